Source: an optimization exercise on an open RTL-to-GDS flow (aim: small area and a short achievable clock period). Production flows keep margins and buffers that such runs may drop. In this exercise RTL edits were held to simulation tests only and were not proved equivalent to the original. Order is by start time. A run may have started before the one above it ended, and the first run may already hold edits. Not every run is shown, and edits may drop behaviour that the tests do not exercise.

**flow/run.sh**
```bash
#!/bin/bash
# synth_recipe.tcl (not shown) runs the flow's synth.tcl, then flattens the netlist and writes it again
# the make line also repeats each setting of config.mk as NAME=value (left out here)
make -C /OpenROAD-flow-scripts/flow DESIGN_CONFIG=/design/flow/config.mk WORK_HOME=/design/flow/orfs CLKGATE_MAP_FILE= SYNTH_SCRIPT=/design/flow/synth_recipe.tcl finish
```
**flow/config.mk**
```make
export PLATFORM = sky130hd
export DESIGN_NAME = axi_burst_buffer
export DESIGN_NICKNAME = axi_burst_buffer
export VERILOG_FILES = /design/flow/design.v
export SDC_FILE = /design/flow/constraint.sdc
export NUM_CORES = 4
export LEC_CHECK = 0
export CAP_MARGIN = 20
export CORE_MARGIN = 2
export CORE_UTILIZATION = 40
export SLEW_MARGIN = 20
```
**flow/constraint.sdc**
```tcl
create_clock -name core_clock -period 4.8 [get_ports {ACLK}]
set_input_delay 0.9600 -clock core_clock [delete_from_list [all_inputs] [get_ports {ACLK}]]
set_output_delay 0.9600 -clock core_clock [all_outputs]
set_load 0.01 [all_outputs]
```
**flow/design.v**
```verilog
module axi_burst_buffer #(
  parameter int DATA_W    = 64,
  parameter int DEPTH     = 32,
  parameter int BURST_LEN = 16,
  localparam int PW       = $clog2(DEPTH)
) (
  input  logic                  ACLK,
  input  logic                  ARESET,
  input  logic                  s_RVALID,
  input  logic [DATA_W-1:0]     s_RDATA,
  input  logic                  s_RLAST,
  output logic                  s_RREADY,
  output logic                  m_WVALID,
  output logic [DATA_W-1:0]     m_WDATA,
  output logic [DATA_W/8-1:0]   m_WSTRB,
  output logic                  m_WLAST,
  input  logic                  m_WREADY,
  input  logic                  flush,
  output logic [PW:0]           level,
  output logic [PW:0]           burst_cnt,
  output logic                  burst_avail,
  output logic                  len_err
);
  localparam int BW = (BURST_LEN > 1) ? $clog2(BURST_LEN) : 1;
  localparam logic [PW:0] PTR_ONE  = 1;
  localparam logic [BW-1:0] IDX_ONE  = 1;
  localparam logic [BW-1:0] IDX_LAST = BW'(BURST_LEN - 1);
  logic [DATA_W:0] mem [DEPTH];
  logic [PW:0]     wr_ptr;
  logic [PW:0]     rd_ptr;
  logic [BW-1:0]   beat_idx;
  logic [DATA_W:0] head;
  logic            full;
  logic            empty;
  logic            push;
  logic            pop;
  logic            burst_in;
  logic            burst_out;
  logic            idx_at_last;
  assign full  = (wr_ptr[PW] != rd_ptr[PW]) && (wr_ptr[PW-1:0] == rd_ptr[PW-1:0]);
  assign empty = (wr_ptr == rd_ptr);
  assign s_RREADY = !full && !ARESET;
  assign m_WVALID = !empty && !ARESET;
  assign push = s_RVALID && s_RREADY;
  assign pop  = m_WVALID && m_WREADY;
  assign head    = mem[rd_ptr[PW-1:0]];
  assign m_WDATA = head[DATA_W-1:0];
  assign m_WLAST = head[DATA_W];
  assign m_WSTRB = '1;
  assign level       = wr_ptr - rd_ptr;
  assign burst_avail = (burst_cnt != '0);
  assign burst_in    = push && s_RLAST;
  assign burst_out   = pop && m_WLAST;
  assign idx_at_last = (beat_idx == IDX_LAST);
  always_ff @(posedge ACLK) begin
    if (push && !flush) begin
      mem[wr_ptr[PW-1:0]] <= {s_RLAST, s_RDATA};
    end
  end
  always_ff @(posedge ACLK) begin
    if (ARESET || flush) begin
      wr_ptr    <= '0;
      rd_ptr    <= '0;
      burst_cnt <= '0;
      beat_idx  <= '0;
      len_err   <= 1'b0;
    end else begin
      if (push) begin
        wr_ptr <= wr_ptr + PTR_ONE;
      end
      if (pop) begin
        rd_ptr <= rd_ptr + PTR_ONE;
      end
      case ({burst_in, burst_out})
        2'b10:   burst_cnt <= burst_cnt + PTR_ONE;
        2'b01:   burst_cnt <= burst_cnt - PTR_ONE;
        default: burst_cnt <= burst_cnt;
      endcase
      if (push) begin
        if (s_RLAST || idx_at_last) begin
          beat_idx <= '0;
        end else begin
          beat_idx <= beat_idx + IDX_ONE;
        end
        if (s_RLAST != idx_at_last) begin
          len_err <= 1'b1;
        end
      end
    end
  end
endmodule
```
==> results.yml, run 1 <==
timing:
  fmax_mhz: 213.6
  setup_ws_ps: 118.8
  min_period_over_period: 0.9752
  finalHoldViolCount: 0
  worstMarginPinSlew_ps: 1080
  maxSlewHeadroom: 0.2776
  skew_ps: 41.38
  post-route-min-period_ps: 4681
  tns_ps: 0
  setup_viol: 0
  drv_slew: 0
  rsz0062_at_grt: "true"
detailed_routing:
  firstDrtPassIters: 5
  route.vias.total: 37194
  drc: 0
  antenna_left: 0
  drt_wl_total_um: 199100
  wl_per_cell_um: 30.70
  dr.first_iter.drc_count: 4124
  via_per_inst: 5.734
synth:
  ys_warn_count: 1
  synth-edff-count: 2080
  synthCells: 3311
  ys.flop_type: "edfxtp_1"
  avgSynthCellArea_um2: 24.34
  syn_area_um2: 80590
  synth_area_leader_cell: "edfxtp_1"
  ys_seq_area_frac: 0.7820
  ys_async_sr_fraction: 0
  synth.top_cell.area_share: 0.7751
  synth_cell_types: 48
  yosys-top-cells-area: "edfxtp_1 78%, mux4_2 16%, mux2_2 1.1%"
  synth-seq-cells: 2108
layout:
  fillCellCount: 16214
  drive_gt1_frac: 0.3053
  fin_util: 0.4683
  final_common_cell: "edfxtp_1"
  final_nets: 3740
  area_growth_syn_to_layout_pct: 16.25
  layout_common_cells: "2,080 x edfxtp_1, 584 x mux4_2, 211 x clkbuf_16, 132 x clkdlybuf4s50_1, 88 x mux2i_1"
  instances_no_fill: 6487
clock_tree:
  clock-sinks: 2108
  path_clk_slew_ps: 60
  clockRootBuffer: "clkbuf_16"
  htree_levels: 4
  holdBufCountCts: 0
  clockBufferDepth: 3
  cts_made_buffers: 207
  cts_tree: "done"
  clk-insertion-delay-late_ps: 850
floorplanning:
  dieHeight_um: 452.9
  io_pins: 159
  die_area_um2: 205100
  initial_core_util: 0.4028
  die_x_um: 452.9
  core_area_um2: 200100
  rows: 164
worst_setup_path:
  path_class: "reg -> out"
  critical_path_cell_count: 7
  max_stage_delay_ps: 540
  crit_arrival_ps: 3720
  critPathRequiredTime_ps: 3840
  reg2reg_slack_ps: 940
  r2r_cells: 12
  startpoint_type: "flop"
  worstSetupEndpoint: "m_WDATA[49]"
  slowest_stage: "mux4_2"
  critPathBufInv: 4
  r2r_end: "burst_cnt[5]$_SDFFE_PP0P_"
  path_common_cell: "buf_12"
  endpoint_kind: "output port"
  crit_chain: "buf_12 > buf_12 > buf_12 > mux4_2 > mux2_2 > a221o_1 > clkdlybuf4s50_1"
  cp_top_family: "buffers and inverters"
  cp_max_fo: 27
place:
  dp_hpwl_um: 97610
  gp_congestion: 0.7286
  portBuffers: 150
  pre_cts_ws_ps: 627.4
  dp_cells: 6082
run:
  max_cap_violations: 0
grt:
  grt_start_max_net_pins: 69
  gr-total-overflow: 0
  track_usage: 0.1949
  grt_pass1_vias: 38376
  grt_pass1_wl_um: 283000
  antenna_found_initial: 19
worst_hold_path:
  hold_class: "reg -> reg"
  min_from: "len_err$_SDFFE_PP0P_"
status:
  status: "complete, no violations"
==> synthesized netlist by cell type (all sizes together) (4+ instances only) <==
master and number:
a221oi 8, xnor2 10, a31oi 4, ha 17, mux2i 88, nor2 60, edfxtp 2080, dfxtp 28
a22o 8, nor2b 6, xor2 6, clkbuf 62, nand4 5, nand3 7, o22ai 24, buf 118
o21ai 4, a21oi 13, nand2 23, a221o 24, and2 4, inv 14, mux4 584, mux2 82
==> cells by family after synthesis <==
group,Yosys count,share of synthesized area
DFF,2108,0.7820
muxes,754,0.1856
buffers and inverters,194,0.01126
and+or+nand+nor,126,0.007313
AOI/OAI and AO/OA,93,0.008896
adders and majority gates,19,0.003136
xor gates and xnor gates,16,0.001739
other,1,0.00004653
==> worst reg2reg max path, delay by kind of cell, from the launching register on <==
| family | cells | cell delay (ps) |
|---|---|---|
| and+or+nand+nor | 3 | 1140 |
| muxes | 3 | 1050 |
| adders and majority gates | 2 | 540 |
| AOI/OAI and AO/OA | 3 | 440 |
| DFF | 1 | 390 |
| buffers and inverters | 1 | 250 |
==> repair_timing <==
| item | in CTS | in global routing |
|---|---|---|
| resized for setup | 7 | 11 |
| endpoints found under the setup margin | 51 | 15 |
| cloned | 1 | 1 |
| hold endpoints to repair | 0 | 0 |
| setup buffers | 9 | 4 |
==> how the worst min path moves through the flow <==
stage | endpoint | slack [ps] | cells after the start
finish | len_err$_SDFFE_PP0P_ | 490 | 2
global route | beat_idx[3]$_SDFFE_PP0N_ | 510 | 2
CTS | beat_idx[3]$_SDFFE_PP0N_ | 490 | 2
detailed placement | len_err$_SDFFE_PP0P_ | 480 | 2
global placement | beat_idx[3]$_SDFFE_PP0N_ | 460 | 2
floorplan | beat_idx[3]$_SDFFE_PP0N_ | 440 | 2
==> per-stage QoR <==
step,cell area (um^2),hold slack (ps)
global route,93680,506.4
finish,93680,491.0
global placement,86760,457.2
detailed placement,86760,476.1
floorplan,80610,440.7
CTS,93610,492.4
==> flip-flops by register name, summed over array words and instances (netlist names), named ones only <==
name	cells
wr_ptr	6
burst_cnt	6
beat_idx	4
mem	2080
len_err	1
rd_ptr	6
==> cell type report <==
type / instances / area, um^2 / share of cell area
sequential: 2108 / 63040 / 0.6729
clock buffer: 262 / 5450 / 0.05818
clock inverter: 122 / 1232 / 0.01316
timing repair buffer: 304 / 3616 / 0.03860
multi-input combinational: 1016 / 16960 / 0.1810
antenna: 5 / 12.51 / 0.0001336
inverter: 14 / 52.55 / 0.0005609
tap: 2656 / 3323 / 0.03547
==> metal layers <==
metal	up-vias	track usage	routed length (um)
li1	14982	-	-
met1	20441	0.2776	82860
met2	1469	0.3129	97100
met3	288	0.03232	14080
met4	14	0.05260	5005
met5	-	0	87
Power of run 1 is not shown: the default activity estimate is doubtful for this run.
==> inputs of run 2 (changes only) <==
==> flow/design.v (replaced) <==
module axi_burst_buffer #(
  parameter int DATA_W    = 64,
  parameter int DEPTH     = 32,
  parameter int BURST_LEN = 16,
  localparam int PW       = $clog2(DEPTH)
) (
  input  logic                  ACLK,
  input  logic                  ARESET,
  input  logic                  s_RVALID,
  input  logic [DATA_W-1:0]     s_RDATA,
  input  logic                  s_RLAST,
  output logic                  s_RREADY,
  output logic                  m_WVALID,
  output logic [DATA_W-1:0]     m_WDATA,
  output logic [DATA_W/8-1:0]   m_WSTRB,
  output logic                  m_WLAST,
  input  logic                  m_WREADY,
  input  logic                  flush,
  output logic [PW:0]           level,
  output logic [PW:0]           burst_cnt,
  output logic                  burst_avail,
  output logic                  len_err
);
  localparam int BW = (BURST_LEN > 1) ? $clog2(BURST_LEN) : 1;
  localparam int RN = DEPTH - 1;             
  localparam int RW = $clog2(RN);            
  localparam logic [RW-1:0] R_LAST = RW'(RN - 1);
  localparam logic [BW-1:0] IDX_LAST = BW'(BURST_LEN - 1);
  logic [DATA_W:0] ring [RN];
  logic [DATA_W:0] head;
  logic [RW-1:0]   wr;
  logic [RN-1:0]   rsel;         
  logic            hv;           
  logic            ring_empty;   
  logic            full;         
  logic [BW-1:0]   beat_idx;
  logic            clr;
  logic            push;
  logic            pop;
  logic            wr_adv;
  logic            rd_adv;
  logic [DATA_W:0] din;
  logic [DATA_W:0] rdata;
  logic [RN-1:0]   wdec;
  logic [PW:0]     level_n;
  logic [PW:0]     bcnt_n;
  assign clr   = ARESET || flush;
  assign din   = {s_RLAST, s_RDATA};
  assign s_RREADY = !full && !ARESET;
  assign m_WVALID = hv && !ARESET;
  assign m_WDATA  = head[DATA_W-1:0];
  assign m_WLAST  = head[DATA_W];
  assign m_WSTRB  = '1;
  assign push = s_RVALID && s_RREADY;
  assign pop  = m_WVALID && m_WREADY;
  assign wr_adv = push && hv && !(m_WREADY && ring_empty);
  assign rd_adv = pop && !ring_empty;
  for (genvar i = 0; i < RN; i++) begin : g_ring
    always_ff @(posedge ACLK) begin
      if (!full && wdec[i]) begin
        ring[i] <= din;
      end
    end
    assign wdec[i] = (wr == RW'(i));
  end
  always_comb begin
    rdata = {(DATA_W+1){ring_empty}} & din;
    for (int i = 0; i < RN; i++) begin
      rdata = rdata | ({(DATA_W+1){rsel[i]}} & ring[i]);
    end
  end
  always_ff @(posedge ACLK) begin
    if (!hv || m_WREADY) begin
      head <= rdata;
    end
  end
  assign level_n = level + {{PW{1'b0}}, push} - {{PW{1'b0}}, pop};
  assign bcnt_n  = burst_cnt + {{PW{1'b0}}, push && s_RLAST}
                             - {{PW{1'b0}}, pop && head[DATA_W]};
  always_ff @(posedge ACLK) begin
    if (clr) begin
      wr          <= '0;
      rsel        <= '0;
      level       <= '0;
      hv          <= 1'b0;
      ring_empty  <= 1'b1;
      full        <= 1'b0;
      burst_cnt   <= '0;
      burst_avail <= 1'b0;
      beat_idx    <= '0;
      len_err     <= 1'b0;
    end else begin
      if (wr_adv) wr <= (wr == R_LAST) ? '0 : wr + 1'b1;
      if (level_n[PW:1] == '0) rsel <= '0;
      else if (ring_empty)     rsel <= wdec;
      else if (rd_adv)         rsel <= {rsel[RN-2:0], rsel[RN-1]};
      level       <= level_n;
      hv          <= (level_n != '0);
      ring_empty  <= (level_n[PW:1] == '0);
      full        <= level_n[PW];
      burst_cnt   <= bcnt_n;
      burst_avail <= (bcnt_n != '0);
      if (push) begin
        if (s_RLAST || beat_idx == IDX_LAST) beat_idx <= '0;
        else                                 beat_idx <= beat_idx + 1'b1;
        if (s_RLAST != (beat_idx == IDX_LAST)) len_err <= 1'b1;
      end
    end
  end
endmodule
==> run 2 against run 1 <==
Compared with the run above:
- via count grew 21%
- count of clock-buffer cells in the layout shrank 2
- routed wire length grew 26%
- die area shrank 5.1%
- largest cell class unchanged
==> results.yml, run 2 <==
timing:
  drv_slew: 0
  worstMarginPinSlew_ps: 1260
  skew_ps: 25.51
  post-route-min-period_ps: 3492
  min_period_over_period: 0.7275
  maxSlewHeadroom: 0.1598
  setup_ws_ps: 1308
  rsz0062_at_grt: "false"
  fmax_mhz: 286.4
  setup_viol: 0
  finalHoldViolCount: 0
  tns_ps: 0
synth:
  synthCells: 4055
  synth.top_cell.area_share: 0.8172
  synth-edff-count: 2080
  ys.flop_type: "edfxtp_1"
  synth_cell_types: 46
  synth_area_leader_cell: "edfxtp_1"
  avgSynthCellArea_um2: 18.85
  syn_area_um2: 76430
  synth-seq-cells: 2136
  ys_warn_count: 2
  netlist_top_cells_count: "2,080 x edfxtp_1, 1,040 x a22oi_1, 261 x nand4_1, 170 x clkbuf_1, 88 x nor2_1"
  yosys-top-cells-area: "edfxtp_1 82%, a22oi_1 10%, nand4_1 2.1%"
  ys_async_sr_fraction: 0
  synth.most_common_cell: "edfxtp_1"
  ys_seq_area_frac: 0.8318
worst_setup_path:
  startpoint_type: "primary input"
  critical_path_cell_count: 14
  critPathRequiredTime_ps: 5520
  crit_chain: "clkdlybuf4s50_1 > nor3b_2 > inv_1 > ha_1 > inv_1 > ha_1 > inv_1 > fa_1 > nand2b_1 > a21oi_1 > xor2_1 > o41ai_4 > buf_4 > nor2_1"
  path_common_cell: "inv_1"
  cp_max_fo: 32
  r2r_cells: 5
  cp_top_family: "buffers and inverters"
  crit_arrival_ps: 4210
  critPathBufInv: 5
  max_stage_delay_ps: 500
  endpoint_kind: "flop"
  slowest_stage: "clkdlybuf4s50_1"
  path_class: "in -> reg"
run:
  max_cap_violations: 0
layout:
  area_growth_syn_to_layout_pct: 15.50
  final_nets: 4408
  fillCellCount: 15770
  largest_reg_flops: 2015
  layout_common_cells: "2,080 x edfxtp_1, 1,040 x a22oi_1, 261 x nand4_1, 208 x clkbuf_16, 150 x clkdlybuf4s50_1"
  drive_gt1_frac: 0.1095
  final_area_um2: 88280
  largestRegisters: "ring: 2015 flops, head: 65 flops, rsel: 31 flops"
  final_common_cell: "edfxtp_1"
grt:
  grt_pass1_vias: 42425
  track_usage: 0.2536
  gr-total-overflow: 0
  grt_pass1_wl_um: 342900
  antenna_found_initial: 20
  grt_start_max_net_pins: 103
detailed_routing:
  drt_wl_total_um: 251900
  via_per_inst: 6.452
  route.vias.total: 45109
  drc: 0
  dr.first_iter.drc_count: 7107
  firstDrtPassIters: 5
  wl_per_cell_um: 36.03
  antenna_left: 0
floorplanning:
  die_x_um: 441.1
  rows: 160
  initial_core_util: 0.4023
  core_area_um2: 190000
  io_pins: 159
  dieHeight_um: 441.1
  die_area_um2: 194600
clock_tree:
  htree_levels: 4
  path_clk_slew_ps: 60
  cts_made_buffers: 200
  holdBufCountCts: 0
  clockBufferDepth: 3
  clock-sinks: 2136
  cts_tree: "done"
  cts_resized: 0
  clk-insertion-delay-late_ps: 850
  postCtsSetupBuffers: 0
  clockRootBuffer: "clkbuf_16"
place:
  dp_hpwl_um: 118100
  pre_cts_ws_ps: 466.2
  gp_congestion: 0.7900
  portBuffers: 150
  placed_area_um2: 81960
worst_hold_path:
  min_path_cells: 2
  hold_class: "reg -> reg"
status:
  status: "complete, no violations"
run 2: routing by layer:
layer	GRT usage	routed length, um	vias up
li1	-	-	17693
met1	0.3554	97810	23809
met2	0.4066	119400	3155
met3	0.04307	27280	428
met4	0.07745	7105	24
met5	0	304	-
run 2: tightest hold or removal path: stages, from the launching register on:
cell and delay [ps]:
dfxtp_1 330, nand2_1 60, a21oi_1 50
run 2: final cells by class:
cell class                 instances  area, um^2  area share
antenna                            6       15.01   0.0001701
clock buffer                     260        5400     0.06117
clock inverter                    99       900.9     0.01020
inverter                          22       82.58   0.0009354
multi-input combinational       1650       12040      0.1364
sequential                      2136       63700      0.7216
tap                             2511        3142     0.03559
timing repair buffer             307        2993     0.03390
run 2: path summary, 6_finish.rpt:
path | from | to | slack (ps)
max | ARESET | rsel[4]$_SDFFE_PP0P_ | 1310
min | beat_idx[1]$_SDFFE_PP0P_ | beat_idx[1]$_SDFFE_PP0P_ | 490
max reg2reg | wr[4]$_SDFFE_PP0P_ | ring[24][51]$_DFFE_PP_ | 1590
min reg2reg | beat_idx[1]$_SDFFE_PP0P_ | beat_idx[1]$_SDFFE_PP0P_ | 490
run 2: per-stage QoR:
step	std cells	hold WS [ps]	utilization
floorplan	4062	449.2	-
global placement	6626	476.4	0.4314
detailed placement	6626	481.9	0.4314
CTS	6985	490.6	0.4646
global route	6989	520.8	0.4646
finish	6991	490.3	0.4647
run 2: cell families (layout without fill, tap and decap cells):
family | after synthesis | count (layout) | synth area share
mux | 31 | 31 | 0.004109
flops | 2136 | 2136 | 0.8318
buf+inv | 276 | 688 | 0.01436
fa+ha+maj | 21 | 21 | 0.003634
compound gates | 1107 | 1107 | 0.1086
xor+xnor | 8 | 8 | 0.0009167
other cells | 1 | 14 | 0.00004906
simple gates | 475 | 475 | 0.03644
Power of run 2 is not shown: the default activity estimate is doubtful for this run.
==> inputs of run 3 (changes only) <==
--- a/flow/design.v
+++ b/flow/design.v
@@ -74,9 +74,20 @@
       head <= rdata;
     end
   end
-  assign level_n = level + {{PW{1'b0}}, push} - {{PW{1'b0}}, pop};
-  assign bcnt_n  = burst_cnt + {{PW{1'b0}}, push && s_RLAST}
-                             - {{PW{1'b0}}, pop && head[DATA_W]};
+  logic inc, dec, binc, bdec;
+  logic lv1, lv2, lv31, bc1;
+  logic ring_empty_n;
+  assign inc  = push && !pop;
+  assign dec  = pop && !push;
+  assign binc = (push && s_RLAST) && !(pop && head[DATA_W]);
+  assign bdec = (pop && head[DATA_W]) && !(push && s_RLAST);
+  assign lv1  = hv && ring_empty;                   
+  assign lv2  = (level == (PW+1)'(2));
+  assign lv31 = (level == (PW+1)'(DEPTH - 1));
+  assign bc1  = (burst_cnt == (PW+1)'(1));
+  assign level_n = inc ? level + 1'b1 : (dec ? level - 1'b1 : level);
+  assign bcnt_n  = binc ? burst_cnt + 1'b1 : (bdec ? burst_cnt - 1'b1 : burst_cnt);
+  assign ring_empty_n = !hv || (lv1 && !inc) || (lv2 && dec);
   always_ff @(posedge ACLK) begin
     if (clr) begin
       wr          <= '0;
@@ -91,15 +102,15 @@
       len_err     <= 1'b0;
     end else begin
       if (wr_adv) wr <= (wr == R_LAST) ? '0 : wr + 1'b1;
-      if (level_n[PW:1] == '0) rsel <= '0;
-      else if (ring_empty)     rsel <= wdec;
-      else if (rd_adv)         rsel <= {rsel[RN-2:0], rsel[RN-1]};
+      if (ring_empty_n)    rsel <= '0;
+      else if (ring_empty) rsel <= wdec;
+      else if (rd_adv)     rsel <= {rsel[RN-2:0], rsel[RN-1]};
       level       <= level_n;
-      hv          <= (level_n != '0);
-      ring_empty  <= (level_n[PW:1] == '0);
-      full        <= level_n[PW];
+      hv          <= !((!hv && !push) || (lv1 && dec));
+      ring_empty  <= ring_empty_n;
+      full        <= (full && !dec) || (lv31 && inc);
       burst_cnt   <= bcnt_n;
-      burst_avail <= (bcnt_n != '0);
+      burst_avail <= !((!burst_avail && !binc) || (bc1 && bdec));
       if (push) begin
         if (s_RLAST || beat_idx == IDX_LAST) beat_idx <= '0;
         else                                 beat_idx <= beat_idx + 1'b1;
--- a/flow/config.mk
+++ b/flow/config.mk
@@ -7,5 +7,7 @@
 export LEC_CHECK = 0
 export CAP_MARGIN = 20
 export CORE_MARGIN = 2
-export CORE_UTILIZATION = 40
+export CORE_UTILIZATION = 55
+export SETUP_SLACK_MARGIN = 2.4
 export SLEW_MARGIN = 20
+export TNS_END_PERCENT = 100
==> run 3 against run 2 <==
Compared with the run above:
- hold slack better by 2.5 ps
- final cell count shrank 9.0%
- non-clock buffer count increased by 69
- maximum frequency grew 38%
- setup slack better by 950 ps
- flip-flop and latch count grew 1
- synthesized cell count rose by 0.12%
- clock skew is 6.5 ps lower
- global-route usage up 11 points
==> results.yml, run 3 <==
status:
  status: "complete, no violations"
layout:
  multiInputGateArea_um2: 12240
  area_growth_syn_to_layout_pct: 15.62
  largest_reg_flops: 2015
  layout_common_cells: "2,080 x edfxtp_1, 1,040 x a22oi_1, 264 x nand4_1, 209 x clkbuf_16, 157 x buf_4"
  final_common_cell: "edfxtp_1"
  drive_gt1_frac: 0.1552
  register_area_um2: 63770
  final_nets: 4484
  largestRegisters: "ring: 2015 flops, head: 65 flops, rsel: 31 flops"
  fillCellCount: 9581
timing:
  skew_ps: 19.02
  tns_ps: 0
  finalHoldViolCount: 0
  worstMarginPinSlew_ps: 1218
  rsz0062_at_grt: "true"
  fmax_mhz: 394.0
  min_period_over_period: 0.5288
  setup_viol: 0
  setup_ws_ps: 2262
  maxSlewHeadroom: 0.1883
  drv_slew: 0
  post-route-min-period_ps: 2538
synth:
  ys.flop_type: "edfxtp_1"
  synth-simple-area-share: 0.03809
  netlist_top_cells_count: "2,080 x edfxtp_1, 1,040 x a22oi_1, 264 x nand4_1, 120 x clkbuf_1, 79 x buf_2"
  synth-edff-count: 2080
  synth_cell_types: 51
  synthCells: 4060
  synth_xor_xnor_area_share: 0.0009150
  syn_area_um2: 76580
  synth_area_leader_cell: "edfxtp_1"
  synth.most_common_cell: "edfxtp_1"
  ys_seq_area_frac: 0.8305
  synth.top_cell.area_share: 0.8156
  synth-seq-cells: 2137
  ys_warn_count: 2
  synth_compound_area_frac: 0.1077
  yosys-top-cells-area: "edfxtp_1 82%, a22oi_1 10%, nand4_1 2.2%"
  yosys.area_share.adder: 0.003202
  synth_comb_area_leader: "compound AO/OA/AOI/OAI gates"
  avgSynthCellArea_um2: 18.86
  ys_async_sr_fraction: 0
  synth.area.mux_share: 0.004330
worst_setup_path:
  startpoint_type: "flop"
  crit_arrival_ps: 1580
  startpoint: "head[21]$_DFFE_PP_"
  endpoint_kind: "output port"
  critPathBufInv: 1
  cp_max_fo: 1
  r2r_cells: 4
  cp_top_family: "flip-flops"
  critPathRequiredTime_ps: 3840
  slowest_stage: "edfxtp_1"
  r2r_end: "head[63]$_DFFE_PP_"
  timing.rr.start: "rsel[21]$_SDFFE_PP0P_"
  path_class: "reg -> out"
  crit_chain: "buf_2"
  reg2reg_slack_ps: 2380
  max_stage_delay_ps: 530
detailed_routing:
  via_per_inst: 7.216
  route.vias.total: 45932
  wl_per_cell_um: 40.81
  antenna_left: 0
  drt_wl_total_um: 259800
  drc: 0
  firstDrtPassIters: 8
  dr.first_iter.drc_count: 8225
clock_tree:
  cts_tree: "done"
  clockBufferDepth: 3
  clockRootBuffer: "clkbuf_16"
  cts_made_buffers: 206
  path_clk_slew_ps: 60
  clk-insertion-delay-late_ps: 850
  htree_levels: 4
  holdBufCountCts: 0
  clock-sinks: 2137
worst_hold_path:
  whs_endpoint: "beat_idx[1]$_SDFFE_PP0P_"
  min_path_cells: 2
  min_from: "beat_idx[1]$_SDFFE_PP0P_"
  hold_class: "reg -> reg"
floorplanning:
  initial_core_util: 0.5556
  rows: 136
  core_area_um2: 137800
  io_pins: 159
  dieHeight_um: 377.1
  die_area_um2: 142200
  die_x_um: 377.1
grt:
  gr-total-overflow: 0
  grt_pass1_vias: 42367
  grt_start_max_net_pins: 67
  grt_pass1_wl_um: 348000
  track_usage: 0.3594
  antenna_found_initial: 20
place:
  gp_congestion: 0.7761
  dp_hpwl_um: 118900
  pre_cts_ws_ps: 1360
  portBuffers: 150
run:
  max_cap_violations: 0
[run 3: metrics by stage]
step                instance area [um^2]  utilization  hold WS (ps)  cells
CTS                                88310       0.6407         488.6   6351
global route                       88540       0.6424         525.2   6363
finish                             88540       0.6424         492.9   6365
global placement                   81510       0.5914         473.6   5920
detailed placement                 81510       0.5914         480.0   5920
floorplan                          77040            -         449.2   4067
[run 3: cell type report]
cell class / instances / area share
multi-input cells: 1661 / 0.1382
flip-flops and latches: 2137 / 0.7203
well taps: 1794 / 0.02535
repair buffers: 376 / 0.04125
inverters: 13 / 0.0007772
diodes: 4 / 0.0001130
clock inverters: 131 / 0.01318
clock buffers: 249 / 0.06086
[run 3: what timing repair did]
item | in CTS | in global routing
endpoints found under the setup margin | 1258 | 192
pin swaps | 20 | 1
gates cloned | 1 | 1
hold endpoints to repair | 0 | 0
setup buffers | 50 | 8
resized for setup | 368 | 29
[run 3: worst max path at each step]
stage | slack [ps] | end | cells past startpoint
2_1_floorplan | 1750 | ring[27][0]$_DFFE_PP_ | 4
3_3_place_gp | 1410 | level[5]$_SDFFE_PP0P_ | 9
3_5_place_dp | 1360 | level[5]$_SDFFE_PP0P_ | 9
4_1_cts | 2170 | s_RREADY | 2
5_1_grt | 2260 | m_WDATA[21] | 1
6_report | 2260 | m_WDATA[21] | 1
[run 3: layer usage]
layer,routed length [um],up-vias,GRT usage,part of all wire
met2,121300,3515,0.5597,0.47
met1,97270,23996,0.5211,0.37
met5,107,-,0,0.00041
met4,8318,16,0.1105,0.032
met3,32720,493,0.06760,0.13
li1,-,17912,-,-
[run 3: cells by family (layout without fill, tap and decap cells)]
logic type	count (synthesis)	in the layout
adders and majority gates	19	19
and+or+nand+nor	482	483
xor gates and xnor gates	8	8
other	1	12
DFF	2137	2137
AOI/OAI and AO/OA	1110	1110
buffers and inverters	270	769
muxes	33	33
Power of run 3 is not shown: the default activity estimate is doubtful for this run.
==> inputs of run 4 (changes only) <==
--- a/flow/design.v
+++ b/flow/design.v
@@ -63,16 +63,20 @@
     end
     assign wdec[i] = (wr == RW'(i));
   end
+  logic hold;
+  logic take_in;
+  logic [RN-1:0] take_ring;
+  assign hold      = hv && !m_WREADY;
+  assign take_in   = ring_empty && !hold;
+  assign take_ring = rsel & {RN{!hold}};
   always_comb begin
-    rdata = {(DATA_W+1){ring_empty}} & din;
+    rdata = ({(DATA_W+1){hold}} & head) | ({(DATA_W+1){take_in}} & din);
     for (int i = 0; i < RN; i++) begin
-      rdata = rdata | ({(DATA_W+1){rsel[i]}} & ring[i]);
+      rdata = rdata | ({(DATA_W+1){take_ring[i]}} & ring[i]);
     end
   end
   always_ff @(posedge ACLK) begin
-    if (!hv || m_WREADY) begin
-      head <= rdata;
-    end
+    head <= rdata;
   end
   logic inc, dec, binc, bdec;
   logic lv1, lv2, lv31, bc1;
==> flow/flow/run.sh (new file) <==
#!/bin/bash
set -uo pipefail
W=$(pwd)
bash "$W/standard.sh" \
  "BUFFER_PORTS_ARGS=-buffer_cell sky130_fd_sc_hd__buf_2" \
  finish > "$W/flow_make.log" 2>&1
rc=$?
cp -r "$W/orfs/logs" "$W/tool_logs" 2>/dev/null || true
exit $rc
==> flow/standard.sh (new file) <==
#!/bin/bash
# synth_recipe.tcl (not shown) runs the flow's synth.tcl, then flattens the netlist and writes it again
# the make line also repeats each setting of config.mk as NAME=value (left out here)
make -C /OpenROAD-flow-scripts/flow DESIGN_CONFIG=/design/flow/config.mk WORK_HOME=/design/flow/orfs CLKGATE_MAP_FILE= SYNTH_SCRIPT=/design/flow/synth_recipe.tcl "${@:-finish}"
--- a/flow/config.mk
+++ b/flow/config.mk
@@ -8,6 +8,8 @@
 export CAP_MARGIN = 20
 export CORE_MARGIN = 2
 export CORE_UTILIZATION = 55
-export SETUP_SLACK_MARGIN = 2.4
+export CTS_CLUSTER_DIAMETER = 70
+export CTS_CLUSTER_SIZE = 20
+export SETUP_SLACK_MARGIN = 2.5
 export SLEW_MARGIN = 20
 export TNS_END_PERCENT = 100
removed: flow/run.sh
==> run 4 against run 3 <==
Compared with the run above:
- via count increased by 1.5%
- maximum frequency increased by 8.8%
- routed wire length about the same
- critical path depth increased by 1
- cell area decreased by 3.2%
- critical endpoint is now m_WVALID
- global-route usage increased by 0.37 points
- hold slack got worse by 27 ps
- sequential share of layout area increased by 1.7 points
- final cell count decreased by 0.46%
==> results.yml, run 4 <==
status:
  status: "complete, no violations"
layout:
  fillCellCount: 9829
  multiInputGateArea_um2: 12820
  final_common_cell: "edfxtp_1"
  largestRegisters: "ring: 2015 flops, head: 65 flops, rsel: 31 flops"
  drive_gt1_frac: 0.1505
  layout_common_cells: "2,015 x edfxtp_1, 1,040 x a22oi_1, 265 x nand4_1, 149 x buf_4"
  register_area_um2: 63170
  final_nets: 4525
  largest_reg_flops: 2015
  area_growth_syn_to_layout_pct: 12.13
synth:
  synth_cell_types: 48
  synth_xor_xnor_area_share: 0.0009167
  synthCells: 4203
  synth_compound_area_frac: 0.1121
  synth_comb_area_leader: "compound AO/OA/AOI/OAI gates"
  synth-seq-cells: 2137
  synth-simple-area-share: 0.04043
  yosys.area_share.adder: 0.003209
  synth_area_leader_cell: "edfxtp_1"
  netlist_top_cells_count: "2,015 x edfxtp_1, 1,040 x a22oi_1, 265 x nand4_1, 134 x clkbuf_1, 122 x dfxtp_1"
  ys_seq_area_frac: 0.8236
  syn_area_um2: 76430
  ys_warn_count: 2
  ys_async_sr_fraction: 0
  synth-edff-count: 2015
  synth.top_cell.area_share: 0.7917
  avgSynthCellArea_um2: 18.19
  ys.flop_type: "edfxtp_1"
  synth.area.mux_share: 0.004338
  yosys-top-cells-area: "edfxtp_1 79%, a22oi_1 10%, dfxtp_1 3.2%"
  synth.most_common_cell: "edfxtp_1"
timing:
  tns_ps: 0
  worstMarginPinSlew_ps: 1028
  finalHoldViolCount: 0
  rsz0062_at_grt: "true"
  maxSlewHeadroom: 0.3143
  fmax_mhz: 428.6
  setup_viol: 0
  drv_slew: 0
  skew_ps: 27.40
  post-route-min-period_ps: 2333
  min_period_over_period: 0.4861
worst_hold_path:
  whs_endpoint: "len_err$_SDFFE_PP0P_"
  hold_class: "reg -> reg"
  min_path_cells: 2
  min_from: "len_err$_SDFFE_PP0P_"
detailed_routing:
  dr.first_iter.drc_count: 7841
  via_per_inst: 7.359
  drt_wl_total_um: 259900
  route.vias.total: 46629
  drc: 0
  antenna_left: 0
  firstDrtPassIters: 5
  wl_per_cell_um: 41.02
grt:
  antenna_found_initial: 23
  grt_start_max_net_pins: 69
  grt_pass1_wl_um: 352600
  grt_pass1_vias: 43074
  track_usage: 0.3632
  gr-total-overflow: 0
clock_tree:
  path_clk_slew_ps: 70
  clockBufferDepth: 3
  cts_made_buffers: 132
  cts_tree: "done"
  holdBufCountCts: 0
  htree_levels: 4
  clock-sinks: 2137
  clockRootBuffer: "clkbuf_16"
  clk-insertion-delay-late_ps: 790
worst_setup_path:
  endpoint_kind: "output port"
  path_class: "reg -> out"
  r2r_end: "head[32]$_DFF_P_"
  slowest_stage: "dfxtp_4"
  startpoint_type: "flop"
  max_stage_delay_ps: 350
  crit_arrival_ps: 1370
  r2r_cells: 5
  critPathRequiredTime_ps: 3840
  reg2reg_slack_ps: 2490
  timing.rr.start: "rsel[25]$_SDFFE_PP0P_"
  cp_max_fo: 3
  crit_chain: "nor2b_1 > buf_2"
run:
  max_cap_violations: 0
place:
  gp_congestion: 0.8000
  dp_hpwl_um: 124400
  portBuffers: 150
floorplanning:
  rows: 136
  die_x_um: 376.8
  io_pins: 159
  die_area_um2: 142000
  dieHeight_um: 376.8
  core_area_um2: 137700
  initial_core_util: 0.5552
run 4: cell types whose count changed in the layout (fill, tap and decap cells not counted), sizes merged, moves of 15 or more:
cell           before   now
nor2               47   114
dfxtp              57   122
clkbuf            251   200
edfxtp           2080  2015
buf               304   360
or4                66     1
clkinv             95    15
a21oi              18    83
nor4                3    68
dlymetal6s2s       15     0
clkdlybuf4s50      53     0
run 4: timing repair:
action / 4_1_cts / 5_1_grt
setup endpoints to repair: 1301 / 518
pin swaps: 19 / 1
setup buffers: 59 / 8
gates resized for setup: 86 / 29
gates cloned: 2 / 1
run 4: how the worst max path moves through the flow:
| stage | to | from |
|---|---|---|
| finish | m_WVALID | hv$_SDFF_PP0_ |
| global placement | level[5]$_SDFFE_PP0P_ | ARESET |
| CTS | m_WVALID | hv$_SDFF_PP0_ |
| detailed placement | rsel[30]$_SDFFE_PP0P_ | ARESET |
| floorplan | burst_cnt[5]$_SDFFE_PP0P_ | ARESET |
| global route | m_WVALID | hv$_SDFF_PP0_ |
run 4: logic make-up after synthesis:
kind of cell,Yosys count
flip-flops,2137
XOR/XNOR,8
AND/OR/NAND/NOR,548
other,1
adder cells (fa/ha/maj),19
AO/OA/AOI/OAI,1174
multiplexers,33
buffers and inverters,283
run 4: metal layers:
metal | global-route usage | share of wire | up-vias
met3 | 0.06714 | 0.12 | 559
li1 | - | - | 18037
met2 | 0.5661 | 0.46 | 3454
met1 | 0.5206 | 0.38 | 24557
met4 | 0.1251 | 0.040 | 22
met5 | 0 | 0.00075 | -
run 4: cell type report:
cell class / instances / area share
antenna: 11 / 0.0003212
clock buffer: 199 / 0.04430
clock inverter: 30 / 0.004438
inverter: 12 / 0.0005840
multi-input combinational: 1790 / 0.1496
sequential: 2137 / 0.7371
tap: 1794 / 0.02619
timing repair buffer: 363 / 0.03754
run 4: stage by stage:
step                      std cells  utilization  hold WS, ps  instance area, um^2  setup slack (ps)
final                          6336       0.6225        466.1                85700              2467
after global routing           6331       0.6224        506.5                85690              2413
after CTS                      6316       0.6206        455.2                85440              2409
after detailed placement       6026       0.5831        450.4                80280              1560
after global placement         6025       0.5829        456.3                80250              1527
after floorplan                4210            -        449.2                76820              2006
run 4: worst max-delay path: cells and delay by family (launching register included):
kind	cells	cell delay, ps
and+or+nand+nor	1	120
buffers and inverters	1	130
DFF	1	350
Power of run 4 is not shown: the default activity estimate is doubtful for this run.
==> inputs of run 5 (changes only) <==
--- a/flow/config.mk
+++ b/flow/config.mk
@@ -7,9 +7,9 @@
 export LEC_CHECK = 0
 export CAP_MARGIN = 20
 export CORE_MARGIN = 2
-export CORE_UTILIZATION = 55
+export CORE_UTILIZATION = 68
 export CTS_CLUSTER_DIAMETER = 70
 export CTS_CLUSTER_SIZE = 20
-export SETUP_SLACK_MARGIN = 2.5
+export SETUP_SLACK_MARGIN = 2.6
 export SLEW_MARGIN = 20
 export TNS_END_PERCENT = 100
==> run 5 against run 4 <==
Compared with the run above:
- clock skew shrank 0.82 ps
- critical path depth grew 1
- flip-flop and latch count is the same
- count of clock-buffer cells in the layout grew 9
- via count grew 0.66%
- sequential share of layout area grew 0.17 points
- setup slack lost 85 ps
- hold slack gained 16 ps
- routed wire length shrank 3.9%
- critical path type unchanged
- critical endpoint is now s_RREADY
==> results.yml, run 5 <==
timing:
  maxSlewHeadroom: 0.2635
  tns_ps: 0
  setup_viol: 0
  worstMarginPinSlew_ps: 1105
  skew_ps: 26.58
  rsz0062_at_grt: "true"
  min_period_over_period: 0.5038
  finalHoldViolCount: 0
  fmax_mhz: 413.5
  post-route-min-period_ps: 2418
  drv_slew: 0
clock_tree:
  holdBufCountCts: 0
  cts_tree: "done"
  cts_made_buffers: 120
  htree_levels: 3
  clock-sinks: 2137
  clockRootBuffer: "clkbuf_16"
  clk-insertion-delay-late_ps: 760
  clockBufferDepth: 3
  path_clk_slew_ps: 90
synth:
  avgSynthCellArea_um2: 18.19
  synth.top_cell.area_share: 0.7917
  ys_async_sr_fraction: 0
  netlist_top_cells_count: "2,015 x edfxtp_1, 1,040 x a22oi_1, 265 x nand4_1, 134 x clkbuf_1, 122 x dfxtp_1"
  ys.flop_type: "edfxtp_1"
  synth.most_common_cell: "edfxtp_1"
  yosys-top-cells-area: "edfxtp_1 79%, a22oi_1 10%, dfxtp_1 3.2%"
  syn_area_um2: 76430
  synth_cell_types: 48
  synth_area_leader_cell: "edfxtp_1"
  synthCells: 4203
  synth-edff-count: 2015
  ys_warn_count: 2
  synth-seq-cells: 2137
  ys_seq_area_frac: 0.8236
worst_setup_path:
  critPathRequiredTime_ps: 3840
  reg2reg_slack_ps: 2530
  endpoint_kind: "output port"
  path_class: "reg -> out"
  crit_chain: "buf_12 > nor2_4 > buf_6"
  r2r_end: "head[37]$_DFF_P_"
  max_stage_delay_ps: 360
  slowest_stage: "dfxtp_4"
  cp_max_fo: 2
  startpoint_type: "flop"
  r2r_cells: 5
  crit_arrival_ps: 1460
  timing.rr.start: "rsel[18]$_SDFFE_PP0P_"
detailed_routing:
  firstDrtPassIters: 8
  wl_per_cell_um: 41.47
  via_per_inst: 7.796
  drc: 0
  antenna_left: 0
  dr.first_iter.drc_count: 9608
  route.vias.total: 46938
  drt_wl_total_um: 249700
layout:
  final_area_um2: 85580
  final_nets: 4508
  largest_reg_flops: 2015
  area_growth_syn_to_layout_pct: 11.96
  final_common_cell: "edfxtp_1"
  drive_gt1_frac: 0.1603
  largestRegisters: "ring: 2015 flops, head: 65 flops, rsel: 31 flops"
  layout_common_cells: "2,015 x edfxtp_1, 1,040 x a22oi_1, 265 x nand4_1, 124 x clkbuf_16, 120 x buf_4"
grt:
  grt_start_max_net_pins: 69
  grt_pass1_wl_um: 335700
  track_usage: 0.4221
  gr-total-overflow: 0
  grt_pass1_vias: 43472
  antenna_found_initial: 13
worst_hold_path:
  min_from: "len_err$_SDFFE_PP0P_"
  whs_endpoint: "len_err$_SDFFE_PP0P_"
  min_path_cells: 2
  hold_class: "reg -> reg"
place:
  portBuffers: 150
  placed_area_um2: 79920
  gp_congestion: 0.7958
  dp_hpwl_um: 115600
floorplanning:
  die_x_um: 339.3
  dieHeight_um: 339.3
  core_area_um2: 111100
  rows: 122
  die_area_um2: 115100
  initial_core_util: 0.6878
  io_pins: 159
status:
  status: "complete, no violations"
run:
  max_cap_violations: 0
## run 5: worst max-delay path by stage
| stage | slack [ps] | startpoint | to | depth (start not counted) |
|---|---|---|---|---|
| global route | 2360 | full$_SDFF_PP0_ | s_RREADY | 3 |
| detailed placement | 1550 | ARESET | rsel[30]$_SDFFE_PP0P_ | 8 |
| global placement | 1540 | ARESET | level[5]$_SDFFE_PP0P_ | 9 |
| floorplan | 2010 | ARESET | burst_cnt[5]$_SDFFE_PP0P_ | 11 |
| finish | 2380 | full$_SDFF_PP0_ | s_RREADY | 3 |
| CTS | 2350 | full$_SDFF_PP0_ | s_RREADY | 3 |
## run 5: cells by family after synthesis
logic type / count (synthesis) / share of synthesized area
multiplexers: 33 / 0.004338
AO/OA/AOI/OAI: 1174 / 0.1121
adder cells (fa/ha/maj): 19 / 0.003209
AND/OR/NAND/NOR: 548 / 0.04043
XOR/XNOR: 8 / 0.0009166
other: 1 / 0.00004906
flip-flops: 2137 / 0.8236
buffers and inverters: 283 / 0.01537
## run 5: what timing repair did
item                                     CTS  global route
pin swaps                                 18            12
setup buffers                             57            25
endpoints found under the hold margin      0             0
endpoints found under the setup margin  1147           446
gates cloned                               3             2
resized for setup                        179            58
## run 5: worst max-delay path: cells and delay by family (launching register included)
kind,cells,cell delay [ps]
flip-flops,1,360
buffers and inverters,2,240
AND/OR/NAND/NOR,1,110
## run 5: area by class of cell
class                      instances  area, um^2
antenna                           11       27.53
clock buffer                     208        3406
fill                            6246       25550
timing repair buffer             357        3578
inverter                          12       65.06
sequential                      2137       63220
clock inverter                    17       222.7
multi-input combinational       1791       13190
tap                             1488        1862
## run 5: metrics by stage
stage / setup WS, ps / util / cells / hold slack, ps
final: 2382 / 0.7701 / 6021 / 481.7
after detailed placement: 1552 / 0.7192 / 5698 / 473.9
after global routing: 2364 / 0.7699 / 6013 / 504.1
after CTS: 2350 / 0.7644 / 5983 / 487.8
after global placement: 1541 / 0.7182 / 5694 / 469.8
after floorplan: 2010 / - / 4210 / 449.2
## run 5: per-layer routing
layer,GRT usage,vias up,share of wire
li1,-,18014,-
met1,0.6006,23506,0.33
met2,0.6462,4558,0.45
met3,0.09207,852,0.16
met4,0.1799,8,0.056
met5,0,-,0.00023
Power of run 5 is not shown: the default activity estimate is doubtful for this run.
==> inputs of run 6 (changes only) <==
--- a/flow/design.v
+++ b/flow/design.v
@@ -32,7 +32,10 @@
   logic [RN-1:0]   rsel;         
   logic            hv;           
   logic            ring_empty;   
-  logic            full;         
+  logic            full_o;       
+  logic            nfull;        
+  logic            full_n;
+  logic            empty_o;      
   logic [BW-1:0]   beat_idx;
   logic            clr;
   logic            push;
@@ -46,18 +49,18 @@
   logic [PW:0]     bcnt_n;
   assign clr   = ARESET || flush;
   assign din   = {s_RLAST, s_RDATA};
-  assign s_RREADY = !full && !ARESET;
-  assign m_WVALID = hv && !ARESET;
+  assign s_RREADY = !(full_o || ARESET);
+  assign m_WVALID = !(empty_o || ARESET);
   assign m_WDATA  = head[DATA_W-1:0];
   assign m_WLAST  = head[DATA_W];
   assign m_WSTRB  = '1;
-  assign push = s_RVALID && s_RREADY;
-  assign pop  = m_WVALID && m_WREADY;
+  assign push = s_RVALID && nfull && !ARESET;
+  assign pop  = hv && m_WREADY && !ARESET;
   assign wr_adv = push && hv && !(m_WREADY && ring_empty);
   assign rd_adv = pop && !ring_empty;
   for (genvar i = 0; i < RN; i++) begin : g_ring
     always_ff @(posedge ACLK) begin
-      if (!full && wdec[i]) begin
+      if (nfull && wdec[i]) begin
         ring[i] <= din;
       end
     end
@@ -69,11 +72,23 @@
   assign hold      = hv && !m_WREADY;
   assign take_in   = ring_empty && !hold;
   assign take_ring = rsel & {RN{!hold}};
-  always_comb begin
-    rdata = ({(DATA_W+1){hold}} & head) | ({(DATA_W+1){take_in}} & din);
-    for (int i = 0; i < RN; i++) begin
-      rdata = rdata | ({(DATA_W+1){take_ring[i]}} & ring[i]);
+  localparam int NT = RN + 2;
+  localparam int NG = (NT + 2) / 3;
+  logic [3*NG-1:0] tsel;
+  assign tsel = {{(3*NG-NT){1'b0}}, take_ring, take_in, hold};
+  for (genvar b = 0; b < DATA_W + 1; b++) begin : g_rd
+    logic [3*NG-1:0] tdat;
+    logic [NG-1:0]   grp_n;
+    always_comb begin
+      tdat = '0;
+      tdat[0] = head[b];
+      tdat[1] = din[b];
+      for (int i = 0; i < RN; i++) tdat[2+i] = ring[i][b];
     end
+    for (genvar g = 0; g < NG; g++) begin : g_grp
+      bb_aoi3 u_aoi (.s(tsel[3*g +: 3]), .d(tdat[3*g +: 3]), .y_n(grp_n[g]));
+    end
+    assign rdata[b] = !(&grp_n);
   end
   always_ff @(posedge ACLK) begin
     head <= rdata;
@@ -91,6 +106,7 @@
   assign bc1  = (burst_cnt == (PW+1)'(1));
   assign level_n = inc ? level + 1'b1 : (dec ? level - 1'b1 : level);
   assign bcnt_n  = binc ? burst_cnt + 1'b1 : (bdec ? burst_cnt - 1'b1 : burst_cnt);
+  assign full_n  = (!nfull && !dec) || (lv31 && inc);
   assign ring_empty_n = !hv || (lv1 && !inc) || (lv2 && dec);
   always_ff @(posedge ACLK) begin
     if (clr) begin
@@ -99,7 +115,9 @@
       level       <= '0;
       hv          <= 1'b0;
       ring_empty  <= 1'b1;
-      full        <= 1'b0;
+      full_o      <= 1'b0;
+      nfull       <= 1'b1;
+      empty_o     <= 1'b1;
       burst_cnt   <= '0;
       burst_avail <= 1'b0;
       beat_idx    <= '0;
@@ -111,8 +129,10 @@
       else if (rd_adv)     rsel <= {rsel[RN-2:0], rsel[RN-1]};
       level       <= level_n;
       hv          <= !((!hv && !push) || (lv1 && dec));
+      empty_o     <= (!hv && !push) || (lv1 && dec);
       ring_empty  <= ring_empty_n;
-      full        <= (full && !dec) || (lv31 && inc);
+      full_o      <= full_n;
+      nfull       <= !full_n;
       burst_cnt   <= bcnt_n;
       burst_avail <= !((!burst_avail && !binc) || (bc1 && bdec));
       if (push) begin
@@ -123,3 +143,10 @@
     end
   end
 endmodule
+module bb_aoi3 (
+  input  logic [2:0] s,
+  input  logic [2:0] d,
+  output logic       y_n
+);
+  assign y_n = !(|(s & d));
+endmodule
--- a/flow/config.mk
+++ b/flow/config.mk
@@ -7,9 +7,10 @@
 export LEC_CHECK = 0
 export CAP_MARGIN = 20
 export CORE_MARGIN = 2
-export CORE_UTILIZATION = 68
+export CORE_UTILIZATION = 62
 export CTS_CLUSTER_DIAMETER = 70
 export CTS_CLUSTER_SIZE = 20
 export SETUP_SLACK_MARGIN = 2.6
 export SLEW_MARGIN = 20
+export SYNTH_HIERARCHICAL = 1
 export TNS_END_PERCENT = 100
==> run 6 against run 5 <==
Compared with the run above:
- final cell count shrank 1.6%
- first-iteration DRC count grew 24%
- cell area grew 2.1%
- global-route usage grew 1.5 points
- synthesized area shrank 2.6%
- die area grew 6.8%
- flip-flop and latch count grew 2
- highest routed layer unchanged
- non-clock buffer count grew 185
- count of clock-buffer cells in the layout shrank 1
- via count grew 1.7%
- critical path depth grew 8
- largest cell class unchanged
==> results.yml, run 6 <==
status:
  status: "complete, no violations"
synth:
  synthCells: 3564
  synth_area_leader_cell: "edfxtp_1"
  ys_seq_area_frac: 0.8457
  ys_async_sr_fraction: 0
  synth.most_common_cell: "edfxtp_1"
  ys_warn_count: 8
  synth-edff-count: 2015
  syn_area_um2: 74480
  yosys-top-cells-area: "edfxtp_1 81%, a222oi_1 9.6%, dfxtp_1 3.3%"
  synth-seq-cells: 2139
  netlist_top_cells_count: "2,015 x edfxtp_1, 715 x a222oi_1, 198 x nand4_1, 127 x nor2_1, 124 x dfxtp_1"
  synth.top_cell.area_share: 0.8124
  synth_cell_types: 51
  avgSynthCellArea_um2: 20.90
  ys.flop_type: "edfxtp_1"
worst_setup_path:
  cp_top_family: "simple AND/OR/NAND/NOR gates"
  r2r_cells: 11
  crit_arrival_ps: 3020
  crit_chain: "buf_6 > buf_6 > nand2_8 > buf_12 > and2_4 > buf_12 > buf_16 > a222oi_1 > nand4_1 > nor2_1 > nand4_1"
  timing.rr.start: "hv$_SDFF_PP0_"
  r2r_end: "head[50]$_DFF_P_"
  cp_max_fo: 7
  critPathBufInv: 5
  slowest_stage: "a222oi_1"
  critPathRequiredTime_ps: 5410
  path_class: "reg -> reg"
  endpoint_kind: "flop"
  startpoint_type: "flop"
  reg2reg_slack_ps: 2400
  max_stage_delay_ps: 410
detailed_routing:
  dr.first_iter.drc_count: 11866
  drc: 0
  route.vias.total: 47741
  drt_wl_total_um: 276800
  via_per_inst: 8.058
  firstDrtPassIters: 14
  wl_per_cell_um: 46.72
  antenna_left: 0
layout:
  register_area_um2: 63200
  final_common_cell: "edfxtp_1"
  final_nets: 4274
  fin_util: 0.7311
  largest_reg_flops: 2015
  multiInputGateArea_um2: 11750
  largestRegisters: "ring: 2015 flops, head: 65 flops, rsel: 31 flops"
  area_growth_syn_to_layout_pct: 17.29
  fillCellCount: 7159
  layout_common_cells: "2,015 x edfxtp_1, 715 x a222oi_1, 212 x buf_4, 198 x nand4_1, 129 x clkbuf_16"
  drive_gt1_frac: 0.2185
  final_area_um2: 87360
grt:
  antenna_found_initial: 26
  grt_pass1_wl_um: 359500
  track_usage: 0.4370
  gr-total-overflow: 0
  grt_start_max_net_pins: 51
  grt_pass1_vias: 43733
floorplanning:
  core_area_um2: 119500
  die_x_um: 350.6
  dieHeight_um: 350.6
  io_pins: 159
  initial_core_util: 0.6233
  rows: 127
  die_area_um2: 122900
timing:
  drv_slew: 0
  maxSlewHeadroom: 0.3025
  worstMarginPinSlew_ps: 1046
  rsz0062_at_grt: "true"
  min_period_over_period: 0.5009
  skew_ps: 42.93
  setup_viol: 0
  finalHoldViolCount: 0
  tns_ps: 0
  fmax_mhz: 415.9
  post-route-min-period_ps: 2404
worst_hold_path:
  whs_endpoint: "head[0]$_DFF_P_"
  hold_class: "reg -> reg"
  min_path_cells: 2
  min_from: "ring[26][0]$_DFFE_PP_"
place:
  placed_area_um2: 78390
  dp_hpwl_um: 112700
  gp_congestion: 0.8176
  portBuffers: 150
clock_tree:
  cts_made_buffers: 120
  htree_levels: 3
  clock-sinks: 2139
  cts_tree: "done"
  clk-insertion-delay-late_ps: 780
  holdBufCountCts: 0
  clockRootBuffer: "clkbuf_16"
  clockBufferDepth: 3
  path_clk_slew_ps: 90
run:
  max_cap_violations: 0
-- run 6: cell count changes after synthesis, sizes merged, moves of 48 or more --
cell and delta:
a22oi -1028, a222oi +715, clkbuf -119, nor4 -68, nand4 -67, buf -48
-- run 6: what timing repair did --
action | CTS | global route
setup buffers | 200 | 39
gates resized for setup | 353 | 48
endpoints found under the setup margin | 2023 | 1269
pin swaps | 251 | 126
cloned | 83 | 20
-- run 6: kinds of logic after synthesis --
group,after synthesis,synth area share
buffers and inverters,120,0.01067
xor gates and xnor gates,9,0.001058
DFF,2139,0.8457
AOI/OAI and AO/OA,802,0.1037
muxes,17,0.002285
adders and majority gates,18,0.003024
and+or+nand+nor,458,0.03348
other,1,0.00005035
-- run 6: worst max path at each step --
| stage | startpoint | endpoint | slack, ps | cells after the start |
|---|---|---|---|---|
| finish | hv$_SDFF_PP0_ | head[50]$_DFF_P_ | 2400 | 11 |
| global route | hv$_SDFF_PP0_ | head[7]$_DFF_P_ | 2360 | 11 |
| CTS | wr[2]$_SDFFE_PP0P_ | ring[3][7]$_DFFE_PP_ | 2090 | 3 |
| detailed placement | m_WREADY | head[5]$_DFF_P_ | 910 | 9 |
| global placement | m_WREADY | head[5]$_DFF_P_ | 1010 | 9 |
| floorplan | ARESET | level[4]$_SDFFE_PP0P_ | 1820 | 12 |
-- run 6: final cells by class --
class                   instances  share of cell area
inverters                      16           0.0008164
clock buffers                 207             0.03904
well taps                    1612             0.02309
clock inverters                18            0.002864
diodes                         24           0.0006875
multi-input cells            1367              0.1345
flip-flops and latches       2139              0.7235
repair buffers                542             0.07556
-- run 6: through the flow --
stage	instances	hold WS [ps]	worst slack [ps]
floorplan	3571	437.3	1822
global placement	5334	448.5	1006
detailed placement	5334	453.1	913.6
CTS	5842	482.4	2094
global route	5902	503.1	2357
finish	5925	477.6	2396
-- run 6: Yosys stat by module (local to each module, per instance) --
module / copies in the design / cells / cell area (um^2) / flops+latches
bb_aoi3: 715 / 1 / 10.01 / 0
axi_burst_buffer: 1 / 2849 / 67320 / 2139
-- run 6: routing by layer --
layer / up-vias / share of wire / wire length, um / global-route usage
met4: 32 / 0.066 / 18180 / 0.2258
met5: - / 0.0022 / 619 / 0
met1: 24098 / 0.32 / 88190 / 0.5830
li1: 17649 / - / - / -
met3: 997 / 0.18 / 50200 / 0.1634
met2: 4965 / 0.43 / 119600 / 0.6350
-- run 6: tightest hold or removal path, cell delays in order (launching register included) --
cell	delay, ps
edfxtp_1	330
a222oi_1	60
nand4_1	80
Power of run 6 is not shown: the default activity estimate is doubtful for this run.
==> inputs of run 7 (changes only) <==
--- a/flow/config.mk
+++ b/flow/config.mk
@@ -7,10 +7,10 @@
 export LEC_CHECK = 0
 export CAP_MARGIN = 20
 export CORE_MARGIN = 2
-export CORE_UTILIZATION = 62
-export CTS_CLUSTER_DIAMETER = 70
-export CTS_CLUSTER_SIZE = 20
-export SETUP_SLACK_MARGIN = 2.6
+export CORE_UTILIZATION = 60
+export CTS_CLUSTER_DIAMETER = 85
+export CTS_CLUSTER_SIZE = 25
+export SETUP_SLACK_MARGIN = 2.7
 export SLEW_MARGIN = 20
 export SYNTH_HIERARCHICAL = 1
 export TNS_END_PERCENT = 100
==> run 7 against run 6 <==
Compared with the run above:
- still clean
- first-iteration DRC count up 9.7%
- global-route usage down 0.37 points
- final cell count rose by 1.0%
- setup slack got worse by 61 ps
- sequential share of layout area fell by 0.39 points
- cell area increased by 0.56%
- via count is 0.48% higher
- clock skew down 13 ps
- routed wire length rose by 3.1%
- non-clock buffer count is 78 higher
- core utilization is 2.0 points lower
- flip-flop and latch count unchanged
- critical endpoint is now head[15]$_DFF_P_
- largest cell class unchanged
- highest routed layer unchanged
==> results.yml, run 7 <==
status:
  status: "complete, no violations"
grt:
  antenna_found_initial: 34
  grt_start_max_net_pins: 66
  track_usage: 0.4333
  grt_pass1_vias: 43868
  gr-total-overflow: 0
  grt_pass1_wl_um: 366600
worst_hold_path:
  min_path_cells: 2
  hold_class: "reg -> reg"
worst_setup_path:
  path_class: "reg -> reg"
  r2r_cells: 10
  critPathBufInv: 4
  cp_max_fo: 6
  cp_top_family: "simple AND/OR/NAND/NOR gates"
  slowest_stage: "a222oi_1"
  endpoint_kind: "flop"
  startpoint_type: "flop"
  critical_path_cell_count: 10
  crit_chain: "nand2_8 > buf_12 > buf_16 > and2_4 > buf_12 > buf_12 > a222oi_1 > nand4_1 > nor2_1 > nand4_1"
  crit_arrival_ps: 3080
  max_stage_delay_ps: 560
  critPathRequiredTime_ps: 5420
  path_common_cell: "buf_12"
synth:
  syn_area_um2: 74480
  avgSynthCellArea_um2: 20.90
  synth-seq-cells: 2139
  synth_cell_types: 51
  netlist_top_cells_count: "2,015 x edfxtp_1, 715 x a222oi_1, 198 x nand4_1, 127 x nor2_1, 124 x dfxtp_1"
  synth-edff-count: 2015
  synth.most_common_cell: "edfxtp_1"
  ys_warn_count: 8
  synth.top_cell.area_share: 0.8124
  ys_seq_area_frac: 0.8457
  synthCells: 3564
  ys_async_sr_fraction: 0
  ys.flop_type: "edfxtp_1"
  yosys-top-cells-area: "edfxtp_1 81%, a222oi_1 9.6%, dfxtp_1 3.3%"
  synth_area_leader_cell: "edfxtp_1"
timing:
  post-route-min-period_ps: 2465
  tns_ps: 0
  finalHoldViolCount: 0
  setup_viol: 0
  worstMarginPinSlew_ps: 1150
  skew_ps: 29.45
  drv_slew: 0
  rsz0062_at_grt: "true"
  maxSlewHeadroom: 0.2332
  min_period_over_period: 0.5136
  fmax_mhz: 405.6
layout:
  fillCellCount: 7417
  area_growth_syn_to_layout_pct: 17.95
  largest_reg_flops: 2015
  layout_common_cells: "2,015 x edfxtp_1, 715 x a222oi_1, 232 x buf_4, 198 x nand4_1, 132 x buf_6"
  drive_gt1_frac: 0.2300
  fin_util: 0.7115
  final_nets: 4335
  instances_no_fill: 5986
  final_common_cell: "edfxtp_1"
  largestRegisters: "ring: 2015 flops, head: 65 flops, rsel: 31 flops"
clock_tree:
  clock-sinks: 2139
  htree_levels: 3
  path_clk_slew_ps: 100
  holdBufCountCts: 0
  clk-insertion-delay-late_ps: 760
  cts_tree: "done"
  cts_made_buffers: 95
  clockRootBuffer: "clkbuf_16"
  clockBufferDepth: 3
floorplanning:
  initial_core_util: 0.6032
  core_area_um2: 123500
  dieHeight_um: 356.3
  die_x_um: 356.3
  rows: 129
  io_pins: 159
  die_area_um2: 127000
detailed_routing:
  firstDrtPassIters: 13
  via_per_inst: 8.013
  antenna_left: 0
  dr.first_iter.drc_count: 13021
  drt_wl_total_um: 285200
  route.vias.total: 47968
  drc: 0
  wl_per_cell_um: 47.65
place:
  gp_congestion: 0.8236
  dp_hpwl_um: 115900
  dp_cells: 5368
  portBuffers: 150
run:
  max_cap_violations: 0
[run 7: what timing repair did]
item | 4_1_cts | 5_1_grt
gates resized for setup | 424 | 63
pin swaps | 306 | 165
setup buffers | 241 | 63
gates cloned | 95 | 20
setup endpoints to repair | 1950 | 678
[run 7: per-module statistics from Yosys, one instance, submodules excluded]
module / area, um^2 / cells
axi_burst_buffer: 67320 / 2849
bb_aoi3: 10.01 / 1
[run 7: area by class of cell]
class                   count  area, um^2  share of cell area
flip-flops and latches   2139       63220              0.7196
multi-input cells        1375       11880              0.1352
clock inverters             4       38.79           0.0004415
diodes                     22       55.05           0.0006267
clock buffers             173        2786             0.03172
well taps                1637        2048             0.02331
inverters                  16       77.57           0.0008830
repair buffers            620        7752             0.08825
[run 7: path summary, 6_finish.rpt]
| kind | slack, ps | endpoint | startpoint |
|---|---|---|---|
| max | 2330 | head[15]$_DFF_P_ | hv$_SDFF_PP0_ |
| min reg2reg | 480 | head[50]$_DFF_P_ | ring[17][50]$_DFFE_PP_ |
| max reg2reg | 2330 | head[15]$_DFF_P_ | hv$_SDFF_PP0_ |
| min | 480 | head[50]$_DFF_P_ | ring[17][50]$_DFFE_PP_ |
[run 7: kinds of logic after synthesis]
family	after synthesis	synth area share
DFF	2139	0.8457
AOI/OAI and AO/OA	802	0.1037
and+or+nand+nor	458	0.03348
buffers and inverters	120	0.01067
adders and majority gates	18	0.003024
muxes	17	0.002285
xor gates and xnor gates	9	0.001058
other	1	0.00005035
[run 7: per-stage QoR]
step	setup WS, ps	instance area [um^2]	hold WS (ps)
final	2335	87850	484.8
after floorplan	1822	75000	437.3
after detailed placement	1274	78470	456.9
after global placement	1194	78460	447.6
after global routing	2344	87810	494.3
after CTS	2427	86730	478.3
[run 7: tightest hold or removal path, delay by kind of cell (launching register included)]
family / cells / cell delay, ps
compound gates: 1 / 60
flops: 1 / 330
simple gates: 1 / 70
[run 7: per-layer routing]
metal,GRT usage,vias to the layer above,share of wire
met2,0.6190,5056,0.43
met3,0.1699,936,0.19
met1,0.5749,24177,0.32
met4,0.2413,22,0.070
li1,-,17777,-
met5,0,-,0.00041
Power of run 7 is not shown: the default activity estimate is doubtful for this run.
==> inputs of run 8 (changes only) <==
--- a/flow/design.v
+++ b/flow/design.v
@@ -72,23 +72,11 @@
   assign hold      = hv && !m_WREADY;
   assign take_in   = ring_empty && !hold;
   assign take_ring = rsel & {RN{!hold}};
-  localparam int NT = RN + 2;
-  localparam int NG = (NT + 2) / 3;
-  logic [3*NG-1:0] tsel;
-  assign tsel = {{(3*NG-NT){1'b0}}, take_ring, take_in, hold};
-  for (genvar b = 0; b < DATA_W + 1; b++) begin : g_rd
-    logic [3*NG-1:0] tdat;
-    logic [NG-1:0]   grp_n;
-    always_comb begin
-      tdat = '0;
-      tdat[0] = head[b];
-      tdat[1] = din[b];
-      for (int i = 0; i < RN; i++) tdat[2+i] = ring[i][b];
+  always_comb begin
+    rdata = ({(DATA_W+1){hold}} & head) | ({(DATA_W+1){take_in}} & din);
+    for (int i = 0; i < RN; i++) begin
+      rdata = rdata | ({(DATA_W+1){take_ring[i]}} & ring[i]);
     end
-    for (genvar g = 0; g < NG; g++) begin : g_grp
-      bb_aoi3 u_aoi (.s(tsel[3*g +: 3]), .d(tdat[3*g +: 3]), .y_n(grp_n[g]));
-    end
-    assign rdata[b] = !(&grp_n);
   end
   always_ff @(posedge ACLK) begin
     head <= rdata;
@@ -143,10 +131,3 @@
     end
   end
 endmodule
-module bb_aoi3 (
-  input  logic [2:0] s,
-  input  logic [2:0] d,
-  output logic       y_n
-);
-  assign y_n = !(|(s & d));
-endmodule
==> flow/config.mk (replaced) <==
export PLATFORM = sky130hd
export DESIGN_NAME = axi_burst_buffer
export DESIGN_NICKNAME = axi_burst_buffer
export VERILOG_FILES = /design/flow/design.v
export SDC_FILE = /design/flow/constraint.sdc
export NUM_CORES = 4
export LEC_CHECK = 0
export CAP_MARGIN = 20
export CORE_MARGIN = 2
export CORE_UTILIZATION = 55
export CTS_CLUSTER_DIAMETER = 70
export CTS_CLUSTER_SIZE = 20
export SETUP_SLACK_MARGIN = 2.6
export SLEW_MARGIN = 20
export TNS_END_PERCENT = 100
==> run 8 against run 7 <==
Compared with the run above:
- global-route usage is 7.1 points lower
- hold slack better by 9.4 ps
- count of clock-buffer cells in the layout grew 27
- critical path type is now reg -> out
==> results.yml, run 8 <==
status:
  status: "complete, no violations"
timing:
  min_period_over_period: 0.4774
  post-route-min-period_ps: 2291
  setup_viol: 0
  fmax_mhz: 436.4
  skew_ps: 35.09
  tns_ps: 0
  timing.hold.ws_ps: 494.3
  worstMarginPinSlew_ps: 998.3
  drv_slew: 0
  finalHoldViolCount: 0
  rsz0062_at_grt: "true"
  maxSlewHeadroom: 0.3345
synth:
  yosys-top-cells-area: "edfxtp_1 79%, a22oi_1 10%, dfxtp_1 3.3%"
  syn_area_um2: 76350
  ys.flop_type: "edfxtp_1"
  netlist_top_cells_count: "2,015 x edfxtp_1, 1,041 x a22oi_1, 264 x nand4_1, 127 x clkbuf_1, 127 x nor2_1"
  ys_warn_count: 2
  synth-seq-cells: 2139
  synthCells: 4218
  synth-edff-count: 2015
  avgSynthCellArea_um2: 18.10
  synth_area_leader_cell: "edfxtp_1"
  ys_seq_area_frac: 0.8251
  synth_cell_types: 49
  ys_async_sr_fraction: 0
  synth.top_cell.area_share: 0.7926
  synth.most_common_cell: "edfxtp_1"
floorplanning:
  die_area_um2: 141800
  initial_core_util: 0.5546
  io_pins: 159
  core_area_um2: 137700
  dieHeight_um: 376.6
  rows: 136
  die_x_um: 376.6
detailed_routing:
  antenna_left: 0
  dr.first_iter.drc_count: 8256
  via_per_inst: 7.355
  drt_wl_total_um: 263400
  drc: 0
  firstDrtPassIters: 5
  wl_per_cell_um: 41.37
  route.vias.total: 46819
grt:
  grt_pass1_vias: 43316
  track_usage: 0.3624
  grt_pass1_wl_um: 352300
  gr-total-overflow: 0
  grt_start_max_net_pins: 95
  antenna_found_initial: 19
worst_hold_path:
  hold_class: "reg -> reg"
clock_tree:
  clk-insertion-delay-late_ps: 790
  clockBufferDepth: 3
  cts_made_buffers: 131
  clock-sinks: 2139
  holdBufCountCts: 0
  clockRootBuffer: "clkbuf_16"
  cts_tree: "done"
  path_clk_slew_ps: 80
  htree_levels: 4
place:
  portBuffers: 150
  gp_congestion: 0.8023
  dp_hpwl_um: 124600
worst_setup_path:
  endpoint_kind: "output port"
  crit_arrival_ps: 1330
  reg2reg_slack_ps: 2580
  critPathRequiredTime_ps: 3840
  max_stage_delay_ps: 420
  startpoint_type: "flop"
  slowest_stage: "dfxtp_4"
  critPathBufInv: 1
  cp_top_family: "flip-flops"
  cp_max_fo: 2
  crit_chain: "buf_6"
  path_class: "reg -> out"
layout:
  largest_reg_flops: 2015
  drive_gt1_frac: 0.1708
  largestRegisters: "ring: 2015 flops, head: 65 flops, rsel: 31 flops"
  final_common_cell: "edfxtp_1"
  area_growth_syn_to_layout_pct: 13.52
  layout_common_cells: "2,015 x edfxtp_1, 1,040 x a22oi_1, 264 x nand4_1, 146 x buf_4, 138 x clkbuf_16"
  final_nets: 4553
run:
  max_cap_violations: 0
-- run 8: cell count changes after synthesis, moves of 30 or more --
cell | previous run | this run
a22oi_1 | 12 | 1041
nand4_1 | 198 | 264
nor4_1 | 0 | 68
clkbuf_1 | 17 | 127
and2_1 | 37 | 3
buf_1 | 1 | 89
a222oi_1 | 715 | 0
a21oi_1 | 36 | 107
buf_4 | 77 | 9
buf_2 | 2 | 51
nand2_1 | 21 | 51
-- run 8: layout make-up --
type	instances	area, um^2
antenna	11	27.53
clock buffer	200	3695
clock inverter	30	449.2
fill	9712	51000
inverter	13	57.56
multi-input combinational	1797	12940
sequential	2139	63290
tap	1794	2245
timing repair buffer	382	3963
-- run 8: layer usage --
metal,GRT usage,part of all wire,vias up
li1,-,-,18151
met1,0.5339,0.38,24505
met2,0.5584,0.46,3622
met3,0.06336,0.13,529
met4,0.1128,0.035,12
met5,0,0.00031,-
-- run 8: kinds of logic (layout without fill, tap and decap cells) --
family | after synthesis | in the layout | synth area share
other cells | 1 | 19 | 0.00004912
flops | 2139 | 2139 | 0.8251
mux | 2 | 2 | 0.0002622
xor+xnor | 8 | 8 | 0.0009177
fa+ha+maj | 19 | 19 | 0.003212
simple gates | 558 | 559 | 0.03987
compound gates | 1201 | 1201 | 0.1151
buf+inv | 290 | 625 | 0.01555
-- run 8: timing repair --
action | 4_1_cts | 5_1_grt
pin swaps | 17 | 7
cloned | 4 | 3
gates resized for setup | 228 | 59
setup buffers | 71 | 18
endpoints found under the setup margin | 1869 | 617
-- run 8: path summary, 6_finish.rpt --
check,startpoint,end,depth (start not counted)
setup / recovery,head[58]$_DFF_P_,m_WDATA[58],1
hold / removal,head[41]$_DFF_P_,head[41]$_DFF_P_,2
setup reg to reg,wr[1]$_SDFFE_PP0P_,ring[28][22]$_DFFE_PP_,5
hold reg to reg,head[41]$_DFF_P_,head[41]$_DFF_P_,2
-- run 8: tightest hold or removal path, stage by stage, from the launching register on --
cell     delay (ps)
dfxtp_2         330
nor2_1           90
a21oi_1          40
-- run 8: through the flow --
stage,worst slack (ps),area (um^2),util,std cells
detailed placement,1690,80240,0.5829,6029
global placement,1684,80240,0.5829,6029
global route,2470,86640,0.6294,6356
floorplan,2059,76950,-,4225
finish,2509,86660,0.6295,6366
CTS,2094,86100,0.6254,6334
Power of run 8 is not shown: the default activity estimate is doubtful for this run.
==> inputs of run 9 (changes only) <==
--- a/flow/config.mk
+++ b/flow/config.mk
@@ -7,9 +7,9 @@
 export LEC_CHECK = 0
 export CAP_MARGIN = 20
 export CORE_MARGIN = 2
-export CORE_UTILIZATION = 55
-export CTS_CLUSTER_DIAMETER = 70
-export CTS_CLUSTER_SIZE = 20
+export CORE_UTILIZATION = 60
+export CTS_CLUSTER_DIAMETER = 85
+export CTS_CLUSTER_SIZE = 25
 export SETUP_SLACK_MARGIN = 2.6
 export SLEW_MARGIN = 20
 export TNS_END_PERCENT = 100
==> run 9 against run 8 <==
Compared with the run above:
- still clean on timing, DRC and antenna
- critical path depth unchanged
- synthesized cell count unchanged
- clock skew up 15 ps
- hold slack worse by 3.1 ps
- setup slack better by 6.6 ps
- register-to-register slack worse by 40 ps
- maximum frequency up 0.29%
- final cell count down 2.3%
- critical path type unchanged
==> results.yml, run 9 <==
worst_setup_path:
  endpoint_kind: "output port"
  startpoint_type: "flop"
  cp_max_fo: 2
  cp_top_family: "flip-flops"
  max_stage_delay_ps: 430
  timing.rr.start: "wr[1]$_SDFFE_PP0P_"
  path_class: "reg -> out"
  reg2reg_slack_ps: 2540
  crit_arrival_ps: 1320
  crit_chain: "buf_6"
  r2r_cells: 6
  slowest_stage: "dfxtp_4"
  critPathRequiredTime_ps: 3840
  r2r_end: "ring[15][26]$_DFFE_PP_"
  critPathBufInv: 1
timing:
  worstMarginPinSlew_ps: 1016
  finalHoldViolCount: 0
  min_period_over_period: 0.4760
  fmax_mhz: 437.7
  setup_viol: 0
  drv_slew: 0
  tns_ps: 0
  setup_ws_ps: 2515
  rsz0062_at_grt: "true"
  maxSlewHeadroom: 0.3227
  post-route-min-period_ps: 2285
  skew_ps: 50.35
synth:
  syn_area_um2: 76350
  ys.flop_type: "edfxtp_1"
  synth.most_common_cell: "edfxtp_1"
  synth.top_cell.area_share: 0.7926
  avgSynthCellArea_um2: 18.10
  netlist_top_cells_count: "2,015 x edfxtp_1, 1,041 x a22oi_1, 264 x nand4_1, 127 x clkbuf_1, 127 x nor2_1"
  ys_async_sr_fraction: 0
  yosys-top-cells-area: "edfxtp_1 79%, a22oi_1 10%, dfxtp_1 3.3%"
  ys_seq_area_frac: 0.8251
  synthCells: 4218
  synth_area_leader_cell: "edfxtp_1"
  ys_warn_count: 2
  synth_cell_types: 49
  synth-edff-count: 2015
  synth-seq-cells: 2139
layout:
  drive_gt1_frac: 0.1660
  largestRegisters: "ring: 2015 flops, head: 65 flops, rsel: 31 flops"
  area_growth_syn_to_layout_pct: 12.09
  final_common_cell: "edfxtp_1"
  instances_no_fill: 6217
  layout_common_cells: "2,015 x edfxtp_1, 1,041 x a22oi_1, 264 x nand4_1, 179 x buf_4, 105 x a21oi_1"
  largest_reg_flops: 2015
  final_nets: 4563
detailed_routing:
  drt_wl_total_um: 261600
  drc: 0
  wl_per_cell_um: 42.07
  firstDrtPassIters: 6
  route.vias.total: 46953
  antenna_left: 0
  dr.first_iter.drc_count: 8764
  via_per_inst: 7.552
clock_tree:
  holdBufCountCts: 0
  clockBufferDepth: 3
  cts_tree: "done"
  clockRootBuffer: "clkbuf_16"
  clk-insertion-delay-late_ps: 770
  cts_made_buffers: 96
  clock-sinks: 2139
  path_clk_slew_ps: 100
  htree_levels: 3
floorplanning:
  initial_core_util: 0.6064
  die_area_um2: 130100
  io_pins: 159
  die_x_um: 360.7
  rows: 130
  core_area_um2: 125900
  dieHeight_um: 360.7
worst_hold_path:
  whs_endpoint: "head[57]$_DFF_P_"
  hold_class: "reg -> reg"
  min_path_cells: 2
  min_from: "head[57]$_DFF_P_"
grt:
  grt_start_max_net_pins: 71
  grt_pass1_wl_um: 351800
  gr-total-overflow: 0
  antenna_found_initial: 15
  track_usage: 0.3944
  grt_pass1_vias: 43186
status:
  status: "complete, no violations"
place:
  pre_cts_ws_ps: 1687
  gp_congestion: 0.8206
  dp_cells: 5903
  portBuffers: 150
  dp_hpwl_um: 127700
run:
  max_cap_violations: 0
==> run 9: cell counts after synthesis <==
Identical to the previous run, type by type.
==> run 9: worst max-delay path by stage <==
stage | start | endpoint | depth (start not counted)
floorplan | ARESET | level[5]$_SDFFE_PP0P_ | 9
global placement | ARESET | level[5]$_SDFFE_PP0P_ | 8
detailed placement | ARESET | level[5]$_SDFFE_PP0P_ | 9
CTS | wr[0]$_SDFFE_PP0P_ | ring[15][26]$_DFFE_PP_ | 6
global route | head[58]$_DFF_P_ | m_WDATA[58] | 1
finish | head[58]$_DFF_P_ | m_WDATA[58] | 1
==> run 9: layout make-up <==
cell class | count | area (um^2)
Tap cell | 1650 | 2064
Sequential cell | 2139 | 63290
Clock buffer | 172 | 2773
Timing Repair Buffer | 423 | 4372
Inverter | 13 | 53.80
Multi-Input combinational cell | 1801 | 12920
Fill cell | 8401 | 40320
Antenna cell | 13 | 32.53
Clock inverter | 6 | 68.82
==> run 9: metal layers <==
metal / GRT usage / wire (um) / part of all wire
met5: 0 / 42 / 0.00016
met4: 0.1439 / 11980 / 0.046
met3: 0.07087 / 35110 / 0.13
met1: 0.5683 / 93730 / 0.36
met2: 0.6127 / 120700 / 0.46
==> run 9: kinds of logic (layout without fill, tap and decap cells) <==
kind of cell | count (synthesis) | after routing | synth area share
compound gates | 1201 | 1201 | 0.1151
xor+xnor | 8 | 8 | 0.0009177
fa+ha+maj | 19 | 19 | 0.003212
buf+inv | 290 | 614 | 0.01555
flops | 2139 | 2139 | 0.8251
mux | 2 | 2 | 0.0002622
other cells | 1 | 21 | 0.00004912
simple gates | 558 | 563 | 0.03987
==> run 9: repair_timing <==
item	CTS	global route
pin swaps	20	9
hold endpoints to repair	0	0
setup buffers	80	34
endpoints found under the setup margin	1971	587
cloned	8	1
resized for setup	190	62
==> run 9: metrics by stage <==
step,utilization,instance area [um^2],hold WS (ps)
finish,0.6797,85570,491.1
floorplan,-,76950,466.9
CTS,0.6746,84920,489.5
global route,0.6795,85550,497.9
global placement,0.6383,80360,470.1
detailed placement,0.6390,80450,474.0
Power of run 9 is not shown: the default activity estimate is doubtful for this run.
==> inputs of run 10 (changes only) <==
--- a/flow/config.mk
+++ b/flow/config.mk
@@ -7,7 +7,7 @@
 export LEC_CHECK = 0
 export CAP_MARGIN = 20
 export CORE_MARGIN = 2
-export CORE_UTILIZATION = 60
+export CORE_UTILIZATION = 68
 export CTS_CLUSTER_DIAMETER = 85
 export CTS_CLUSTER_SIZE = 25
 export SETUP_SLACK_MARGIN = 2.6
==> run 10 against run 9 <==
Compared with the run above:
- still clean
- routed wire length down 4.0%
- maximum frequency up 1.6%
- count of clock-buffer cells in the layout down 1
- setup slack better by 37 ps
- flip-flop and latch count unchanged
- sequential share of layout area up 0.83 points
- synthesized cell count unchanged
- synthesized area unchanged
- die area down 12%
- non-clock buffer count down 39
- via count up 1.0%
- critical endpoint is now rsel[28]$_SDFFE_PP0P_
==> results.yml, run 10 <==
status:
  status: "complete, no violations"
floorplanning:
  io_pins: 159
  initial_core_util: 0.6880
  dieHeight_um: 339.1
  die_x_um: 339.1
  core_area_um2: 111000
  die_area_um2: 115000
  rows: 122
synth:
  ys_warn_count: 2
  synth_area_leader_cell: "edfxtp_1"
  netlist_top_cells_count: "2,015 x edfxtp_1, 1,041 x a22oi_1, 264 x nand4_1, 127 x clkbuf_1, 127 x nor2_1"
  synth_cell_types: 49
  ys_async_sr_fraction: 0
  ys.flop_type: "edfxtp_1"
  synth-edff-count: 2015
  synthCells: 4218
  yosys-top-cells-area: "edfxtp_1 79%, a22oi_1 10%, dfxtp_1 3.3%"
  synth.most_common_cell: "edfxtp_1"
  syn_area_um2: 76350
  synth-seq-cells: 2139
  ys_seq_area_frac: 0.8251
  synth.top_cell.area_share: 0.7926
  avgSynthCellArea_um2: 18.10
timing:
  post-route-min-period_ps: 2248
  skew_ps: 28.02
  finalHoldViolCount: 0
  setup_ws_ps: 2552
  drv_slew: 0
  rsz0062_at_grt: "true"
  fmax_mhz: 444.9
  maxSlewHeadroom: 0.3943
  worstMarginPinSlew_ps: 908.5
  setup_viol: 0
  min_period_over_period: 0.4683
  tns_ps: 0
detailed_routing:
  dr.first_iter.drc_count: 10020
  drt_wl_total_um: 251100
  wl_per_cell_um: 41.73
  antenna_left: 0
  drc: 0
  via_per_inst: 7.883
  route.vias.total: 47433
  firstDrtPassIters: 8
clock_tree:
  htree_levels: 3
  holdBufCountCts: 0
  cts_made_buffers: 95
  path_clk_slew_ps: 100
  clock-sinks: 2139
  clockRootBuffer: "clkbuf_16"
  clockBufferDepth: 3
  clk-insertion-delay-late_ps: 740
  cts_tree: "done"
grt:
  gr-total-overflow: 0
  grt_pass1_wl_um: 336400
  grt_pass1_vias: 43517
  antenna_found_initial: 16
  track_usage: 0.4234
  grt_start_max_net_pins: 69
worst_setup_path:
  cp_max_fo: 29
  path_class: "reg -> reg"
  startpoint_type: "flop"
  critPathRequiredTime_ps: 5400
  crit_arrival_ps: 2850
  endpoint_kind: "flop"
place:
  gp_congestion: 0.8320
  portBuffers: 150
  dp_hpwl_um: 117900
  pre_cts_ws_ps: 1679
run:
  max_cap_violations: 0
layout:
  largestRegisters: "ring: 2015 flops, head: 65 flops, rsel: 31 flops"
  layout_common_cells: "2,015 x edfxtp_1, 1,041 x a22oi_1, 264 x nand4_1, 151 x buf_4, 123 x buf_2"
  drive_gt1_frac: 0.1539
  final_common_cell: "edfxtp_1"
  largest_reg_flops: 2015
  area_growth_syn_to_layout_pct: 10.78
  final_nets: 4521
worst_hold_path:
  hold_class: "reg -> reg"
run 10: cell types whose count changed in the layout (fill, tap and decap cells not counted), sizes merged:
cell,delta
and2,-4
buf,-41
bufinv,+1
clkbuf,+1
clkinv,-3
clkinvlp,+1
diode,+6
inv,-1
nor2,+2
run 10: layer usage:
layer | vias to the layer above | global-route usage | share of wire
li1 | 18053 | - | -
met1 | 23825 | 0.5997 | 0.33
met2 | 4727 | 0.6428 | 0.45
met3 | 814 | 0.1039 | 0.16
met4 | 14 | 0.1755 | 0.053
met5 | - | 0 | 0.00041
run 10: repair_timing:
item	CTS	global route
pin swaps	21	9
setup buffers	70	30
resized for setup	138	71
cloned	4	2
endpoints found under the setup margin	1717	855
run 10: stage by stage:
step | util | area (um^2) | cells | hold WS [ps]
after detailed placement | 0.7188 | 79770 | 5717 | 473.7
after global placement | 0.7188 | 79770 | 5717 | 470.3
after floorplan | - | 76950 | 4225 | 466.9
after CTS | 0.7556 | 83850 | 5966 | 490.3
final | 0.7621 | 84570 | 6017 | 487.4
after global routing | 0.7618 | 84540 | 6003 | 500.1
run 10: cell families (layout without fill, tap and decap cells):
group,Yosys count,in the layout,synth area share
xor gates and xnor gates,8,8,0.0009177
DFF,2139,2139,0.8251
other,1,27,0.00004912
buffers and inverters,290,572,0.01555
AOI/OAI and AO/OA,1201,1201,0.1151
muxes,2,2,0.0002622
and+or+nand+nor,558,561,0.03987
adders and majority gates,19,19,0.003212
run 10: final timing paths:
check | startpoint | to | slack (ps) | cells past startpoint
max | ring_empty$_SDFF_PP1_ | rsel[28]$_SDFFE_PP0P_ | 2550 | 5
min | head[35]$_DFF_P_ | head[35]$_DFF_P_ | 490 | 2
min reg2reg | head[35]$_DFF_P_ | head[35]$_DFF_P_ | 490 | 2
max reg2reg | ring_empty$_SDFF_PP1_ | rsel[28]$_SDFFE_PP0P_ | 2550 | 5
run 10: worst max-delay path: stages, from the launching register on:
cell and delay [ps]:
dfxtp_4 810, buf_4 490, nor2_1 100, buf_4 260, a221oi_1 370, nor2_1 70
run 10: layout make-up:
| class | count | area [um^2] |
|---|---|---|
| Sequential cell | 2139 | 63260 |
| Fill cell | 6248 | 26400 |
| Multi-Input combinational cell | 1799 | 12920 |
| Timing Repair Buffer | 384 | 3615 |
| Clock buffer | 171 | 2748 |
| Tap cell | 1488 | 1862 |
| Clock inverter | 4 | 67.56 |
| Inverter | 13 | 57.56 |
| Antenna cell | 19 | 47.55 |
Power of run 10 is not shown: the default activity estimate is doubtful for this run.
==> inputs of run 11 (changes only) <==
--- a/flow/config.mk
+++ b/flow/config.mk
@@ -7,9 +7,9 @@
 export LEC_CHECK = 0
 export CAP_MARGIN = 20
 export CORE_MARGIN = 2
-export CORE_UTILIZATION = 68
+export CORE_UTILIZATION = 72
 export CTS_CLUSTER_DIAMETER = 85
-export CTS_CLUSTER_SIZE = 25
+export CTS_CLUSTER_SIZE = 30
 export SETUP_SLACK_MARGIN = 2.6
 export SLEW_MARGIN = 20
 export TNS_END_PERCENT = 100
==> run 11 against run 10 <==
Compared with the run above:
- still clean on timing, DRC and antenna
- die area is 5.5% lower
- count of clock-buffer cells in the layout is 28 lower
- maximum frequency is 4.1% lower
- critical path depth stayed put
- clock skew is 8.9 ps higher
- routed wire length is 1.9% lower
- register-to-register slack worse by 97 ps
- sequential share of layout area is 0.56 points higher
- cell area is 0.77% lower
- final cell count is 2.0% lower
- synthesized cell count stayed put
- non-clock buffer count is 13 higher
- critical path type unchanged
- highest routed layer unchanged
==> results.yml, run 11 <==
floorplanning:
  die_x_um: 329.6
  dieHeight_um: 329.6
  rows: 119
  die_area_um2: 108700
  io_pins: 159
  initial_core_util: 0.7253
  core_area_um2: 105300
timing:
  fmax_mhz: 426.5
  worstMarginPinSlew_ps: 944.0
  rsz0062_at_grt: "true"
  maxSlewHeadroom: 0.3706
  setup_viol: 0
  tns_ps: 0
  drv_slew: 0
  skew_ps: 36.95
  min_period_over_period: 0.4885
  post-route-min-period_ps: 2345
  finalHoldViolCount: 0
detailed_routing:
  drt_wl_total_um: 246200
  antenna_left: 0
  firstDrtPassIters: 6
  drc: 0
  wl_per_cell_um: 41.76
  dr.first_iter.drc_count: 10491
  route.vias.total: 47339
  via_per_inst: 8.028
layout:
  largest_reg_flops: 2015
  layout_common_cells: "2,015 x edfxtp_1, 1,041 x a22oi_1, 264 x nand4_1, 172 x buf_4, 130 x buf_2"
  area_growth_syn_to_layout_pct: 9.925
  drive_gt1_frac: 0.1508
  final_nets: 4520
  fin_util: 0.7972
  largestRegisters: "ring: 2015 flops, head: 65 flops, rsel: 31 flops"
  final_common_cell: "edfxtp_1"
worst_setup_path:
  reg2reg_slack_ps: 2460
  startpoint: "rsel[11]$_SDFFE_PP0P_"
  r2r_cells: 5
  crit_arrival_ps: 2930
  slowest_stage: "dfxtp_4"
  endpoint_kind: "flop"
  critical_path_cell_count: 5
  crit_chain: "buf_4 > a22oi_1 > nand4_1 > nor4_2 > a21oi_1"
  startpoint_type: "flop"
  max_stage_delay_ps: 910
  cp_top_family: "flip-flops"
  cp_max_fo: 34
  critPathBufInv: 1
  timing.rr.start: "rsel[11]$_SDFFE_PP0P_"
  critPathRequiredTime_ps: 5380
  path_class: "reg -> reg"
worst_hold_path:
  hold_class: "reg -> reg"
  min_path_cells: 2
  min_from: "head[14]$_DFF_P_"
synth:
  synth_cell_types: 49
  synth.most_common_cell: "edfxtp_1"
  avgSynthCellArea_um2: 18.10
  ys_warn_count: 2
  netlist_top_cells_count: "2,015 x edfxtp_1, 1,041 x a22oi_1, 264 x nand4_1, 127 x clkbuf_1, 127 x nor2_1"
  syn_area_um2: 76350
  synthCells: 4218
  synth.top_cell.area_share: 0.7926
  ys_async_sr_fraction: 0
  ys_seq_area_frac: 0.8251
  synth-seq-cells: 2139
  yosys-top-cells-area: "edfxtp_1 79%, a22oi_1 10%, dfxtp_1 3.3%"
  synth_area_leader_cell: "edfxtp_1"
  ys.flop_type: "edfxtp_1"
  synth-edff-count: 2015
clock_tree:
  clockRootBuffer: "clkbuf_16"
  clockBufferDepth: 3
  clock-sinks: 2139
  path_clk_slew_ps: 120
  cts_tree: "done"
  cts_made_buffers: 81
  htree_levels: 3
  clk-insertion-delay-late_ps: 730
run:
  max_cap_violations: 0
grt:
  grt_pass1_wl_um: 332000
  grt_start_max_net_pins: 83
  gr-total-overflow: 0
  grt_pass1_vias: 43771
  track_usage: 0.4471
  antenna_found_initial: 7
place:
  portBuffers: 150
  dp_hpwl_um: 118100
  gp_congestion: 0.8429
status:
  status: "complete, no violations"
[run 11: cell counts after synthesis]
Identical to the previous run, type by type.
[run 11: layer usage]
metal	vias to the layer above	routed length, um	track usage
met1	23506	78880	0.6323
li1	18005	-	-
met3	900	43120	0.1203
met5	-	24	0
met2	4924	109700	0.6693
met4	4	14500	0.2006
[run 11: kinds of logic (layout without fill, tap and decap cells)]
logic type      Yosys count  in the layout  synth area share
flops                  2139           2139            0.8251
compound gates         1201           1201            0.1151
simple gates            558            561           0.03987
buf+inv                 290            557           0.01555
fa+ha+maj                19             19          0.003212
xor+xnor                  8              8         0.0009177
mux                       2              2         0.0002622
other cells               1             19        0.00004912
[run 11: tightest hold or removal path: stages (launching register included)]
cell and delay [ps]:
dfxtp_2 330, nor2_1 90, a21oi_1 40
[run 11: final timing paths]
kind	endpoint
hold / removal	head[14]$_DFF_P_
setup / recovery	head[34]$_DFF_P_
hold reg to reg	head[14]$_DFF_P_
setup reg to reg	head[34]$_DFF_P_
[run 11: stage by stage]
step / worst slack (ps) / instances / area, um^2 / hold slack [ps]
2_1_floorplan: 2059 / 4225 / 76950 / 466.9
3_3_place_gp: 1584 / 5624 / 79590 / 470.3
3_5_place_dp: 1636 / 5626 / 79640 / 469.5
4_1_cts: 2542 / 5860 / 83420 / 491.9
5_1_grt: 2508 / 5890 / 83910 / 513.2
6_report: 2455 / 5897 / 83920 / 491.3
[run 11: final cells by class]
type,count,area (um^2)
Fill cell,5392,21340
Timing Repair Buffer,397,3572
Clock buffer,143,2323
Tap cell,1391,1740
Inverter,13,60.06
Clock inverter,4,52.55
Multi-Input combinational cell,1799,12910
Antenna cell,11,27.53
Sequential cell,2139,63240
[run 11: what timing repair did]
| action | CTS | global route |
|---|---|---|
| gates cloned | 6 | 3 |
| setup endpoints to repair | 1846 | 478 |
| resized for setup | 137 | 61 |
| hold buffers | 0 | 0 |
| pin swaps | 20 | 11 |
| setup buffers | 81 | 23 |
Power of run 11 is not shown: the default activity estimate is doubtful for this run.
==> inputs of run 12 (changes only) <==
--- a/flow/config.mk
+++ b/flow/config.mk
@@ -7,9 +7,9 @@
 export LEC_CHECK = 0
 export CAP_MARGIN = 20
 export CORE_MARGIN = 2
-export CORE_UTILIZATION = 72
+export CORE_UTILIZATION = 68
 export CTS_CLUSTER_DIAMETER = 85
-export CTS_CLUSTER_SIZE = 30
-export SETUP_SLACK_MARGIN = 2.6
+export CTS_CLUSTER_SIZE = 25
+export SETUP_SLACK_MARGIN = 2.55
 export SLEW_MARGIN = 20
 export TNS_END_PERCENT = 100
==> run 12 against run 11 <==
Compared with the run above:
- still clean on timing, DRC and antenna
- routed wire length is 0.73% lower
- flip-flop and latch count stayed put
- first-iteration DRC count is 14% lower
- count of clock-buffer cells in the layout is 30 higher
- register-to-register slack hardly changed
- critical endpoint is now head[60]$_DFF_P_
==> results.yml, run 12 <==
detailed_routing:
  drc: 0
  drt_wl_total_um: 244400
  via_per_inst: 7.787
  route.vias.total: 46801
  firstDrtPassIters: 6
  antenna_left: 0
  wl_per_cell_um: 40.67
  dr.first_iter.drc_count: 9030
timing:
  setup_viol: 0
  tns_ps: 0
  worstMarginPinSlew_ps: 1050
  fmax_mhz: 428.1
  min_period_over_period: 0.4867
  post-route-min-period_ps: 2336
  rsz0062_at_grt: "true"
  skew_ps: 19.85
  maxSlewHeadroom: 0.2999
  finalHoldViolCount: 0
  drv_slew: 0
synth:
  synth.top_cell.area_share: 0.7926
  ys_warn_count: 2
  syn_area_um2: 76350
  synthCells: 4218
  synth-seq-cells: 2139
  synth-edff-count: 2015
  ys_seq_area_frac: 0.8251
  synth_cell_types: 49
  yosys-top-cells-area: "edfxtp_1 79%, a22oi_1 10%, dfxtp_1 3.3%"
  synth_area_leader_cell: "edfxtp_1"
  ys_async_sr_fraction: 0
  ys.flop_type: "edfxtp_1"
  netlist_top_cells_count: "2,015 x edfxtp_1, 1,041 x a22oi_1, 264 x nand4_1, 127 x clkbuf_1, 127 x nor2_1"
  synth.most_common_cell: "edfxtp_1"
  avgSynthCellArea_um2: 18.10
grt:
  grt_pass1_vias: 43702
  grt_pass1_wl_um: 335500
  antenna_found_initial: 11
  grt_start_max_net_pins: 69
  gr-total-overflow: 0
  track_usage: 0.4215
clock_tree:
  cts_tree: "done"
  holdBufCountCts: 0
  htree_levels: 3
  path_clk_slew_ps: 100
  cts_made_buffers: 95
  clock-sinks: 2139
  clockBufferDepth: 3
  clockRootBuffer: "clkbuf_16"
  clk-insertion-delay-late_ps: 740
worst_setup_path:
  slowest_stage: "dfxtp_4"
  endpoint_kind: "flop"
  crit_chain: "buf_4 > a22oi_1 > nand4_1 > nor4_1 > a21oi_1"
  cp_max_fo: 37
  critPathRequiredTime_ps: 5410
  startpoint_type: "flop"
  reg2reg_slack_ps: 2460
  path_class: "reg -> reg"
  max_stage_delay_ps: 620
  crit_arrival_ps: 2940
layout:
  area_growth_syn_to_layout_pct: 10.32
  final_common_cell: "edfxtp_1"
  final_nets: 4517
  drive_gt1_frac: 0.1448
  largestRegisters: "ring: 2015 flops, head: 65 flops, rsel: 31 flops"
  layout_common_cells: "2,015 x edfxtp_1, 1,040 x a22oi_1, 264 x nand4_1, 155 x buf_4, 143 x buf_2"
  largest_reg_flops: 2015
  fillCellCount: 6303
floorplanning:
  die_area_um2: 115000
  core_area_um2: 111000
  die_x_um: 339.1
  io_pins: 159
  dieHeight_um: 339.1
  initial_core_util: 0.6880
  rows: 122
status:
  status: "complete, no violations"
run:
  max_cap_violations: 0
place:
  portBuffers: 150
  dp_hpwl_um: 121400
  gp_congestion: 0.8266
worst_hold_path:
  hold_class: "reg -> reg"
[run 12: logic make-up (layout without fill, tap and decap cells)]
logic type | count (synthesis) | in the layout | synth area share
AO/OA/AOI/OAI | 1201 | 1201 | 0.1151
XOR/XNOR | 8 | 8 | 0.0009177
adder cells (fa/ha/maj) | 19 | 19 | 0.003212
buffers and inverters | 290 | 570 | 0.01555
flip-flops | 2139 | 2139 | 0.8251
multiplexers | 2 | 2 | 0.0002622
other | 1 | 21 | 0.00004912
AND/OR/NAND/NOR | 558 | 562 | 0.03987
[run 12: per-layer routing]
layer / wire [um] / global-route usage
met5: 70 / 0
met4: 12540 / 0.1761
met3: 37720 / 0.09713
met2: 111400 / 0.6446
met1: 82660 / 0.5970
[run 12: stage by stage]
step           utilization  hold WS [ps]  setup WS [ps]  cell area, um^2  instances
2_1_floorplan            -         471.5           2059            76870       4225
3_3_place_gp        0.7198         463.9           1671            79870       5726
3_5_place_dp        0.7199         473.2           1645            79890       5727
4_1_cts             0.7551         491.8           2424            83790       5974
5_1_grt             0.7587         506.6           2510            84200       6000
6_report            0.7590         487.0           2464            84230       6010
[run 12: what timing repair did]
action	in CTS	in global routing
pin swaps	22	6
hold endpoints to repair	0	0
endpoints found under the setup margin	1862	1051
setup buffers	62	21
cloned	7	2
gates resized for setup	92	42
[run 12: critical path: cells and delay by family (launching register included)]
| kind | cells | cell delay, ps |
|---|---|---|
| simple gates | 2 | 710 |
| flops | 1 | 620 |
| buf+inv | 1 | 390 |
| compound gates | 2 | 410 |
[run 12: final cells by class]
class                           count  area (um^2)  share of cell area
Antenna cell                       13        32.53           0.0003862
Clock buffer                      173         2734             0.03246
Clock inverter                      5        50.05           0.0005942
Inverter                           13        53.80           0.0006388
Multi-Input combinational cell   1800        12860              0.1527
Sequential cell                  2139        63210              0.7504
Tap cell                         1488         1862             0.02210
Timing Repair Buffer              379         3430             0.04072
[run 12: worst paths after layout]
path / start / end / depth (start not counted)
setup / recovery: rsel[19]$_SDFFE_PP0P_ / head[60]$_DFF_P_ / 5
hold / removal: head[14]$_DFF_P_ / head[14]$_DFF_P_ / 2
setup reg to reg: rsel[19]$_SDFFE_PP0P_ / head[60]$_DFF_P_ / 5
hold reg to reg: head[14]$_DFF_P_ / head[14]$_DFF_P_ / 2
Power of run 12 is not shown: the default activity estimate is doubtful for this run.
==> inputs of run 13 (changes only) <==
--- a/flow/config.mk
+++ b/flow/config.mk
@@ -10,6 +10,6 @@
 export CORE_UTILIZATION = 68
 export CTS_CLUSTER_DIAMETER = 85
 export CTS_CLUSTER_SIZE = 25
-export SETUP_SLACK_MARGIN = 2.55
+export SETUP_SLACK_MARGIN = 2.7
 export SLEW_MARGIN = 20
 export TNS_END_PERCENT = 100
==> run 13 against run 12 <==
Compared with the run above:
- non-clock buffer count increased by 57
- synthesized cell count unchanged
- final cell count increased by 1.0%
- die area unchanged
- still clean
- routed wire length increased by 7.4%
- synthesized area unchanged
- first-iteration DRC count increased by 17%
- flip-flop and latch count unchanged
- cell area increased by 2.3%
- hold slack improved by 9.1 ps
- global-route usage increased by 2.3 points
==> results.yml, run 13 <==
floorplanning:
  io_pins: 159
  die_x_um: 339.1
  core_area_um2: 111000
  die_area_um2: 115000
  dieHeight_um: 339.1
  rows: 122
  initial_core_util: 0.6880
layout:
  layout_common_cells: "2,015 x edfxtp_1, 1,040 x a22oi_1, 264 x nand4_1, 155 x buf_4, 116 x buf_6"
  largestRegisters: "ring: 2015 flops, head: 65 flops, rsel: 31 flops"
  fillCellCount: 6112
  drive_gt1_frac: 0.1731
  final_nets: 4572
  area_growth_syn_to_layout_pct: 12.81
  largest_reg_flops: 2015
  final_common_cell: "edfxtp_1"
grt:
  gr-total-overflow: 0
  track_usage: 0.4444
  grt_start_max_net_pins: 68
  antenna_found_initial: 23
  grt_pass1_wl_um: 350500
  grt_pass1_vias: 44443
timing:
  fmax_mhz: 438.6
  tns_ps: 0
  rsz0062_at_grt: "true"
  min_period_over_period: 0.4750
  setup_viol: 0
  worstMarginPinSlew_ps: 1102
  post-route-min-period_ps: 2280
  finalHoldViolCount: 0
  skew_ps: 47.29
  maxSlewHeadroom: 0.2654
  drv_slew: 0
clock_tree:
  cts_tree: "done"
  htree_levels: 3
  clk-insertion-delay-late_ps: 760
  clockBufferDepth: 3
  clockRootBuffer: "clkbuf_16"
  cts_made_buffers: 95
  path_clk_slew_ps: 100
  clock-sinks: 2139
run:
  max_cap_violations: 0
synth:
  netlist_top_cells_count: "2,015 x edfxtp_1, 1,041 x a22oi_1, 264 x nand4_1, 127 x clkbuf_1, 127 x nor2_1"
  synth.most_common_cell: "edfxtp_1"
  syn_area_um2: 76350
  avgSynthCellArea_um2: 18.10
  synth-seq-cells: 2139
  ys.flop_type: "edfxtp_1"
  ys_async_sr_fraction: 0
  ys_seq_area_frac: 0.8251
  synth_area_leader_cell: "edfxtp_1"
  synthCells: 4218
  ys_warn_count: 2
  synth.top_cell.area_share: 0.7926
  synth_cell_types: 49
  synth-edff-count: 2015
  yosys-top-cells-area: "edfxtp_1 79%, a22oi_1 10%, dfxtp_1 3.3%"
detailed_routing:
  antenna_left: 0
  dr.first_iter.drc_count: 10587
  drc: 0
  firstDrtPassIters: 8
  drt_wl_total_um: 262500
  route.vias.total: 48398
  via_per_inst: 7.971
  wl_per_cell_um: 43.23
worst_setup_path:
  endpoint_kind: "output port"
  path_class: "reg -> out"
  crit_arrival_ps: 1320
  critPathRequiredTime_ps: 3840
  cp_top_family: "flip-flops"
  startpoint_type: "flop"
  timing.rr.start: "wr[3]$_SDFFE_PP0P_"
  max_stage_delay_ps: 450
  cp_max_fo: 2
  slowest_stage: "dfxtp_4"
  critPathBufInv: 1
  crit_chain: "buf_6"
  startpoint: "head[53]$_DFF_P_"
status:
  status: "complete, no violations"
worst_hold_path:
  min_from: "head[39]$_DFF_P_"
  hold_class: "reg -> reg"
place:
  portBuffers: 150
  dp_hpwl_um: 118000
  gp_congestion: 0.8130
## run 13: cell counts after synthesis
Identical to the previous run, type by type.
## run 13: worst paths after layout
kind / slack, ps / cells after the start / endpoint
max: 2520 / 1 / m_WDATA[53]
min: 500 / 2 / head[39]$_DFF_P_
max reg2reg: 2620 / 6 / ring[8][31]$_DFFE_PP_
min reg2reg: 500 / 2 / head[39]$_DFF_P_
## run 13: cell type report
cell class | count | area [um^2] | area share
Timing Repair Buffer | 436 | 4851 | 0.05632
Multi-Input combinational cell | 1798 | 13230 | 0.1536
Clock inverter | 5 | 46.29 | 0.0005375
Tap cell | 1488 | 1862 | 0.02162
Antenna cell | 21 | 52.55 | 0.0006102
Inverter | 13 | 70.07 | 0.0008136
Clock buffer | 172 | 2740 | 0.03182
Sequential cell | 2139 | 63280 | 0.7347
## run 13: repair_timing
item | in CTS | in global routing
setup buffers | 103 | 47
pin swaps | 28 | 11
hold buffers | 0 | 0
endpoints found under the setup margin | 2077 | 526
hold endpoints to repair | 0 | 0
cloned | 8 | 3
resized for setup | 293 | 50
## run 13: cell families (layout without fill, tap and decap cells)
group           Yosys count  in the layout  share of synthesized area
compound gates         1201           1201                     0.1151
buf+inv                 290            626                    0.01555
fa+ha+maj                19             19                   0.003212
flops                  2139           2139                     0.8251
xor+xnor                  8              8                  0.0009177
mux                       2              2                  0.0002622
other cells               1             29                 0.00004912
simple gates            558            560                    0.03987
## run 13: metal layers
layer	routed length, um	global-route usage	up-vias
met2	115700	0.6585	5128
met3	45430	0.1186	1011
li1	-	-	18160
met1	84420	0.6238	24081
met5	149	0	-
met4	16870	0.2163	18
## run 13: metrics by stage
stage	instance area (um^2)	setup WS (ps)	util	instances	hold WS, ps
after floorplan	77160	2059	-	4225	471.5
after global placement	79780	1700	0.7189	5711	471.3
after detailed placement	79830	1665	0.7194	5713	474.6
after CTS	85290	2515	0.7686	6001	498.6
after global routing	86090	2510	0.7758	6058	507.0
final	86130	2520	0.7761	6072	496.1
Power of run 13 is not shown: the default activity estimate is doubtful for this run.
==> inputs of run 14 (changes only) <==
--- a/flow/config.mk
+++ b/flow/config.mk
@@ -7,9 +7,9 @@
 export LEC_CHECK = 0
 export CAP_MARGIN = 20
 export CORE_MARGIN = 2
-export CORE_UTILIZATION = 68
+export CORE_UTILIZATION = 64
 export CTS_CLUSTER_DIAMETER = 85
 export CTS_CLUSTER_SIZE = 25
-export SETUP_SLACK_MARGIN = 2.7
+export SETUP_SLACK_MARGIN = 2.6
 export SLEW_MARGIN = 20
 export TNS_END_PERCENT = 100
==> run 14 against run 13 <==
Compared with the run above:
- count of clock-buffer cells in the layout is the same
- critical endpoint is now ring[15][21]$_DFFE_PP_
- largest cell class unchanged
- clock skew shrank 26 ps
- global-route usage shrank 3.3 points
- critical path type is now reg -> reg
- highest routed layer unchanged
==> results.yml, run 14 <==
status:
  status: "complete, no violations"
clock_tree:
  cts_tree: "done"
  clockRootBuffer: "clkbuf_16"
  cts_made_buffers: 95
  clk-insertion-delay-late_ps: 740
  htree_levels: 3
  path_clk_slew_ps: 100
  clock-sinks: 2139
  clockBufferDepth: 3
  holdBufCountCts: 0
timing:
  fmax_mhz: 439.7
  post-route-min-period_ps: 2274
  worstMarginPinSlew_ps: 958.5
  finalHoldViolCount: 0
  skew_ps: 21.02
  tns_ps: 0
  drv_slew: 0
  setup_viol: 0
  maxSlewHeadroom: 0.3610
  rsz0062_at_grt: "true"
  min_period_over_period: 0.4738
worst_setup_path:
  max_stage_delay_ps: 440
  startpoint_type: "flop"
  crit_arrival_ps: 2680
  path_class: "reg -> reg"
  cp_max_fo: 33
  timing.rr.start: "wr[0]$_SDFFE_PP0P_"
  slowest_stage: "dfxtp_2"
  crit_chain: "ha_4 > and3_1 > ha_2 > and2_4 > buf_12"
  critPathRequiredTime_ps: 5210
  reg2reg_slack_ps: 2530
  r2r_cells: 5
  r2r_end: "ring[15][21]$_DFFE_PP_"
  endpoint_kind: "flop"
layout:
  largestRegisters: "ring: 2015 flops, head: 65 flops, rsel: 31 flops"
  largest_reg_flops: 2015
  final_common_cell: "edfxtp_1"
  fillCellCount: 7365
  layout_common_cells: "2,015 x edfxtp_1, 1,040 x a22oi_1, 264 x nand4_1, 151 x buf_4, 111 x buf_2"
  drive_gt1_frac: 0.1600
  area_growth_syn_to_layout_pct: 11.30
  instances_no_fill: 6069
  final_nets: 4530
  fin_util: 0.7187
synth:
  avgSynthCellArea_um2: 18.10
  synth-seq-cells: 2139
  syn_area_um2: 76350
  netlist_top_cells_count: "2,015 x edfxtp_1, 1,041 x a22oi_1, 264 x nand4_1, 127 x clkbuf_1, 127 x nor2_1"
  synthCells: 4218
  synth-edff-count: 2015
  yosys-top-cells-area: "edfxtp_1 79%, a22oi_1 10%, dfxtp_1 3.3%"
  ys_async_sr_fraction: 0
  synth_area_leader_cell: "edfxtp_1"
  ys.flop_type: "edfxtp_1"
  synth.top_cell.area_share: 0.7926
  synth.most_common_cell: "edfxtp_1"
  ys_warn_count: 2
  synth_cell_types: 49
  ys_seq_area_frac: 0.8251
floorplanning:
  die_area_um2: 122100
  initial_core_util: 0.6457
  core_area_um2: 118200
  io_pins: 159
  dieHeight_um: 349.4
  rows: 126
  die_x_um: 349.4
detailed_routing:
  wl_per_cell_um: 42.22
  drt_wl_total_um: 256200
  antenna_left: 0
  via_per_inst: 7.744
  dr.first_iter.drc_count: 8860
  drc: 0
  firstDrtPassIters: 6
  route.vias.total: 47001
grt:
  gr-total-overflow: 0
  track_usage: 0.4117
  grt_pass1_wl_um: 342200
  grt_pass1_vias: 42711
  antenna_found_initial: 19
  grt_start_max_net_pins: 73
place:
  portBuffers: 150
  dp_hpwl_um: 120300
  gp_congestion: 0.8125
  dp_cells: 5767
worst_hold_path:
  min_path_cells: 2
  min_from: "len_err$_SDFFE_PP0P_"
  hold_class: "reg -> reg"
  whs_endpoint: "len_err$_SDFFE_PP0P_"
run:
  max_cap_violations: 0
-- run 14: critical path, delay by kind of cell (launching register included) --
| kind | cells | cell delay (ps) |
|---|---|---|
| and+or+nand+nor | 2 | 480 |
| adders and majority gates | 2 | 630 |
| DFF | 1 | 440 |
| buffers and inverters | 1 | 320 |
-- run 14: worst max-delay path by stage --
stage / start / end / slack (ps) / cells past startpoint
2_1_floorplan: ARESET / level[5]$_SDFFE_PP0P_ / 2060 / 9
3_3_place_gp: ARESET / level[5]$_SDFFE_PP0P_ / 1680 / 8
3_5_place_dp: ARESET / level[5]$_SDFFE_PP0P_ / 1700 / 8
4_1_cts: ring_empty$_SDFF_PP1_ / rsel[3]$_SDFFE_PP0P_ / 2310 / 4
5_1_grt: full_o$_SDFF_PP0_ / s_RREADY / 2490 / 2
6_report: wr[0]$_SDFFE_PP0P_ / ring[15][21]$_DFFE_PP_ / 2530 / 5
-- run 14: kinds of logic (layout without fill, tap and decap cells) --
kind of cell / count (synthesis) / in the layout / synth area share
compound gates: 1201 / 1201 / 0.1151
other cells: 1 / 21 / 0.00004912
simple gates: 558 / 562 / 0.03987
fa+ha+maj: 19 / 19 / 0.003212
mux: 2 / 2 / 0.0002622
flops: 2139 / 2139 / 0.8251
buf+inv: 290 / 581 / 0.01555
xor+xnor: 8 / 8 / 0.0009177
-- run 14: final cells by class --
class                           count  area, um^2  area share
Antenna cell                       13       32.53   0.0003828
Clock buffer                      172        2751     0.03238
Clock inverter                      4       43.79   0.0005153
Inverter                           13       55.05   0.0006479
Multi-Input combinational cell   1800       13040      0.1534
Sequential cell                  2139       63270      0.7445
Tap cell                         1536        1922     0.02262
Timing Repair Buffer              392        3866     0.04550
-- run 14: timing repair --
action	4_1_cts	5_1_grt
pin swaps	28	13
gates resized for setup	147	95
cloned	7	1
setup buffers	85	20
setup endpoints to repair	1939	821
-- run 14: metrics by stage --
stage / setup WS, ps / instance area, um^2 / hold slack, ps
5_1_grt: 2490 / 84950 / 510.7
4_1_cts: 2309 / 84270 / 492.6
2_1_floorplan: 2059 / 76950 / 466.9
3_5_place_dp: 1705 / 79920 / 473.1
6_report: 2526 / 84980 / 484.2
3_3_place_gp: 1684 / 79890 / 467.4
-- run 14: per-layer routing --
metal,global-route usage,vias to the layer above,share of wire
li1,-,18046,-
met1,0.6027,24108,0.35
met2,0.6175,4117,0.45
met3,0.09376,706,0.15
met4,0.1523,24,0.051
met5,0,-,0.0012
Power of run 14 is not shown: the default activity estimate is doubtful for this run.

[re-timing with driven ports]
In the flow no input, the clock included, has a driving cell. The finished layouts below were timed again as built, in two steps. Step 1 assumes that a clkbuf_16 drives the clock port and a buf_2 every other input. Step 2 moves the port delays by t, midway between the first and last clock arrival at a register: inputs arrive t later, outputs are due t later. That takes back most of the time a late clock gives input paths. Three values: no drivers, after step 1, after step 2; two values: the first two.
run	t (ns)	slack for setup (ns)	hold slack, ns	worst setup path after step 2	clock arrival spread, ns
run 1	0.917	0.119 / 0.033 / 0.721	0.491 / 0.491 / 0.491	input to register	0.052 / 0.053
run 2	0.912	1.308 / 1.361 / 0.449	0.490 / 0.490 / 0.490	input to register	0.026 / 0.026
run 3	0.923	2.262 / 2.177 / 1.563	0.493 / 0.493 / 0.493	input to register	0.023 / 0.023
run 4	0.865	2.467 / 2.381 / 1.802	0.466 / 0.440 / 0.466	input to register	0.030 / 0.031
run 5	0.827	2.382 / 2.302 / 1.870	0.482 / 0.482 / 0.482	input to register	0.027 / 0.027
run 6	0.830	2.396 / 2.396 / 1.617	0.478 / 0.478 / 0.478	input to register	0.047 / 0.047
run 7	0.825	2.335 / 2.335 / 1.567	0.485 / 0.485 / 0.485	input to register	0.037 / 0.037
run 8	0.863	2.509 / 2.423 / 1.843	0.494 / 0.468 / 0.494	input to register	0.044 / 0.043
run 9	0.822	2.515 / 2.435 / 1.838	0.491 / 0.491 / 0.491	input to register	0.050 / 0.050
run 10	0.808	2.552 / 2.490 / 1.849	0.487 / 0.487 / 0.487	input to register	0.033 / 0.033
run 11	0.786	2.455 / 2.455 / 1.737	0.491 / 0.491 / 0.491	input to register	0.041 / 0.041
run 12	0.810	2.464 / 2.464 / 1.830	0.487 / 0.487 / 0.487	input to register	0.025 / 0.025
run 13	0.819	2.520 / 2.437 / 1.843	0.496 / 0.496 / 0.496	input to register	0.048 / 0.048
run 14	0.813	2.526 / 2.446 / 1.897	0.484 / 0.484 / 0.484	input to register	0.029 / 0.028
After both steps every run listed still meets setup and hold. The setup slack of run 2, which loses most, moves by +0.053 ns with the drivers and by -0.859 ns with both steps.
